Background: an optimization exercise with open tools, aiming at a short achievable clock period and few clock cycles. Do not read the settings as production practice.
Where RTL was checked, it was by simulation tests only, not by an equivalence proof against the original.
Runs are listed by start time; runs that overlapped did not see each other's results, and the first one shown may already differ from the original design.
The series may have gaps, and a smaller design here may also do less where the tests do not look.
The RTL of run 2 was laid out without a check of its function.

### flow/design.v
package rv_pkg;
    localparam logic [6:0] OP_IMM    = 7'b0010011;
    localparam logic [6:0] OP_REG    = 7'b0110011;
    localparam logic [6:0] OP_BRANCH = 7'b1100011;
    localparam logic [2:0] F3_ADD = 3'd0;
    localparam logic [2:0] F3_BEQ = 3'd0;
    localparam logic [2:0] F3_BNE = 3'd1;
    localparam logic [6:0] F7_ADD = 7'd0;
    typedef enum logic [2:0] {
        FETCH,
        DECODE,
        EXECUTE,
        WRITEBACK,
        HALT
    } state_t;
    typedef enum logic [2:0] {
        I_ADDI,
        I_ADD,
        I_BEQ,
        I_BNE,
        I_ILLEGAL
    } instr_t;
    function automatic logic [2:0] classify(logic [31:0] ir);
        if (ir[6:0] == OP_IMM && ir[14:12] == F3_ADD) begin
            classify = I_ADDI;
        end else if (ir[6:0] == OP_REG && ir[14:12] == F3_ADD && ir[31:25] == F7_ADD) begin
            classify = I_ADD;
        end else if (ir[6:0] == OP_BRANCH && ir[14:12] == F3_BEQ) begin
            classify = I_BEQ;
        end else if (ir[6:0] == OP_BRANCH && ir[14:12] == F3_BNE) begin
            classify = I_BNE;
        end else begin
            classify = I_ILLEGAL;
        end
    endfunction
endpackage
module rv_regfile #(
    parameter int WIDTH = 32,
    parameter int NREGS = 32
) (
    input  logic                     clk,
    input  logic                     rst,
    input  logic [$clog2(NREGS)-1:0] rs1_i,
    input  logic [$clog2(NREGS)-1:0] rs2_i,
    output logic [WIDTH-1:0]         rd1_o,
    output logic [WIDTH-1:0]         rd2_o,
    input  logic                     we_i,
    input  logic [$clog2(NREGS)-1:0] wa_i,
    input  logic [WIDTH-1:0]         wd_i,
    output logic [WIDTH-1:0]         a0_o
);
    logic [WIDTH-1:0] regs_q [NREGS];
    always_ff @(posedge clk or posedge rst) begin
        if (rst) begin
            for (int i = 0; i < NREGS; i++) begin
                regs_q[i] <= '0;
            end
        end else if (we_i && (wa_i != '0)) begin
            regs_q[wa_i] <= wd_i;
        end
    end
    assign rd1_o = (rs1_i == '0) ? '0 : regs_q[rs1_i];
    assign rd2_o = (rs2_i == '0) ? '0 : regs_q[rs2_i];
    assign a0_o  = regs_q[10];
endmodule
import rv_pkg::*;
module rv_multicycle_core #(
    parameter int               WIDTH     = 32,
    parameter int               NREGS     = 32,
    parameter logic [WIDTH-1:0] RESET_PC  = '0,
    parameter int               CNT_WIDTH = 32
) (
    input  logic                  clk,
    input  logic                  rst,
    output logic                  imem_req,
    output logic [WIDTH-1:0]      imem_addr,
    input  logic                  imem_valid,
    input  logic [31:0]           imem_rdata,
    output logic [WIDTH-1:0]      a0,
    output logic [CNT_WIDTH-1:0]  instret,
    output logic                  halted,
    output logic                  trap
);
    localparam int AW = $clog2(NREGS);
    rv_pkg::state_t state_q, state_d;
    logic [WIDTH-1:0]     pc_q, pc_d;
    logic [31:0]          ir_q, ir_d;
    logic [WIDTH-1:0]     a_q, a_d;
    logic [WIDTH-1:0]     b_q, b_d;
    logic [WIDTH-1:0]     imm_q, imm_d;
    rv_pkg::instr_t instr_q, instr_d;
    logic [WIDTH-1:0]     alu_q, alu_d;
    logic [WIDTH-1:0]     target_q, target_d;
    logic                 taken_q, taken_d;
    logic [CNT_WIDTH-1:0] instret_q, instret_d;
    logic                 trap_q, trap_d;
    logic [WIDTH-1:0]     rd1, rd2;
    logic                 rf_we;
    rv_pkg::instr_t dec_instr;
    logic                 dec_legal;
    logic [WIDTH-1:0]     imm_i, imm_b, dec_imm;
    logic                 misaligned, self_loop;
    function automatic logic idx_ok(logic [4:0] idx);
        idx_ok = ({27'b0, idx} < NREGS);
    endfunction
    rv_regfile #(
        .WIDTH (WIDTH),
        .NREGS (NREGS)
    ) u_regfile (
        .clk   (clk),
        .rst   (rst),
        .rs1_i (ir_q[15 +: AW]),
        .rs2_i (ir_q[20 +: AW]),
        .rd1_o (rd1),
        .rd2_o (rd2),
        .we_i  (rf_we),
        .wa_i  (ir_q[7 +: AW]),
        .wd_i  (alu_q),
        .a0_o  (a0)
    );
    always_comb begin
        if (ir_q[6:0] == OP_IMM && ir_q[14:12] == F3_ADD) begin
            dec_instr = I_ADDI;
        end else if (ir_q[6:0] == OP_REG && ir_q[14:12] == F3_ADD && ir_q[31:25] == F7_ADD) begin
            dec_instr = I_ADD;
        end else if (ir_q[6:0] == OP_BRANCH && ir_q[14:12] == F3_BEQ) begin
            dec_instr = I_BEQ;
        end else if (ir_q[6:0] == OP_BRANCH && ir_q[14:12] == F3_BNE) begin
            dec_instr = I_BNE;
        end else begin
            dec_instr = I_ILLEGAL;
        end
        imm_i     = {{(WIDTH-12){ir_q[31]}}, ir_q[31:20]};
        imm_b     = {{(WIDTH-13){ir_q[31]}}, ir_q[31], ir_q[7], ir_q[30:25], ir_q[11:8], 1'b0};
        dec_imm   = (dec_instr == I_BEQ || dec_instr == I_BNE) ? imm_b : imm_i;
        unique case (dec_instr)
            I_ADDI:       dec_legal = idx_ok(ir_q[11:7]) && idx_ok(ir_q[19:15]);
            I_ADD:        dec_legal = idx_ok(ir_q[11:7]) && idx_ok(ir_q[19:15]) && idx_ok(ir_q[24:20]);
            I_BEQ, I_BNE: dec_legal = idx_ok(ir_q[19:15]) && idx_ok(ir_q[24:20]);
            default:      dec_legal = 1'b0;
        endcase
    end
    assign misaligned = taken_q && target_q[1];
    assign self_loop  = taken_q && (target_q == pc_q);
    always_comb begin
        pc_d      = pc_q;
        ir_d      = ir_q;
        a_d       = a_q;
        b_d       = b_q;
        imm_d     = imm_q;
        instr_d   = instr_q;
        alu_d     = alu_q;
        target_d  = target_q;
        taken_d   = taken_q;
        instret_d = instret_q;
        trap_d    = trap_q;
        unique case (state_q)
            FETCH: begin
                if (imem_valid) begin
                    ir_d = imem_rdata;
                end
            end
            DECODE: begin
                a_d     = rd1;
                b_d     = rd2;
                imm_d   = dec_imm;
                instr_d = dec_instr;
                if (!dec_legal) begin
                    trap_d = 1'b1;
                end
            end
            EXECUTE: begin
                alu_d    = a_q + ((instr_q == I_ADDI) ? imm_q : b_q);
                taken_d  = (instr_q == I_BEQ) ? (a_q == b_q) :
                           (instr_q == I_BNE) ? (a_q != b_q) : 1'b0;
                target_d = pc_q + imm_q;
            end
            WRITEBACK: begin
                if (misaligned) begin
                    trap_d = 1'b1;
                end else begin
                    pc_d      = taken_q ? target_q : pc_q + 4;
                    instret_d = instret_q + 1'b1;
                end
            end
            default: ;
        endcase
    end
    always_ff @(posedge clk or posedge rst) begin
        if (rst) begin
            pc_q      <= RESET_PC;
            ir_q      <= '0;
            a_q       <= '0;
            b_q       <= '0;
            imm_q     <= '0;
            instr_q   <= I_ILLEGAL;
            alu_q     <= '0;
            target_q  <= '0;
            taken_q   <= 1'b0;
            instret_q <= '0;
            trap_q    <= 1'b0;
        end else begin
            pc_q      <= pc_d;
            ir_q      <= ir_d;
            a_q       <= a_d;
            b_q       <= b_d;
            imm_q     <= imm_d;
            instr_q   <= instr_d;
            alu_q     <= alu_d;
            target_q  <= target_d;
            taken_q   <= taken_d;
            instret_q <= instret_d;
            trap_q    <= trap_d;
        end
    end
    always_ff @(posedge clk or posedge rst) begin
        if (rst) begin
            state_q <= FETCH;
        end else begin
            state_q <= state_d;
        end
    end
    always_comb begin
        state_d = state_q;
        unique case (state_q)
            FETCH:     if (imem_valid) state_d = DECODE;
            DECODE:    state_d = dec_legal ? EXECUTE : HALT;
            EXECUTE:   state_d = WRITEBACK;
            WRITEBACK: state_d = (misaligned || self_loop) ? HALT : FETCH;
            default:   state_d = HALT;
        endcase
    end
    always_comb begin
        imem_req = (state_q == FETCH) && !rst;
        halted        = (state_q == HALT);
        rf_we         = (state_q == WRITEBACK) && (instr_q == I_ADDI || instr_q == I_ADD);
    end
    assign imem_addr = pc_q;
    assign instret        = instret_q;
    assign trap           = trap_q;
endmodule
### flow/run.sh
#!/bin/bash
# synth_recipe.tcl (not shown) runs the flow's synth.tcl, then flattens the netlist and writes it again
# the make line also repeats each setting of config.mk as NAME=value (left out here)
make -C /OpenROAD-flow-scripts/flow DESIGN_CONFIG=/design/flow/config.mk WORK_HOME=/design/flow/orfs CLKGATE_MAP_FILE= SYNTH_SCRIPT=/design/flow/synth_recipe.tcl finish
### flow/config.mk
export PLATFORM = sky130hd
export DESIGN_NAME = rv_multicycle_core
export DESIGN_NICKNAME = rv_multicycle_core
export VERILOG_FILES = /design/flow/design.v
export SDC_FILE = /design/flow/constraint.sdc
export NUM_CORES = 4
export LEC_CHECK = 0
export CAP_MARGIN = 20
export CORE_MARGIN = 2
export CORE_UTILIZATION = 18
export SLEW_MARGIN = 20
### flow/constraint.sdc
create_clock -name core_clock -period 8.0 [get_ports {clk}]
set_input_delay 1.6000 -clock core_clock [delete_from_list [all_inputs] [get_ports {clk}]]
set_output_delay 1.6000 -clock core_clock [all_outputs]
set_load 0.01 [all_outputs]
==> results of run 1 <==
==> sequential cells by signal (all words and copies together), names as in the netlist <==
name              count
u_regfile.regs_q    992
a_q                  32
alu_q                32
b_q                  32
instret_q            32
ir_q                 32
pc_q                 32
target_q             32
imm_q                13
instr_q               3
state_q               3
taken_q               1
trap_q                1
==> cell type report <==
cell class	count	area, sq um	area share
Tap cell	4599	5750	0.0770
Inverter	29	113	0.00151
Antenna cell	8	20.0	0.000268
Clock inverter	43	694	0.00929
Sequential cell	1237	31000	0.414
Clock buffer	202	4050	0.0541
Multi-Input combinational cell	3865	30600	0.410
Timing Repair Buffer	278	2520	0.0337
==> layout by cell type (no fill, tap or decap), types with 47 or more instances in the layout <==
cell type        netlist  final
dfrtp_1             1236   1224
mux2_2              1012   1012
a22oi_1              796    796
nand2_1              379    368
o21ai_0              257    257
nand4_1              162    162
a21oi_1              148    146
clkbuf_16              0    139
buf_4                  0    136
clkdlybuf4s50_1        0    133
nand3_1              106    105
nor2_1               173     96
nor2_4                 0     75
xnor2_1               73     73
nor3_1                71     71
xor2_1                70     70
ha_1                  67     67
nor4_1                60     49
a222oi_1              47     47
==> cell families after synthesis <==
| group | after synthesis |
|---|---|
| AO/OA/AOI/OAI | 1486 |
| flip-flops | 1237 |
| AND/OR/NAND/NOR | 1113 |
| multiplexers | 1054 |
| buffers and inverters | 523 |
| XOR/XNOR | 143 |
| adder cells (fa/ha/maj) | 69 |
==> per-layer routing <==
| metal | vias up | track usage |
|---|---|---|
| met4 | 20 | 0.0928 |
| met5 | - | 0.00108 |
| met1 | 27281 | 0.198 |
| met3 | 1545 | 0.0808 |
| li1 | 21209 | - |
| met2 | 4953 | 0.219 |
==> cells in the mapped netlist, drive strengths merged, types with 67 or more instances <==
| cell type | number | share of area |
|---|---|---|
| a21oi | 148 | 0.012 |
| a22oi | 796 | 0.095 |
| buf | 244 | 0.018 |
| clkbuf | 250 | 0.015 |
| dfrtp | 1236 | 0.49 |
| ha | 67 | 0.013 |
| mux2 | 1028 | 0.18 |
| nand2 | 379 | 0.023 |
| nand3 | 108 | 0.0087 |
| nand4 | 162 | 0.016 |
| nor2 | 173 | 0.010 |
| nor3 | 71 | 0.0056 |
| o21ai | 257 | 0.020 |
| xnor2 | 73 | 0.010 |
| xor2 | 70 | 0.0097 |
==> through the flow <==
step	instances	hold slack (ps)	cell area [sq um]	util
after floorplan	5625	457	63000	-
after global placement	10006	457	69900	0.200
after detailed placement	10008	458	69900	0.200
after CTS	10253	467	74700	0.214
after global routing	10254	496	74700	0.214
final	10261	466	74800	0.214
==> worst max-delay path, delay by kind of cell, from the launching register on <==
kind                   cells  cell delay (ps)
DFF                        1              910
buffers and inverters      1              440
AOI/OAI and AO/OA          3              850
and+or+nand+nor            4             2450
==> worst paths after layout <==
check / start / slack [ps] / cells past startpoint / endpoint
max: ir_q[16] / 3150 / 8 / a_q[3]
min: instret_q[31] / 470 / 1 / instret_q[31]
max reg2reg: ir_q[16] / 3150 / 8 / a_q[3]
min reg2reg: instret_q[31] / 470 / 1 / instret_q[31]
max in group asynchronous: rst / 4950 / 4 / alu_q[8]
min in group asynchronous: rst / 1200 / 2 / alu_q[21]
==> flow_summary.json, run 1 <==
{
  "viasPerCell": 5.36,
  "clockBufferDepth": 3,
  "fin_crit_ps": 4850,
  "die_h_um": 596,
  "cts_hold_buffers": 0,
  "grt_start_max_net_pins": 159,
  "ys_seq_elements": 1237,
  "synth_comb_area_leader": "multiplexers",
  "wl_met2_um": 114000,
  "clkSinkCount": 1237,
  "n_fill_cell": 37392,
  "area_growth_pct": 18.6,
  "grt_use_total": 0.160,
  "synth-edff-count": 0,
  "worstHoldPathType": "flip-flop to flip-flop",
  "initial_utilization": 0.181,
  "grt_pass1_wl_um": 410000,
  "critPathLaunchType": "flip-flop",
  "clk_pin_slew_worst_paths_ps": 60,
  "avgSynthCellArea_sq_um": 11.2,
  "finalHoldViolCount": 0,
  "fin_tns_setup_ps": 0,
  "rsz0062_at_grt": "no",
  "synth_compound_area_frac": 0.164,
  "max_freq_mhz": 206,
  "synthMuxAreaShare": 0.188,
  "cts_tree": "built",
  "vias": 55008,
  "setup_viol": 0,
  "crit_required_ps": 8650,
  "crit_type": "flip-flop to flip-flop",
  "gp_congestion": 0.953,
  "critPathArrivalTime_ps": 5500,
  "drt-met1-wl_um": 110000,
  "drt-total-wl_um": 295000,
  "slowest_stage": "nor4_1",
  "yosys.area_share.simple": 0.0881,
  "met3_wirelength_um": 48000,
  "synthCells": 5625,
  "cts_setup_buffers": 0,
  "pre_cts_ws_ps": 3470,
  "insertion_delay_ps": 820,
  "drt-wirelength-per-cell_um": 28.8,
  "dominantRegCellSynth": "dfrtp_1",
  "critPathMaxFanout": 24,
  "root_buffer": "clkbuf_16",
  "die-area_sq_mm": 0.355,
  "drc": 0,
  "finClkSkew_ps": 84.3,
  "path_cells": "nor3_1, and2_2, buf_4, a22oi_1, o31ai_1, or4_1, nor4_1, o21ai_0",
  "worstSetupEndpointType": "flip-flop",
  "drv_slew": 0,
  "io_pins": 134,
  "synth_xor_area_frac": 0.0199,
  "post-route-period-util": 0.606,
  "htreeDepth": 4,
  "overflow": 0,
  "worst_slew_pin_slew_ps": 1300,
  "ys_warn_count": 3,
  "ctsResizeCount": 0,
  "drt_iter0_markers": 10645,
  "ant_nets": 0,
  "synth_fa_ha_area_frac": 0.0139,
  "fin_nets": 5651,
  "ys_seq_area_frac": 0.491,
  "drive_gt1_frac": 0.268,
  "relSlewSlack": 0.134,
  "async_flop_share": 1.00,
  "port_buffers": 133,
  "core_sq_mm": 0.349,
  "drv_cap": 0,
  "netlist_area_sq_mm": 0.0630,
  "setup_ws_ps": 3150,
  "run_status": "finished clean",
  "cts_buffers": 136,
  "slowest_delay_ps": 980,
  "post-dp-hpwl_um": 173000,
  "highest_layer": "met5",
  "synth_cell_types": 74,
  "first_pass_iters": 11,
  "grt_pass1_vias": 51634,
  "grt_antenna_before_repair": 14,
  "rows": 217,
  "die_w_um": 596
}
Testbench counts, summed over its fixed seeds: cycles 157,389.
Power of run 1 is not shown: the default activity estimate is doubtful for this run.
==> run 2, diff against run 1 <==
==> flow/design.v (replaced) <==
package rv_pkg;
    localparam logic [6:0] OP_IMM    = 7'b0010011;
    localparam logic [6:0] OP_REG    = 7'b0110011;
    localparam logic [6:0] OP_BRANCH = 7'b1100011;
    localparam logic [2:0] F3_ADD = 3'd0;
    localparam logic [2:0] F3_BEQ = 3'd0;
    localparam logic [2:0] F3_BNE = 3'd1;
    localparam logic [6:0] F7_ADD = 7'd0;
    typedef enum logic [2:0] {
        FETCH,
        DECODE,
        EXECUTE,
        WRITEBACK,
        HALT
    } state_t;
    typedef enum logic [2:0] {
        I_ADDI,
        I_ADD,
        I_BEQ,
        I_BNE,
        I_ILLEGAL
    } instr_t;
    function automatic logic [2:0] classify(logic [31:0] ir);
        if (ir[6:0] == OP_IMM && ir[14:12] == F3_ADD) begin
            classify = I_ADDI;
        end else if (ir[6:0] == OP_REG && ir[14:12] == F3_ADD && ir[31:25] == F7_ADD) begin
            classify = I_ADD;
        end else if (ir[6:0] == OP_BRANCH && ir[14:12] == F3_BEQ) begin
            classify = I_BEQ;
        end else if (ir[6:0] == OP_BRANCH && ir[14:12] == F3_BNE) begin
            classify = I_BNE;
        end else begin
            classify = I_ILLEGAL;
        end
    endfunction
endpackage
module rv_regfile #(
    parameter int WIDTH = 32,
    parameter int NREGS = 32
) (
    input  logic                     clk,
    input  logic                     rst,
    input  logic [$clog2(NREGS)-1:0] rs1_i,
    input  logic [$clog2(NREGS)-1:0] rs2_i,
    output logic [WIDTH-1:0]         rd1_o,
    output logic [WIDTH-1:0]         rd2_o,
    input  logic                     we_i,
    input  logic [$clog2(NREGS)-1:0] wa_i,
    input  logic [WIDTH-1:0]         wd_i,
    output logic [WIDTH-1:0]         a0_o
);
    localparam int A0 = 10;
    logic [WIDTH-1:0] regs_q [NREGS];
    logic [WIDTH-1:0] x10_q;
    logic [NREGS-1:0] wr_q;
    logic [WIDTH-1:0] rv [NREGS];
    always_ff @(posedge clk or posedge rst) begin
        if (rst) begin
            wr_q  <= '0;
            x10_q <= '0;
        end else if (we_i && (wa_i != '0)) begin
            wr_q[wa_i] <= 1'b1;
            if (wa_i == A0) x10_q <= wd_i;
        end
    end
    always_ff @(posedge clk) begin
        if (we_i && (wa_i != '0) && (wa_i != A0)) begin
            regs_q[wa_i] <= wd_i;
        end
    end
    always_comb begin
        for (int i = 0; i < NREGS; i++) begin
            if (i == A0) rv[i] = x10_q;
            else         rv[i] = wr_q[i] ? regs_q[i] : '0;
        end
    end
    assign rd1_o = rv[rs1_i];
    assign rd2_o = rv[rs2_i];
    assign a0_o  = x10_q;
endmodule
import rv_pkg::*;
module rv_multicycle_core #(
    parameter int               WIDTH     = 32,
    parameter int               NREGS     = 32,
    parameter logic [WIDTH-1:0] RESET_PC  = '0,
    parameter int               CNT_WIDTH = 32
) (
    input  logic                  clk,
    input  logic                  rst,
    output logic                  imem_req,
    output logic [WIDTH-1:0]      imem_addr,
    input  logic                  imem_valid,
    input  logic [31:0]           imem_rdata,
    output logic [WIDTH-1:0]      a0,
    output logic [CNT_WIDTH-1:0]  instret,
    output logic                  halted,
    output logic                  trap
);
    localparam int AW = $clog2(NREGS);
    localparam int PW = WIDTH - 2;           
    localparam int CI = 6;                   
    localparam int CN = 1 << CI;             
    localparam int RB = 10;                  
    localparam int TW = RB - CI;             
    localparam logic [7:0] WIN = 16;         
    function automatic logic [CN-1:0] onehot(logic [CI-1:0] i);
        onehot = '0;
        onehot[i] = 1'b1;
    endfunction
    logic [PW-1:0]  fq;                      
    logic           req_q;
    logic [PW-1:RB] region_q;
    logic [31:0]    cw  [CN];                
    logic [TW-1:0]  ct  [CN];                
    logic [RB-1:0]  ctl [CN];                
    logic           cok [CN];                
    logic [1:0]     cb  [CN];                
    logic [CN-1:0]  cv;                      
    logic [PW-1:0]  pcf;
    logic [CN-1:0]  pcf_oh;                  
    logic           fm_q;                    
    logic           d_v;
    logic [PW-1:0]  d_pc;
    logic [31:0]    d_ir;
    logic           d_pt;
    logic [1:0]     d_cb;
    logic           e_v;
    logic [PW-1:0]  e_pc;
    logic [WIDTH-1:0] e_a, e_b;
    logic           e_beq, e_bne, e_ill, e_we;
    logic [AW-1:0]  e_rd;
    logic           e_pt;
    logic [1:0]     e_cb;
    logic [PW-1:0]  e_alt;                   
    logic [CN-1:0]  e_alt_oh;
    logic [31:0]    e_aw;                    
    logic [1:0]     e_acb;
    logic           e_afast;                 
    logic           e_mis, e_self;
    logic [CNT_WIDTH-1:0] instret_q;
    logic           halted_q, trap_q;
    logic           stop_q;                  
    logic           stop_trap_q;
    logic [PW-1:0]  stop_pc_q;
    logic [12:0] f_immb;
    logic [RB:0] f_sum;
    logic        f_isbr, f_beq, f_bne, f_same, f_st, f_cross;
    logic [1:0]  f_cb;
    always_comb begin
        f_immb  = {imem_rdata[31], imem_rdata[7], imem_rdata[30:25], imem_rdata[11:8], 1'b0};
        f_sum   = {1'b0, fq[RB-1:0]} + {1'b0, f_immb[11:2]};
        f_cross = f_sum[RB] ^ f_immb[12];
        f_isbr  = (imem_rdata[6:0] == OP_BRANCH);
        f_beq   = f_isbr && (imem_rdata[14:12] == F3_BEQ);
        f_bne   = f_isbr && (imem_rdata[14:12] == F3_BNE);
        f_same  = (imem_rdata[19:15] == imem_rdata[24:20]);
        f_st    = (f_beq && f_immb[12]) || (f_bne && f_immb[12]);
        if (f_beq && f_same)      f_cb = 2'b11;
        else if (f_bne && f_same) f_cb = 2'b00;
        else                      f_cb = f_st ? 2'b10 : 2'b01;
    end
    wire          fill    = req_q && imem_valid;
    wire [CI-1:0] fill_i  = fq[CI-1:0];
    wire          fill_nr = (fq[PW-1:RB] != region_q);    
    logic          f_hit, f_pt, f_rok;
    logic [31:0]   f_w;
    logic [TW-1:0] f_t;
    logic [RB-1:0] f_tl;
    logic          f_ok, f_v;
    logic [1:0]    f_cbr;
    logic [PW-1:0] f_tgt, f_next;
    logic [CN-1:0] f_next_oh, f_tgt_oh;
    always_comb begin
        f_w   = '0;
        f_t   = '0;
        f_tl  = '0;
        f_ok  = 1'b0;
        f_cbr = '0;
        f_v   = 1'b0;
        for (int i = 0; i < CN; i++) begin
            f_w   = f_w   | ({32{pcf_oh[i]}} & cw[i]);
            f_t   = f_t   | ({TW{pcf_oh[i]}} & ct[i]);
            f_tl  = f_tl  | ({RB{pcf_oh[i]}} & ctl[i]);
            f_ok  = f_ok  | (pcf_oh[i] & cok[i]);
            f_cbr = f_cbr | ({2{pcf_oh[i]}} & cb[i]);
            f_v   = f_v   | (pcf_oh[i] & cv[i]);
        end
        f_rok     = (pcf[PW-1:RB] == region_q);
        f_hit     = f_v && f_rok && (f_t == pcf[RB-1:CI]);
        f_pt      = f_ok && f_cbr[1];
        f_tgt     = {pcf[PW-1:RB], f_tl};
        f_tgt_oh  = onehot(f_tl[CI-1:0]);
        f_next    = f_pt ? f_tgt : pcf + 1'b1;
        f_next_oh = f_pt ? f_tgt_oh : {pcf_oh[CN-2:0], pcf_oh[CN-1]};
    end
    logic [AW-1:0]    d_rs1, d_rs2, d_rd;
    logic [WIDTH-1:0] rd1, rd2, d_a, d_b;
    logic             d_addi, d_add, d_beq, d_bne;
    logic [WIDTH-1:0] d_immi;
    logic [12:0]      d_immb;
    logic [PW-1:0]    d_alt;
    logic [CN-1:0]    d_alt_oh;
    logic [31:0]      a_w;
    logic [TW-1:0]    a_t;
    logic             a_ok, a_v, a_hit, a_x;
    logic [RB:0]      a_lo;
    logic [1:0]       a_cb;
    logic [WIDTH-1:0] e_sum;
    logic             e_wr;
    assign d_rs1 = d_ir[19:15];
    assign d_rs2 = d_ir[24:20];
    assign d_rd  = d_ir[11:7];
    rv_regfile #(
        .WIDTH (WIDTH),
        .NREGS (NREGS)
    ) u_regfile (
        .clk   (clk),
        .rst   (rst),
        .rs1_i (d_rs1),
        .rs2_i (d_rs2),
        .rd1_o (rd1),
        .rd2_o (rd2),
        .we_i  (e_wr),
        .wa_i  (e_rd),
        .wd_i  (e_sum),
        .a0_o  (a0)
    );
    always_comb begin
        d_addi = (d_ir[6:0] == OP_IMM)    && (d_ir[14:12] == F3_ADD);
        d_add  = (d_ir[6:0] == OP_REG)    && (d_ir[14:12] == F3_ADD) && (d_ir[31:25] == F7_ADD);
        d_beq  = (d_ir[6:0] == OP_BRANCH) && (d_ir[14:12] == F3_BEQ);
        d_bne  = (d_ir[6:0] == OP_BRANCH) && (d_ir[14:12] == F3_BNE);
        d_immi = {{(WIDTH-12){d_ir[31]}}, d_ir[31:20]};
        d_immb = {d_ir[31], d_ir[7], d_ir[30:25], d_ir[11:8], 1'b0};
        d_alt  = d_pt ? d_pc + 1'b1 : d_pc + {{(PW-11){d_immb[12]}}, d_immb[12:2]};
        if (d_pt) begin
            a_lo = {1'b0, d_pc[RB-1:0]} + 1'b1;
            a_x  = a_lo[RB];
        end else begin
            a_lo = {1'b0, d_pc[RB-1:0]} + {1'b0, d_immb[11:2]};
            a_x  = a_lo[RB] ^ d_immb[12];
        end
        d_alt_oh = onehot(a_lo[CI-1:0]);
        a_w  = '0;
        a_t  = '0;
        a_ok = 1'b0;
        a_cb = '0;
        a_v  = 1'b0;
        for (int i = 0; i < CN; i++) begin
            a_w  = a_w  | ({32{d_alt_oh[i]}} & cw[i]);
            a_t  = a_t  | ({TW{d_alt_oh[i]}} & ct[i]);
            a_ok = a_ok | (d_alt_oh[i] & cok[i]);
            a_cb = a_cb | ({2{d_alt_oh[i]}} & cb[i]);
            a_v  = a_v  | (d_alt_oh[i] & cv[i]);
        end
        a_hit = a_v && !a_x && (d_pc[PW-1:RB] == region_q) && (a_t == a_lo[RB-1:CI]);
        d_a = (e_wr && e_rd == d_rs1) ? e_sum : rd1;
        d_b = d_addi ? d_immi : ((e_wr && e_rd == d_rs2) ? e_sum : rd2);
    end
    logic       e_eq, e_taken, e_halt, e_trap, e_redir, e_ret, e_bupd;
    logic [1:0] e_cbn;
    always_comb begin
        e_sum   = e_a + e_b;
        e_eq    = (e_a == e_b);
        e_taken = (e_beq && e_eq) || (e_bne && !e_eq);
        e_wr    = e_v && e_we;
        e_trap  = e_v && (e_ill || (e_taken && e_mis));
        e_halt  = e_trap || (e_v && e_taken && e_self);
        e_ret   = e_v && !e_trap;
        e_redir = e_v && !e_halt && (e_taken != e_pt);
        e_bupd  = e_v && (e_beq || e_bne);
        if (e_taken) e_cbn = (e_cb == 2'b11) ? 2'b11 : e_cb + 1'b1;
        else         e_cbn = (e_cb == 2'b00) ? 2'b00 : e_cb - 1'b1;
    end
    always_ff @(posedge clk) begin
        for (int i = 0; i < CN; i++) begin
            if (fill && fill_i == i) begin
                cw [i] <= imem_rdata;
                ct [i] <= fq[RB-1:CI];
                ctl[i] <= f_sum[RB-1:0];
                cok[i] <= f_isbr && !f_cross;
                cb [i] <= f_cb;
            end else if (e_bupd && e_pc[CI-1:0] == i) begin
                cb [i] <= e_cbn;
            end
        end
    end
    wire run = !halted_q && !stop_q;
    wire fetch_busy = req_q && !imem_valid;
    always_ff @(posedge clk or posedge rst) begin
        if (rst) begin
            cv        <= '0;
            region_q  <= RESET_PC[WIDTH-1:RB+2];
            req_q     <= 1'b1;
            fq        <= RESET_PC[WIDTH-1:2];
            pcf       <= RESET_PC[WIDTH-1:2];
            pcf_oh    <= onehot(RESET_PC[CI+1:2]);
            fm_q      <= 1'b0;
            d_v       <= 1'b0;
            e_v       <= 1'b0;
            instret_q <= '0;
            halted_q  <= 1'b0;
            trap_q    <= 1'b0;
            stop_q    <= 1'b0;
            stop_trap_q <= 1'b0;
            stop_pc_q <= '0;
        end else begin
            if (fill) begin
                if (fill_nr) begin
                    cv       <= onehot(fill_i);
                    region_q <= fq[PW-1:RB];
                end else begin
                    cv[fill_i] <= 1'b1;
                end
            end
            if (e_ret) instret_q <= instret_q + 1'b1;
            fm_q <= 1'b0;
            if (!run || e_halt) begin
                d_v <= 1'b0;
                e_v <= 1'b0;
            end else if (e_redir) begin
                e_v    <= 1'b0;
                d_v    <= e_afast;
                if (e_afast) begin
                    pcf    <= e_alt + 1'b1;
                    pcf_oh <= {e_alt_oh[CN-2:0], e_alt_oh[CN-1]};
                end else begin
                    pcf    <= e_alt;
                    pcf_oh <= e_alt_oh;
                end
            end else begin
                e_v  <= d_v;
                d_v  <= f_hit;
                fm_q <= !f_hit && !(fill && fq == pcf);
                if (f_hit) begin
                    pcf    <= f_next;
                    pcf_oh <= f_next_oh;
                end
            end
            if (run && e_halt) begin
                if (fetch_busy) begin
                    stop_q      <= 1'b1;
                    stop_trap_q <= e_trap;
                    stop_pc_q   <= e_pc;
                end else begin
                    halted_q <= 1'b1;
                    trap_q   <= e_trap;
                    req_q    <= 1'b0;
                    fq       <= e_pc;
                end
            end else if (stop_q) begin
                if (!fetch_busy) begin
                    stop_q   <= 1'b0;
                    halted_q <= 1'b1;
                    trap_q   <= stop_trap_q;
                    req_q    <= 1'b0;
                    fq       <= stop_pc_q;
                end
            end else if (run) begin
                if (fill) begin
                    if (fm_q && pcf != fq) begin
                        fq    <= pcf;
                        req_q <= 1'b1;
                    end else begin
                        fq    <= fq + 1'b1;
                        req_q <= ((fq[7:0] + 1'b1 - pcf[7:0]) < WIN);
                    end
                end else if (!req_q) begin
                    if (fm_q) begin
                        fq    <= pcf;
                        req_q <= 1'b1;
                    end else begin
                        req_q <= ((fq[7:0] - pcf[7:0]) < WIN);
                    end
                end
            end
        end
    end
    always_ff @(posedge clk) begin
        d_ir     <= e_redir ? e_aw  : f_w;
        d_pc     <= e_redir ? e_alt : pcf;
        d_pt     <= !e_redir && f_pt;
        d_cb     <= e_redir ? e_acb : f_cbr;
        e_pc     <= d_pc;
        e_a      <= d_a;
        e_b      <= d_b;
        e_beq    <= d_beq;
        e_bne    <= d_bne;
        e_ill    <= !(d_addi || d_add || d_beq || d_bne);
        e_we     <= (d_addi || d_add) && (d_rd != '0);
        e_rd     <= d_rd;
        e_pt     <= d_pt;
        e_cb     <= d_cb;
        e_alt    <= d_alt;
        e_alt_oh <= d_alt_oh;
        e_aw     <= a_w;
        e_acb    <= a_cb;
        e_afast  <= a_hit && !(a_ok && a_cb[1]);
        e_mis    <= d_immb[1];
        e_self   <= (d_immb == '0);
    end
    assign imem_req  = req_q;
    assign imem_addr = {fq, 2'b00};
    assign instret   = instret_q;
    assign halted    = halted_q;
    assign trap      = trap_q;
endmodule
--- a/flow/config.mk
+++ b/flow/config.mk
@@ -7,5 +7,6 @@
 export LEC_CHECK = 0
 export CAP_MARGIN = 20
 export CORE_MARGIN = 2
-export CORE_UTILIZATION = 18
+export CORE_UTILIZATION = 35
+export SETUP_SLACK_MARGIN = 4.5
 export SLEW_MARGIN = 20
==> flow_summary.json, run 2 <==
{
  "ys_warn_count": 8,
  "port_buffers": 131,
  "firstError": "[ERROR GRT-0232] Routing congestion too high. Check the congestion heatmap in the GUI.",
  "io_pins": 134,
  "clkSinkCount": 4770,
  "clockBufferDepth": 4,
  "yosys-top-cells-area": "edfxtp_1, nand3_1, dfrtp_1",
  "grt_start_max_net_pins": 113,
  "rows": 282,
  "stop_stage": "global routing (5_1_grt)",
  "die_h_um": 772,
  "initial_utilization": 0.351,
  "ys_seq_elements": 4770,
  "synth_top_area_cell": "edfxtp_1",
  "synth-edff-count": 4128,
  "htreeDepth": 6,
  "overflow": 1,
  "synth_common_cells": "edfxtp_1, nand3_1, clkbuf_1",
  "run_status": "aborted with a tool error",
  "die_w_um": 772,
  "netlist_area_sq_mm": 0.206,
  "gp_congestion": 1.04,
  "dominantRegCellSynth": "edfxtp_1",
  "grt_use_total": 0.487,
  "post-dp-hpwl_um": 782000,
  "synth_top_area_share": 0.601,
  "pre_cts_ws_ps": 1530,
  "cts_hold_buffers": 0,
  "ys_seq_area_frac": 0.671,
  "async_flop_share": 0.0715,
  "root_buffer": "clkbuf_16",
  "cts_buffers": 536,
  "avgSynthCellArea_sq_um": 13.1,
  "postPlaceCellArea_sq_mm": 0.222,
  "synth_cell_types": 98,
  "synthCells": 15775,
  "synth_most_common_cell": "edfxtp_1"
}
## run 2: cell count changes after synthesis, sizes merged, moves of 416 or more
cell	change
nand2	+416
a22o	+829
nand3	+2007
mux2	-929
clkbuf	+826
nand4	+681
a221oi	+893
dfrtp	-897
edfxtp	+4128
## run 2: layer usage
metal  overflow  GRT usage
met1          0      0.515
met2          1      0.602
met4          0      0.447
met3          0      0.366
met5          0      0.136
## run 2: logic make-up after synthesis
kind of cell             count (synthesis)  synth area share
flip-flops                            4770             0.671
AO/OA/AOI/OAI                         4140             0.155
multiplexers                           148           0.00780
buffers and inverters                 1439            0.0264
AND/OR/NAND/NOR                       4866             0.120
XOR/XNOR                               285            0.0121
adder cells (fa/ha/maj)                126           0.00790
other                                    1         0.0000182
## run 2: through the flow
step	instances	utilization
after global placement	23180	0.378
after CTS	25328	0.443
after floorplan	15776	-
after detailed placement	23188	0.378
## run 2: how the worst min path moves through the flow
stage / from / to / slack (ps) / cells after the start
3_5_place_dp: d_cb[1] / e_cb[1] / 320 / 0
2_1_floorplan: d_cb[0] / e_cb[0] / 310 / 0
3_3_place_gp: d_cb[1] / e_cb[1] / 310 / 0
4_1_cts: d_cb[1] / e_cb[1] / 330 / 0
## run 2: timing repair
item,CTS
cloned,161
setup buffers,1004
hold endpoints to repair,0
endpoints found under the setup margin,4355
pin swaps,431
gates resized for setup,2128
==> run 3, diff against run 2 <==
==> flow/design.v (replaced) <==
package rv_pkg;
    localparam logic [6:0] OP_IMM    = 7'b0010011;
    localparam logic [6:0] OP_REG    = 7'b0110011;
    localparam logic [6:0] OP_BRANCH = 7'b1100011;
    localparam logic [2:0] F3_ADD = 3'd0;
    localparam logic [2:0] F3_BEQ = 3'd0;
    localparam logic [2:0] F3_BNE = 3'd1;
    localparam logic [6:0] F7_ADD = 7'd0;
    typedef enum logic [2:0] {
        FETCH,
        DECODE,
        EXECUTE,
        WRITEBACK,
        HALT
    } state_t;
    typedef enum logic [2:0] {
        I_ADDI,
        I_ADD,
        I_BEQ,
        I_BNE,
        I_ILLEGAL
    } instr_t;
    function automatic logic [2:0] classify(logic [31:0] ir);
        if (ir[6:0] == OP_IMM && ir[14:12] == F3_ADD) begin
            classify = I_ADDI;
        end else if (ir[6:0] == OP_REG && ir[14:12] == F3_ADD && ir[31:25] == F7_ADD) begin
            classify = I_ADD;
        end else if (ir[6:0] == OP_BRANCH && ir[14:12] == F3_BEQ) begin
            classify = I_BEQ;
        end else if (ir[6:0] == OP_BRANCH && ir[14:12] == F3_BNE) begin
            classify = I_BNE;
        end else begin
            classify = I_ILLEGAL;
        end
    endfunction
endpackage
module rv_regfile #(
    parameter int WIDTH = 32,
    parameter int NREGS = 32
) (
    input  logic                     clk,
    input  logic                     rst,
    input  logic [NREGS-1:0]         rs1_oh_i,
    input  logic [NREGS-1:0]         rs2_oh_i,
    output logic [NREGS-1:0]         wr_o,
    output logic [WIDTH-1:0]         rd1_o,
    output logic [WIDTH-1:0]         rd2_o,
    input  logic                     we_i,
    input  logic [$clog2(NREGS)-1:0] wa_i,
    input  logic [WIDTH-1:0]         wd_i
);
    logic [WIDTH-1:0] regs_q [NREGS];
    logic [NREGS-1:0] wr_q;
    always_ff @(posedge clk or posedge rst) begin
        if (rst) begin
            wr_q <= '0;
        end else if (we_i && (wa_i != '0)) begin
            wr_q[wa_i] <= 1'b1;
        end
    end
    always_ff @(posedge clk) begin
        if (we_i && (wa_i != '0)) begin
            regs_q[wa_i] <= wd_i;
        end
    end
    always_comb begin
        rd1_o = '0;
        rd2_o = '0;
        for (int i = 1; i < NREGS; i++) begin
            rd1_o = rd1_o | ({WIDTH{rs1_oh_i[i]}} & regs_q[i]);
            rd2_o = rd2_o | ({WIDTH{rs2_oh_i[i]}} & regs_q[i]);
        end
    end
    assign wr_o = wr_q;
endmodule
import rv_pkg::*;
module rv_multicycle_core #(
    parameter int               WIDTH     = 32,
    parameter int               NREGS     = 32,
    parameter logic [WIDTH-1:0] RESET_PC  = '0,
    parameter int               CNT_WIDTH = 32
) (
    input  logic                  clk,
    input  logic                  rst,
    output logic                  imem_req,
    output logic [WIDTH-1:0]      imem_addr,
    input  logic                  imem_valid,
    input  logic [31:0]           imem_rdata,
    output logic [WIDTH-1:0]      a0,
    output logic [CNT_WIDTH-1:0]  instret,
    output logic                  halted,
    output logic                  trap
);
    localparam int AW = $clog2(NREGS);
    localparam int PW = WIDTH - 2;           
    localparam int CI = 6;                   
    localparam int CN = 1 << CI;             
    localparam int RB = 10;                  
    localparam int TW = RB - CI;             
    localparam logic [7:0] WIN = 16;         
    function automatic logic [NREGS-1:0] onehot_r(logic [AW-1:0] i);
        onehot_r = '0;
        onehot_r[i] = 1'b1;
    endfunction
    function automatic logic [CN-1:0] onehot(logic [CI-1:0] i);
        onehot = '0;
        onehot[i] = 1'b1;
    endfunction
    function automatic logic [31:0] ks_add(logic [31:0] a, logic [31:0] b);
        logic [31:0] g, p;
        g = a & b;
        p = a ^ b;
        for (int d = 1; d < 32; d = d * 2) begin
            g = g | (p & (g << d));
            p = p & (p << d);
        end
        ks_add = (a ^ b) ^ {g[30:0], 1'b0};
    endfunction
    logic [PW-1:0]  fq;                      
    logic           req_q;
    logic [PW-1:0]  ia_q;                    
    logic [CN-1:0]  fq_oh;                   
    logic [PW-1:RB] region_q;
    logic [31:0]    cw  [CN];                
    logic [TW-1:0]  ct  [CN];                
    logic [RB-1:0]  ctl [CN];                
    logic           cok [CN];                
    logic [1:0]     cb  [CN];                
    logic [CN-1:0]  cv;                      
    logic [PW-1:0]  pcf;
    logic [CN-1:0]  pcf_oh;                  
    logic           fm_q;                    
    logic [CN-1:0]  mcur;                    
    logic           mstale;                  
    logic           d_v;
    logic [PW-1:0]  d_pc;
    logic [31:0]    d_ir;
    logic [NREGS-1:0] d_rs1_oh, d_rs2_oh;    
    logic [NREGS-1:0] rf_wr, rf_wr_n;
    logic           d_w1, d_w2;              
    logic           w_we;
    logic [AW-1:0]  w_rd;
    logic [WIDTH-1:0] w_sum;
    logic [WIDTH-1:0] a0_q;
    logic           d_pt;
    logic [1:0]     d_cb;
    logic [CN-1:0]  d_alt_oh;                
    logic [RB-1:0]  d_alt_lo;                
    logic           d_ax;                    
    logic           e_v;
    logic [PW-1:0]  e_pc;
    logic [WIDTH-1:0] e_a, e_b;
    logic           e_beq, e_bne, e_ill, e_we;
    logic [7:0]     e_eqg;                   
    logic           e_misb;                  
    logic           e_selfb;                 
    logic           e_tk, e_mt, e_sh, e_mp;
    logic [AW-1:0]  e_rd;
    logic           e_pt;
    logic [1:0]     e_cb;
    logic [PW-1:0]  e_alt;                   
    logic [CN-1:0]  e_alt_oh;
    logic [31:0]    e_aw;                    
    logic [1:0]     e_acb;
    logic [RB-1:0]  e_atl;                   
    logic           e_aok;
    logic           e_afast;                 
    logic [CNT_WIDTH-1:0] instret_q;
    logic           halted_q, trap_q;
    logic           stop_q;                  
    logic           stop_trap_q;
    logic [PW-1:0]  stop_pc_q;
    logic [12:0] f_immb;
    logic [RB:0] f_sum;
    logic [31:0] f_sum32;
    logic        f_isbr, f_beq, f_bne, f_same, f_st, f_cross;
    logic [1:0]  f_cb;
    always_comb begin
        f_immb  = {imem_rdata[31], imem_rdata[7], imem_rdata[30:25], imem_rdata[11:8], 1'b0};
        f_sum32 = ks_add({{(32-RB){1'b0}}, fq[RB-1:0]}, {{(32-RB){1'b0}}, f_immb[11:2]});
        f_sum   = f_sum32[RB:0];
        f_cross = f_sum[RB] ^ f_immb[12];
        f_isbr  = (imem_rdata[6:0] == OP_BRANCH);
        f_beq   = f_isbr && (imem_rdata[14:12] == F3_BEQ);
        f_bne   = f_isbr && (imem_rdata[14:12] == F3_BNE);
        f_same  = (imem_rdata[19:15] == imem_rdata[24:20]);
        f_st    = (f_beq && f_immb[12]) || (f_bne && f_immb[12]);
        if (f_beq && f_same)      f_cb = 2'b11;
        else if (f_bne && f_same) f_cb = 2'b00;
        else                      f_cb = f_st ? 2'b10 : 2'b01;
    end
    wire          fill    = req_q && imem_valid;
    wire          fill_nr = (fq[PW-1:RB] != region_q);    
    logic          f_hit, f_pt, f_rok;
    logic [31:0]   f_w;
    logic [RB-1:0] f_tl;
    logic          f_ok;
    logic [1:0]    f_cbr;
    logic [PW-1:0] f_tgt, f_next, f_p1;
    logic [CN-1:0] f_next_oh, f_tgt_oh, f_alt_oh;
    logic [CN-1:0] cv_n, m_same, m_p1, m_alt, m_alt1;
    logic [TW-1:0] ct_n [CN];
    logic [TW-1:0] b_same, b_p1, b_alt, b_alt1;
    logic [RB-1:0] alt1_lo;
    logic [RB-1:0] f_alt_lo;
    logic          f_ax;
    always_comb begin
        f_w   = '0;
        f_tl  = '0;
        f_ok  = 1'b0;
        f_cbr = '0;
        for (int i = 0; i < CN; i++) begin
            f_w   = f_w   | ({32{pcf_oh[i]}} & cw[i]);
            f_tl  = f_tl  | ({RB{pcf_oh[i]}} & ctl[i]);
            f_ok  = f_ok  | (pcf_oh[i] & cok[i]);
            f_cbr = f_cbr | ({2{pcf_oh[i]}} & cb[i]);
        end
        f_rok     = (pcf[PW-1:RB] == region_q);
        f_hit     = !mstale && f_rok && |(pcf_oh & mcur);
        f_pt      = f_ok && f_cbr[1];
        f_tgt     = {pcf[PW-1:RB], f_tl};
        f_tgt_oh  = onehot(f_tl[CI-1:0]);
        f_p1      = pcf + 1'b1;
        f_next    = f_pt ? f_tgt : f_p1;
        f_next_oh = f_pt ? f_tgt_oh : {pcf_oh[CN-2:0], pcf_oh[CN-1]};
        f_alt_oh  = f_pt ? {pcf_oh[CN-2:0], pcf_oh[CN-1]} : f_tgt_oh;
        f_alt_lo  = f_pt ? f_p1[RB-1:0] : f_tl;
        f_ax      = f_pt ? (&pcf[RB-1:0]) : !f_ok;
    end
    always_comb begin
        cv_n = fill ? (fill_nr ? fq_oh : (cv | fq_oh)) : cv;
        for (int i = 0; i < CN; i++) ct_n[i] = (fill && fq_oh[i]) ? fq[RB-1:CI] : ct[i];
        alt1_lo = e_alt[RB-1:0] + 1'b1;
        b_same  = pcf[RB-1:CI];
        b_p1    = pcf[RB-1:CI] + 1'b1;
        b_alt   = e_alt[RB-1:CI];
        b_alt1  = alt1_lo[RB-1:CI];
        for (int i = 0; i < CN; i++) begin
            m_same[i] = cv_n[i] && (ct_n[i] == b_same);
            m_p1[i]   = cv_n[i] && (ct_n[i] == b_p1);
            m_alt[i]  = cv_n[i] && (ct_n[i] == b_alt);
            m_alt1[i] = cv_n[i] && (ct_n[i] == b_alt1);
        end
    end
    logic [AW-1:0]    d_rs1, d_rs2, d_rd;
    logic [WIDTH-1:0] rd1, rd2, rd1r, rd2r, d_a, d_b;
    logic             d_addi, d_add, d_beq, d_bne;
    logic [WIDTH-1:0] d_immi;
    logic [12:0]      d_immb;
    logic [PW-1:0]    d_alt;
    logic [WIDTH-1:0] d_tgt;
    logic [31:0]      a_w;
    logic [RB-1:0]    a_tl;
    logic             a_ok, a_hit;
    logic [1:0]       a_cb;
    logic             d_f1, d_f2;
    logic [WIDTH-1:0] d_m, d_m1, d_m2, d_k1, d_k2;
    logic [7:0]       d_eqg;
    logic [CN-1:0]    a_match;
    logic [WIDTH-1:0] e_sum;
    logic             e_wr;
    assign d_rs1 = d_ir[19:15];
    assign d_rs2 = d_ir[24:20];
    assign d_rd  = d_ir[11:7];
    rv_regfile #(
        .WIDTH (WIDTH),
        .NREGS (NREGS)
    ) u_regfile (
        .clk   (clk),
        .rst   (rst),
        .rs1_oh_i (d_rs1_oh),
        .rs2_oh_i (d_rs2_oh),
        .wr_o  (rf_wr),
        .rd1_o (rd1r),
        .rd2_o (rd2r),
        .we_i  (w_we),
        .wa_i  (w_rd),
        .wd_i  (w_sum)
    );
    assign rd1 = rd1r | ({WIDTH{d_w1}} & w_sum);
    assign rd2 = rd2r | ({WIDTH{d_w2}} & w_sum);
    always_comb begin
        d_addi = (d_ir[6:0] == OP_IMM)    && (d_ir[14:12] == F3_ADD);
        d_add  = (d_ir[6:0] == OP_REG)    && (d_ir[14:12] == F3_ADD) && (d_ir[31:25] == F7_ADD);
        d_beq  = (d_ir[6:0] == OP_BRANCH) && (d_ir[14:12] == F3_BEQ);
        d_bne  = (d_ir[6:0] == OP_BRANCH) && (d_ir[14:12] == F3_BNE);
        d_immi = {{(WIDTH-12){d_ir[31]}}, d_ir[31:20]};
        d_immb = {d_ir[31], d_ir[7], d_ir[30:25], d_ir[11:8], 1'b0};
        d_tgt  = ks_add({2'b00, d_pc}, {{(WIDTH-11){d_immb[12]}}, d_immb[12:2]});
        d_alt  = d_pt ? d_pc + 1'b1 : d_tgt[PW-1:0];
        a_w  = '0;
        a_tl = '0;
        a_ok = 1'b0;
        a_cb = '0;
        for (int i = 0; i < CN; i++) begin
            a_w  = a_w  | ({32{d_alt_oh[i]}} & cw[i]);
            a_tl = a_tl | ({RB{d_alt_oh[i]}} & ctl[i]);
            a_ok = a_ok | (d_alt_oh[i] & cok[i]);
            a_cb = a_cb | ({2{d_alt_oh[i]}} & cb[i]);
        end
        for (int i = 0; i < CN; i++) a_match[i] = cv[i] && (ct[i] == d_alt_lo[RB-1:CI]);
        a_hit = !d_ax && (d_pc[PW-1:RB] == region_q) && |(d_alt_oh & a_match);
        d_f1 = e_wr && (e_rd == d_rs1);
        d_f2 = e_wr && (e_rd == d_rs2);
        d_a  = d_f1 ? e_sum : rd1;
        d_b  = d_addi ? d_immi : (d_f2 ? e_sum : rd2);
        d_k1 = (e_a & e_b) | ((e_a | e_b) & ~rd1);
        d_k2 = (e_a & e_b) | ((e_a | e_b) & ~rd2);
        d_m1 = (e_a ^ e_b ^ rd1) ^ {d_k1[WIDTH-2:0], 1'b0};
        d_m2 = (e_a ^ e_b ^ rd2) ^ {d_k2[WIDTH-2:0], 1'b0};
        if (d_rs1 == d_rs2) d_m = '0;
        else if (d_f1)      d_m = d_m2;
        else if (d_f2)      d_m = d_m1;
        else                d_m = rd1 ^ rd2;
        for (int j = 0; j < 8; j++) d_eqg[j] = !(|d_m[4*j +: 4]);
    end
    assign rf_wr_n = (rf_wr | (w_we ? onehot_r(w_rd) : '0)) & ~(e_wr ? onehot_r(e_rd) : '0);
    logic       e_taken, e_halt, e_trap, e_redir, e_ret, e_bupd;
    logic [1:0] e_cbn;
    always_comb begin
        e_sum   = ks_add(e_a, e_b);
        e_tk    = (e_beq && (&e_eqg)) || (e_bne && !(&e_eqg));
        e_mt    = e_tk && e_misb;            
        e_sh    = e_tk && e_selfb;           
        e_mp    = (e_tk != e_pt);            
        e_taken = e_tk;
        e_wr    = e_v && e_we;
        e_trap  = e_v && (e_ill || e_mt);
        e_halt  = e_trap || (e_v && e_sh);
        e_ret   = e_v && !e_trap;
        e_redir = e_v && !e_halt && e_mp;
        e_bupd  = e_v && (e_beq || e_bne);
        if (e_taken) e_cbn = (e_cb == 2'b11) ? 2'b11 : e_cb + 1'b1;
        else         e_cbn = (e_cb == 2'b00) ? 2'b00 : e_cb - 1'b1;
    end
    always_ff @(posedge clk) begin
        for (int i = 0; i < CN; i++) begin
            if (fill && fq_oh[i]) begin
                cw [i] <= imem_rdata;
                ct [i] <= fq[RB-1:CI];
                ctl[i] <= f_sum[RB-1:0];
                cok[i] <= f_isbr && !f_cross;
                cb [i] <= f_cb;
            end else if (e_bupd && e_pc[CI-1:0] == i) begin
                cb [i] <= e_cbn;
            end
        end
    end
    logic run_q;
    wire run = run_q;
    wire fetch_busy = req_q && !imem_valid;
    always_ff @(posedge clk or posedge rst) begin
        if (rst) begin
            cv        <= '0;
            region_q  <= RESET_PC[WIDTH-1:RB+2];
            req_q     <= 1'b1;
            fq        <= RESET_PC[WIDTH-1:2];
            ia_q      <= RESET_PC[WIDTH-1:2];
            fq_oh     <= onehot(RESET_PC[CI+1:2]);
            pcf       <= RESET_PC[WIDTH-1:2];
            pcf_oh    <= onehot(RESET_PC[CI+1:2]);
            fm_q      <= 1'b0;
            mcur      <= '0;
            mstale    <= 1'b0;
            d_v       <= 1'b0;
            e_v       <= 1'b0;
            instret_q <= '0;
            a0_q      <= '0;
            w_we      <= 1'b0;
            halted_q  <= 1'b0;
            run_q     <= 1'b1;
            trap_q    <= 1'b0;
            stop_q    <= 1'b0;
            stop_trap_q <= 1'b0;
            stop_pc_q <= '0;
        end else begin
            if (fill) begin
                if (fill_nr) begin
                    cv       <= fq_oh;
                    region_q <= fq[PW-1:RB];
                end else begin
                    cv       <= cv | fq_oh;
                end
            end
            if (e_ret) instret_q <= instret_q + 1'b1;
            if (e_wr && e_rd == 5'd10) a0_q <= e_sum;
            w_we <= e_wr;
            fm_q   <= 1'b0;
            mcur   <= m_same;
            mstale <= 1'b0;
            if (!run || e_halt) begin
                d_v <= 1'b0;
                e_v <= 1'b0;
            end else if (e_redir) begin
                e_v    <= 1'b0;
                d_v    <= e_afast;
                if (e_afast) begin
                    pcf    <= e_alt + 1'b1;
                    pcf_oh <= {e_alt_oh[CN-2:0], e_alt_oh[CN-1]};
                    mcur   <= m_alt1;
                end else begin
                    pcf    <= e_alt;
                    pcf_oh <= e_alt_oh;
                    mcur   <= m_alt;
                end
            end else begin
                e_v  <= d_v;
                d_v  <= f_hit;
                fm_q <= !f_hit && !mstale && !(fill && fq == pcf);
                if (f_hit) begin
                    pcf    <= f_next;
                    pcf_oh <= f_next_oh;
                    if (f_pt)               mstale <= (f_tl[RB-1:CI] != pcf[RB-1:CI]);
                    else if (pcf_oh[CN-1])  mcur   <= m_p1;
                end
            end
            if (run && e_halt) begin
                run_q <= 1'b0;
                if (fetch_busy) begin
                    stop_q      <= 1'b1;
                    stop_trap_q <= e_trap;
                    stop_pc_q   <= e_pc;
                end else begin
                    halted_q <= 1'b1;
                    trap_q   <= e_trap;
                    req_q    <= 1'b0;
                    ia_q     <= e_pc;
                end
            end else if (stop_q) begin
                if (!fetch_busy) begin
                    stop_q   <= 1'b0;
                    halted_q <= 1'b1;
                    trap_q   <= stop_trap_q;
                    req_q    <= 1'b0;
                    ia_q     <= stop_pc_q;
                end
            end else if (run) begin
                if (fill) begin
                    if (fm_q && pcf != fq) begin
                        fq    <= pcf;
                        ia_q  <= pcf;
                        fq_oh <= pcf_oh;
                        req_q <= 1'b1;
                    end else begin
                        fq    <= fq + 1'b1;
                        ia_q  <= fq + 1'b1;
                        fq_oh <= {fq_oh[CN-2:0], fq_oh[CN-1]};
                        req_q <= ((fq[7:0] + 1'b1 - pcf[7:0]) < WIN);
                    end
                end else if (!req_q) begin
                    if (fm_q) begin
                        fq    <= pcf;
                        ia_q  <= pcf;
                        fq_oh <= pcf_oh;
                        req_q <= 1'b1;
                    end else begin
                        req_q <= ((fq[7:0] - pcf[7:0]) < WIN);
                    end
                end
            end
        end
    end
    always_ff @(posedge clk) begin
        d_ir     <= e_redir ? e_aw  : f_w;
        d_rs1_oh <= rf_wr_n & (e_redir ? onehot_r(e_aw[19:15]) : onehot_r(f_w[19:15]));
        d_rs2_oh <= rf_wr_n & (e_redir ? onehot_r(e_aw[24:20]) : onehot_r(f_w[24:20]));
        d_w1     <= e_wr && (e_rd == (e_redir ? e_aw[19:15] : f_w[19:15]));
        d_w2     <= e_wr && (e_rd == (e_redir ? e_aw[24:20] : f_w[24:20]));
        w_rd     <= e_rd;
        w_sum    <= e_sum;
        d_pc     <= e_redir ? e_alt : pcf;
        d_pt     <= !e_redir && f_pt;
        d_cb     <= e_redir ? e_acb : f_cbr;
        e_pc     <= d_pc;
        e_a      <= d_a;
        e_b      <= d_b;
        e_beq    <= d_beq;
        e_bne    <= d_bne;
        e_ill    <= !(d_addi || d_add || d_beq || d_bne);
        e_we     <= (d_addi || d_add) && (d_rd != '0);
        e_rd     <= d_rd;
        e_pt     <= d_pt;
        e_cb     <= d_cb;
        e_alt    <= d_alt;
        e_alt_oh <= d_alt_oh;
        e_eqg    <= d_eqg;
        e_misb   <= d_immb[1];
        e_selfb  <= (d_immb == '0);
        d_alt_oh <= e_redir ? onehot(e_atl[CI-1:0]) : f_alt_oh;
        d_alt_lo <= e_redir ? e_atl : f_alt_lo;
        d_ax     <= e_redir ? !e_aok : f_ax;
        e_atl    <= a_tl;
        e_aok    <= a_ok;
        e_aw     <= a_w;
        e_acb    <= a_cb;
        e_afast  <= a_hit && !(a_ok && a_cb[1]);
    end
    assign a0        = a0_q;
    assign imem_req  = req_q;
    assign imem_addr = {ia_q, 2'b00};
    assign instret   = instret_q;
    assign halted    = halted_q;
    assign trap      = trap_q;
endmodule
--- a/flow/config.mk
+++ b/flow/config.mk
@@ -6,7 +6,9 @@
 export NUM_CORES = 4
 export LEC_CHECK = 0
 export CAP_MARGIN = 20
+export CELL_PAD_IN_SITES_DETAIL_PLACEMENT = 1
 export CORE_MARGIN = 2
-export CORE_UTILIZATION = 35
+export CORE_UTILIZATION = 18
+export PLACE_DENSITY = 0.3
 export SETUP_SLACK_MARGIN = 4.5
 export SLEW_MARGIN = 20
==> flow_summary.json, run 3 <==
{
  "cts_tree": "built",
  "reg2reg_from": "pcf_oh[57]",
  "cts_hold_buffers": 0,
  "drt-total-wl_um": 1870000,
  "insertion_delay_ps": 1280,
  "synth_most_common_cell": "edfxtp_1",
  "gp_congestion": 0.926,
  "drt-wirelength-per-cell_um": 51.5,
  "worstSetupEndpointType": "flip-flop",
  "reg2reg_depth": 17,
  "ys_warn_count": 8,
  "crit_required_ps": 8990,
  "regToRegEndpoint": "d_rs1_oh[11]",
  "area_growth_pct": 29.4,
  "drt_iter0_markers": 38451,
  "max_freq_mhz": 240,
  "initial_utilization": 0.180,
  "finClkSkew_ps": 203,
  "fin_crit_ps": 4160,
  "avgSynthCellArea_sq_um": 13.0,
  "first_pass_iters": 7,
  "finalHoldViolCount": 0,
  "port_buffers": 131,
  "ant_nets": 1,
  "synth-edff-count": 3872,
  "synth_common_cells": "edfxtp_1, a221oi_1, a22o_1",
  "relSlewSlack": 0.101,
  "core_sq_mm": 1.27,
  "io_pins": 134,
  "rows": 414,
  "die_w_um": 1130,
  "synth_top_area_share": 0.508,
  "synthCells": 17547,
  "yosys-top-cells-area": "edfxtp_1, dfxtp_1, a221oi_1",
  "setup_ws_ps": 3840,
  "met3_wirelength_um": 204000,
  "wl_met2_um": 797000,
  "pre_cts_ws_ps": 1990,
  "dominantRegCellSynth": "edfxtp_1",
  "grt_pass1_wl_um": 2320000,
  "so_faults": "antenna rules",
  "critPathArrivalTime_ps": 5150,
  "crit_type": "flip-flop to flip-flop",
  "drv_cap": 0,
  "grt_use_total": 0.278,
  "highest_layer": "met5",
  "viasPerCell": 5.87,
  "worstHoldPathType": "flip-flop to flip-flop",
  "drt-met1-wl_um": 718000,
  "post-route-period-util": 0.520,
  "die-area_sq_mm": 1.28,
  "mostFrequentLayoutCell": "edfxtp_1",
  "overflow": 0,
  "r2r_slack_ps": 3840,
  "clkSinkCount": 5120,
  "vias": 213214,
  "min-delay-start": "d_cb[0]",
  "largest_register_ffs": 2048,
  "async_flop_share": 0.0980,
  "root_buffer": "clkbuf_16",
  "hold_end": "e_cb[0]",
  "fin_nets": 18909,
  "post-dp-hpwl_um": 1080000,
  "grt_antenna_before_repair": 311,
  "grt_pass1_vias": 196167,
  "whs_path_depth": 0,
  "netlist_area_sq_mm": 0.229,
  "clk_pin_slew_worst_paths_ps": 60,
  "rsz0062_at_grt": "yes",
  "ys_seq_elements": 5120,
  "die_h_um": 1130,
  "grt_start_max_net_pins": 151,
  "synth_cell_types": 95,
  "critPathMaxFanout": 10,
  "cts_buffers": 640,
  "mostFrequentLayoutCells": "edfxtp_1, a22o_1, a221oi_1",
  "drive_gt1_frac": 0.223,
  "drv_slew": 0,
  "synth_top_area_cell": "edfxtp_1",
  "critPathLaunchType": "flip-flop",
  "ys_seq_area_frac": 0.628,
  "drc": 0,
  "worst_slew_pin_slew_ps": 1350,
  "htreeDepth": 6,
  "setup_viol": 0,
  "run_status": "failed layout checks",
  "clockBufferDepth": 5
}
-- run 3: worst max-delay path by stage --
stage / from / end / slack [ps] / depth (start not counted)
finish: pcf_oh[57] / d_rs1_oh[11] / 3840 / 17
global route: pcf_oh[40] / d_rs1_oh[11] / 3840 / 19
CTS: pcf_oh[57] / d_rs1_oh[22] / 3970 / 15
detailed placement: imem_rdata[9] / cok[26] / 1990 / 15
global placement: imem_rdata[9] / cok[63] / 1890 / 15
floorplan: rst / a0_q[0] / -410 / 1
-- run 3: final cells by class --
cell class	instances	area (sq um)
multi-input combinational	10528	85800
antenna	299	748
sequential	5120	145000
timing repair buffer	1795	20000
clock buffer	885	17800
fill	138053	973000
timing repair inverter	8	80.1
tap	16848	21100
clock inverter	292	3060
inverter	570	3170
-- run 3: cell families after synthesis --
family / after synthesis / synth area share
buf+inv: 1918 / 0.0317
compound gates: 5426 / 0.185
mux: 496 / 0.0224
simple gates: 3012 / 0.0675
fa+ha+maj: 213 / 0.0139
xor+xnor: 1361 / 0.0521
other cells: 1 / 0.0000164
flops: 5120 / 0.628
-- run 3: layer usage --
layer  vias up  GRT usage
met4        86      0.191
met3      6575     0.0824
met1    113055      0.346
met5         -   0.000992
met2     20315      0.412
li1      73183          -
-- run 3: timing repair --
| action | 4_1_cts | 5_1_grt |
|---|---|---|
| setup buffers | 617 | 138 |
| resized for setup | 2031 | 565 |
| setup endpoints to repair | 3710 | 1026 |
| pin swaps | 304 | 248 |
| cloned | 51 | 14 |
-- run 3: metrics by stage --
step | utilization | setup TNS (ps) | area, sq um | hold WS, ps | cells
5_1_grt | 0.233 | 0 | 296000 | 334 | 36074
6_report | 0.233 | 0 | 296000 | 328 | 36345
3_3_place_gp | 0.202 | 0 | 256000 | 312 | 34042
3_5_place_dp | 0.202 | 0 | 256000 | 314 | 34049
4_1_cts | 0.229 | 0 | 291000 | 327 | 35894
2_1_floorplan | - | -203770 | 230000 | 310 | 17548
-- run 3: worst max-delay path: stages (launching register included) --
cell	delay, ps
dfrtp_4	610
buf_6	210
buf_12	180
a22o_1	240
a221oi_2	280
nand4_1	150
or4_4	560
buf_12	170
inv_2	90
ha_4	150
inv_6	40
nor3_4	110
xnor2_1	100
a21oi_2	280
buf_6	180
nand2b_4	260
buf_4	180
nor3_4	40
Testbench counts for the RTL of run 3, summed over its fixed seeds: cycles 38,182.
Power of run 3 is not shown: the default activity estimate is doubtful for this run.
==> run 4, diff against run 3 <==
==> flow/design.v (replaced) <==
package rv_pkg;
    localparam logic [6:0] OP_IMM    = 7'b0010011;
    localparam logic [6:0] OP_REG    = 7'b0110011;
    localparam logic [6:0] OP_BRANCH = 7'b1100011;
    localparam logic [2:0] F3_ADD = 3'd0;
    localparam logic [2:0] F3_BEQ = 3'd0;
    localparam logic [2:0] F3_BNE = 3'd1;
    localparam logic [6:0] F7_ADD = 7'd0;
    typedef enum logic [2:0] {
        FETCH,
        DECODE,
        EXECUTE,
        WRITEBACK,
        HALT
    } state_t;
    typedef enum logic [2:0] {
        I_ADDI,
        I_ADD,
        I_BEQ,
        I_BNE,
        I_ILLEGAL
    } instr_t;
    function automatic logic [2:0] classify(logic [31:0] ir);
        if (ir[6:0] == OP_IMM && ir[14:12] == F3_ADD) begin
            classify = I_ADDI;
        end else if (ir[6:0] == OP_REG && ir[14:12] == F3_ADD && ir[31:25] == F7_ADD) begin
            classify = I_ADD;
        end else if (ir[6:0] == OP_BRANCH && ir[14:12] == F3_BEQ) begin
            classify = I_BEQ;
        end else if (ir[6:0] == OP_BRANCH && ir[14:12] == F3_BNE) begin
            classify = I_BNE;
        end else begin
            classify = I_ILLEGAL;
        end
    endfunction
endpackage
module rv_regfile #(
    parameter int WIDTH = 32,
    parameter int NREGS = 32
) (
    input  logic                     clk,
    input  logic                     rst,
    input  logic [$clog2(NREGS)-1:0] rs1_i,
    input  logic [$clog2(NREGS)-1:0] rs2_i,
    output logic [WIDTH-1:0]         rd1_o,
    output logic [WIDTH-1:0]         rd2_o,
    input  logic                     we_i,
    input  logic [$clog2(NREGS)-1:0] wa_i,
    input  logic [WIDTH-1:0]         wd_i,
    output logic [WIDTH-1:0]         a0_o
);
    logic [WIDTH-1:0] regs_q [NREGS];
    logic [NREGS-1:0] wr_q;
    always_ff @(posedge clk or posedge rst) begin
        if (rst) begin
            wr_q <= '0;
        end else if (we_i && (wa_i != '0)) begin
            wr_q[wa_i] <= 1'b1;
        end
    end
    always_ff @(posedge clk) begin
        if (we_i && (wa_i != '0)) begin
            regs_q[wa_i] <= wd_i;
        end
    end
    assign rd1_o = wr_q[rs1_i] ? regs_q[rs1_i] : '0;
    assign rd2_o = wr_q[rs2_i] ? regs_q[rs2_i] : '0;
    assign a0_o  = wr_q[10] ? regs_q[10] : '0;
endmodule
import rv_pkg::*;
module rv_multicycle_core #(
    parameter int               WIDTH     = 32,
    parameter int               NREGS     = 32,
    parameter logic [WIDTH-1:0] RESET_PC  = '0,
    parameter int               CNT_WIDTH = 32
) (
    input  logic                  clk,
    input  logic                  rst,
    output logic                  imem_req,
    output logic [WIDTH-1:0]      imem_addr,
    input  logic                  imem_valid,
    input  logic [31:0]           imem_rdata,
    output logic [WIDTH-1:0]      a0,
    output logic [CNT_WIDTH-1:0]  instret,
    output logic                  halted,
    output logic                  trap
);
    localparam int AW = $clog2(NREGS);
    localparam int PW = WIDTH - 2;           
    localparam int CI = 6;                   
    localparam int CN = 1 << CI;             
    localparam int TW = PW - CI;             
    localparam logic [PW-1:0] WIN = 16;      
    logic [PW-1:0]  fq;                      
    logic           req_q;
    logic [31:0]    cw  [CN];                
    logic [TW-1:0]  ct  [CN];                
    logic [9:0]     ctl [CN];                
    logic [1:0]     ctd [CN];                
    logic           cp  [CN];                
    logic [CN-1:0]  cv;                      
    logic [PW-1:0]  pcf;
    logic           d_v;
    logic [PW-1:0]  d_pc;
    logic [31:0]    d_ir;
    logic           d_pt;
    logic           e_v;
    logic [PW-1:0]  e_pc;
    logic [WIDTH-1:0] e_a, e_b;
    logic           e_alu, e_beq, e_bne, e_ill, e_we;
    logic [AW-1:0]  e_rd;
    logic           e_pt;
    logic [PW-1:0]  e_alt;                   
    logic           e_mis, e_self;
    logic [CNT_WIDTH-1:0] instret_q;
    logic           halted_q, trap_q;
    logic           stop_q;                  
    logic           stop_trap_q;
    logic [PW-1:0]  stop_pc_q;
    logic [12:0] f_immb;
    logic [10:0] f_sum;
    logic        f_isbr, f_beq, f_bne, f_same, f_pt;
    logic [1:0]  f_delta;
    always_comb begin
        f_immb = {imem_rdata[31], imem_rdata[7], imem_rdata[30:25], imem_rdata[11:8], 1'b0};
        f_sum  = {1'b0, fq[9:0]} + {1'b0, f_immb[11:2]};
        if (f_immb[12]) f_delta = f_sum[10] ? 2'd0 : 2'd2;
        else            f_delta = f_sum[10] ? 2'd1 : 2'd0;
        f_isbr = (imem_rdata[6:0] == OP_BRANCH);
        f_beq  = f_isbr && (imem_rdata[14:12] == F3_BEQ);
        f_bne  = f_isbr && (imem_rdata[14:12] == F3_BNE);
        f_same = (imem_rdata[19:15] == imem_rdata[24:20]);
        f_pt   = !f_immb[1] && ((f_beq && (f_same || f_immb[12])) || (f_bne && !f_same && f_immb[12]));
    end
    wire fill = req_q && imem_valid;
    always_ff @(posedge clk) begin
        if (fill) begin
            cw [fq[CI-1:0]] <= imem_rdata;
            ct [fq[CI-1:0]] <= fq[PW-1:CI];
            ctl[fq[CI-1:0]] <= f_sum[9:0];
            ctd[fq[CI-1:0]] <= f_delta;
            cp [fq[CI-1:0]] <= f_pt;
        end
    end
    logic [CI-1:0] fi;
    logic          f_hit;
    logic [31:0]   f_w;
    logic [PW-1:0] f_tgt, f_next;
    logic [PW-11:0] pch_p1, pch_m1;
    assign fi     = pcf[CI-1:0];
    assign f_hit  = cv[fi] && (ct[fi] == pcf[PW-1:CI]);
    assign f_w    = cw[fi];
    assign pch_p1 = pcf[PW-1:10] + 1'b1;
    assign pch_m1 = pcf[PW-1:10] - 1'b1;
    always_comb begin
        unique case (ctd[fi])
            2'd1:    f_tgt = {pch_p1, ctl[fi]};
            2'd2:    f_tgt = {pch_m1, ctl[fi]};
            default: f_tgt = {pcf[PW-1:10], ctl[fi]};
        endcase
        f_next = cp[fi] ? f_tgt : pcf + 1'b1;
    end
    logic [AW-1:0]    d_rs1, d_rs2, d_rd;
    logic [WIDTH-1:0] rd1, rd2, d_a, d_b;
    logic             d_addi, d_add, d_beq, d_bne;
    logic [WIDTH-1:0] d_immi;
    logic [12:0]      d_immb;
    logic [WIDTH-1:0] e_sum;
    logic             e_wr;
    assign d_rs1 = d_ir[19:15];
    assign d_rs2 = d_ir[24:20];
    assign d_rd  = d_ir[11:7];
    rv_regfile #(
        .WIDTH (WIDTH),
        .NREGS (NREGS)
    ) u_regfile (
        .clk   (clk),
        .rst   (rst),
        .rs1_i (d_rs1),
        .rs2_i (d_rs2),
        .rd1_o (rd1),
        .rd2_o (rd2),
        .we_i  (e_wr),
        .wa_i  (e_rd),
        .wd_i  (e_sum),
        .a0_o  (a0)
    );
    always_comb begin
        d_addi = (d_ir[6:0] == OP_IMM)    && (d_ir[14:12] == F3_ADD);
        d_add  = (d_ir[6:0] == OP_REG)    && (d_ir[14:12] == F3_ADD) && (d_ir[31:25] == F7_ADD);
        d_beq  = (d_ir[6:0] == OP_BRANCH) && (d_ir[14:12] == F3_BEQ);
        d_bne  = (d_ir[6:0] == OP_BRANCH) && (d_ir[14:12] == F3_BNE);
        d_immi = {{(WIDTH-12){d_ir[31]}}, d_ir[31:20]};
        d_immb = {d_ir[31], d_ir[7], d_ir[30:25], d_ir[11:8], 1'b0};
        d_a = (e_wr && e_rd == d_rs1) ? e_sum : rd1;
        d_b = d_addi ? d_immi : ((e_wr && e_rd == d_rs2) ? e_sum : rd2);
    end
    logic e_eq, e_taken, e_halt, e_trap, e_redir, e_ret;
    always_comb begin
        e_sum   = e_a + e_b;
        e_eq    = (e_a == e_b);
        e_taken = (e_beq && e_eq) || (e_bne && !e_eq);
        e_wr    = e_v && e_we;
        e_trap  = e_v && (e_ill || (e_taken && e_mis));
        e_halt  = e_trap || (e_v && e_taken && e_self);
        e_ret   = e_v && !e_trap;
        e_redir = e_v && !e_halt && (e_taken != e_pt);
    end
    wire run = !halted_q && !stop_q;
    wire fetch_busy = req_q && !imem_valid;
    always_ff @(posedge clk or posedge rst) begin
        if (rst) begin
            cv        <= '0;
            req_q     <= 1'b1;
            fq        <= RESET_PC[WIDTH-1:2];
            pcf       <= RESET_PC[WIDTH-1:2];
            d_v       <= 1'b0;
            e_v       <= 1'b0;
            instret_q <= '0;
            halted_q  <= 1'b0;
            trap_q    <= 1'b0;
            stop_q    <= 1'b0;
            stop_trap_q <= 1'b0;
            stop_pc_q <= '0;
        end else begin
            if (fill) cv[fq[CI-1:0]] <= 1'b1;
            if (e_ret) instret_q <= instret_q + 1'b1;
            if (!run || e_halt) begin
                d_v <= 1'b0;
                e_v <= 1'b0;
            end else if (e_redir) begin
                d_v <= 1'b0;
                e_v <= 1'b0;
                pcf <= e_alt;
            end else begin
                e_v <= d_v;
                d_v <= f_hit;
                if (f_hit) pcf <= f_next;
            end
            if (run && e_halt) begin
                if (fetch_busy) begin
                    stop_q      <= 1'b1;
                    stop_trap_q <= e_trap;
                    stop_pc_q   <= e_pc;
                end else begin
                    halted_q <= 1'b1;
                    trap_q   <= e_trap;
                    req_q    <= 1'b0;
                    fq       <= e_pc;
                end
            end else if (stop_q) begin
                if (!fetch_busy) begin
                    stop_q   <= 1'b0;
                    halted_q <= 1'b1;
                    trap_q   <= stop_trap_q;
                    req_q    <= 1'b0;
                    fq       <= stop_pc_q;
                end
            end else if (run) begin
                if (fill) begin
                    if (!f_hit && !e_redir && pcf != fq) begin
                        fq <= pcf;
                        req_q <= 1'b1;
                    end else begin
                        fq <= fq + 1'b1;
                        req_q <= ((fq + 1'b1 - pcf) < WIN);
                    end
                end else if (!req_q) begin
                    if (!f_hit && !e_redir) begin
                        fq <= pcf;
                        req_q <= 1'b1;
                    end else begin
                        req_q <= ((fq - pcf) < WIN);
                    end
                end
            end
        end
    end
    always_ff @(posedge clk) begin
        d_ir   <= f_w;
        d_pc   <= pcf;
        d_pt   <= cp[fi];
        e_pc   <= d_pc;
        e_a    <= d_a;
        e_b    <= d_b;
        e_alu  <= d_addi || d_add;
        e_beq  <= d_beq;
        e_bne  <= d_bne;
        e_ill  <= !(d_addi || d_add || d_beq || d_bne);
        e_we   <= (d_addi || d_add) && (d_rd != '0);
        e_rd   <= d_rd;
        e_pt   <= d_pt;
        e_alt  <= d_pt ? d_pc + 1'b1 : d_pc + {{(PW-11){d_immb[12]}}, d_immb[12:2]};
        e_mis  <= d_immb[1];
        e_self <= (d_immb == '0);
    end
    assign imem_req  = req_q;
    assign imem_addr = {fq, 2'b00};
    assign instret   = instret_q;
    assign halted    = halted_q;
    assign trap      = trap_q;
endmodule
--- a/flow/config.mk
+++ b/flow/config.mk
@@ -6,9 +6,6 @@
 export NUM_CORES = 4
 export LEC_CHECK = 0
 export CAP_MARGIN = 20
-export CELL_PAD_IN_SITES_DETAIL_PLACEMENT = 1
 export CORE_MARGIN = 2
 export CORE_UTILIZATION = 18
-export PLACE_DENSITY = 0.3
-export SETUP_SLACK_MARGIN = 4.5
 export SLEW_MARGIN = 20
==> flow_summary.json, run 4 <==
{
  "vias": 125969,
  "max_freq_mhz": 146,
  "ctsResizeCount": 0,
  "first_pass_iters": 6,
  "yosys-top-cells-area": "edfxtp_1, mux4_2, dfrtp_1",
  "rows": 423,
  "crit_required_ps": 9060,
  "clkSinkCount": 5863,
  "run_status": "finished clean",
  "die_h_um": 1160,
  "grt_pass1_vias": 124766,
  "io_pins": 134,
  "cts_setup_buffers": 0,
  "clockBufferDepth": 4,
  "final-seq-area_sq_mm": 0.173,
  "ys_seq_elements": 5863,
  "grt_antenna_before_repair": 66,
  "cts_buffers": 595,
  "viasPerCell": 4.21,
  "finalHoldViolCount": 0,
  "synth_common_cells": "edfxtp_1, mux4_2, clkbuf_1",
  "htreeDepth": 6,
  "post-route-period-util": 0.854,
  "post-place-cells": 28823,
  "crit_type": "flip-flop to flip-flop",
  "die-area_sq_mm": 1.34,
  "ys_warn_count": 2,
  "drive_gt1_frac": 0.291,
  "netlist_area_sq_mm": 0.239,
  "synthCells": 11256,
  "async_flop_share": 0.0384,
  "ant_nets": 0,
  "multiInputGateArea_sq_mm": 0.0640,
  "synth_top_area_share": 0.683,
  "worst_slew_pin_slew_ps": 1250,
  "post-dp-hpwl_um": 407000,
  "drv_slew": 0,
  "clk_pin_slew_worst_paths_ps": 70,
  "rsz0062_at_grt": "no",
  "mostFrequentLayoutCell": "edfxtp_1",
  "n_fill_cell": 136734,
  "critPathArrivalTime_ps": 7890,
  "insertion_delay_ps": 1140,
  "die_w_um": 1160,
  "critPathMaxFanout": 32,
  "core_sq_mm": 1.33,
  "grt_pass1_wl_um": 1030000,
  "cts_tree": "built",
  "relSlewSlack": 0.167,
  "finClkSkew_ps": 102,
  "fin_tns_setup_ps": 0,
  "largest_register_ffs": 2048,
  "worstSetupEndpointType": "flip-flop",
  "area_growth_pct": 18.9,
  "fin_cells": 29920,
  "synth-edff-count": 5440,
  "initial_utilization": 0.180,
  "gp_congestion": 0.829,
  "synth_most_common_cell": "edfxtp_1",
  "fin_nets": 11980,
  "port_buffers": 131,
  "drt_iter0_markers": 18395,
  "drt-total-wl_um": 756000,
  "drc": 0,
  "grt_use_total": 0.108,
  "hold_ws_ps": 358,
  "cts_hold_buffers": 0,
  "fin_crit_ps": 6830,
  "worstHoldPathType": "flip-flop to flip-flop",
  "synth_top_area_cell": "edfxtp_1",
  "grt_start_max_net_pins": 161,
  "dominantRegCellSynth": "edfxtp_1",
  "overflow": 0,
  "drv_cap": 0,
  "design_area_sq_mm": 0.284,
  "avgSynthCellArea_sq_um": 21.3,
  "ys_seq_area_frac": 0.723,
  "drt-wirelength-per-cell_um": 25.3,
  "postPlaceCellArea_sq_mm": 0.265,
  "synth_cell_types": 101,
  "mostFrequentLayoutCells": "edfxtp_1, mux4_2, clkbuf_16",
  "setup_viol": 0,
  "root_buffer": "clkbuf_16",
  "critPathLaunchType": "flip-flop"
}
==> run 4: cell count changes after synthesis, sizes merged, moves of 561 or more <==
cell	previous run	this run
a221oi	1464	23
clkbuf	915	339
xnor2	933	167
nand2	799	238
edfxtp	3872	5440
a22oi	1053	89
a22o	1462	17
mux4	0	1972
nand4	652	41
==> run 4: path summary, 6_finish.rpt <==
path                       startpoint       end  slack [ps]  cells after the start
setup / recovery               pcf[0]     fq[8]        1170                     13
hold / removal               d_pc[22]  e_pc[22]         360                      0
setup reg to reg               pcf[0]     fq[8]        1170                     13
hold reg to reg              d_pc[22]  e_pc[22]         360                      0
max in group asynchronous         rst    fq[16]        5200                      3
min in group asynchronous         rst    pcf[0]        1290                      2
==> run 4: cells by family (layout without fill, tap and decap cells) <==
kind of cell / Yosys count / count (layout) / share of synthesized area
adders and majority gates: 162 / 162 / 0.00860
DFF: 5863 / 5863 / 0.723
AOI/OAI and AO/OA: 950 / 950 / 0.0273
other: 1 / 16 / 0.0000157
buffers and inverters: 750 / 1762 / 0.0142
xor gates and xnor gates: 218 / 218 / 0.00798
and+or+nand+nor: 1088 / 1088 / 0.0222
muxes: 2224 / 2224 / 0.197
==> run 4: cell type report <==
class	instances	area share
inverter	137	0.00188
multi-input combinational	4644	0.225
clock buffer	771	0.0559
sequential	5863	0.608
timing repair buffer	542	0.0193
antenna	14	0.000123
clock inverter	312	0.0118
tap	17637	0.0776
==> run 4: critical path: stages (launching register included) <==
cell	delay [ps]
dfrtp_4	820
buf_4	600
buf_4	630
mux4_2	580
a22oi_1	270
nand3_1	140
a2111oi_1	990
buf_4	280
xnor2_1	140
nand4b_1	280
or4_1	1050
nand2_8	340
mux2_2	370
a31oi_1	150
==> run 4: stage by stage <==
stage,utilization,setup WS [ps]
3_5_place_dp,0.200,1360
3_3_place_gp,0.200,1150
4_1_cts,0.214,1330
5_1_grt,0.214,973
6_report,0.215,1170
2_1_floorplan,-,239
==> run 4: layer usage <==
layer	vias to the layer above	wire, um	global-route usage
met4	22	26700	0.0336
met1	69032	294000	0.141
met2	6806	362000	0.179
met3	1290	73300	0.0226
met5	-	147	0
li1	48819	-	-
Testbench counts for the RTL of run 4, summed over its fixed seeds: cycles 41,504.
Power of run 4 is not shown: the default activity estimate is doubtful for this run.
==> run 5, diff against run 4 <==
--- a/flow/config.mk
+++ b/flow/config.mk
@@ -8,4 +8,5 @@
 export CAP_MARGIN = 20
 export CORE_MARGIN = 2
 export CORE_UTILIZATION = 18
+export SETUP_SLACK_MARGIN = 3.5
 export SLEW_MARGIN = 20
==> flow_summary.json, run 5 <==
{
  "slowest_delay_ps": 610,
  "finClkSkew_ps": 131,
  "finalHoldViolCount": 0,
  "post-dp-hpwl_um": 407000,
  "htreeDepth": 6,
  "synthCells": 11256,
  "drv_slew": 0,
  "fin_nets": 12189,
  "setup_viol": 0,
  "clockBufferDepth": 4,
  "viasPerCell": 4.26,
  "grt_use_total": 0.110,
  "run_status": "finished clean",
  "drt_iter0_markers": 19990,
  "die_w_um": 1160,
  "async_flop_share": 0.0384,
  "cts_tree": "built",
  "vias": 128475,
  "gp_congestion": 0.843,
  "dominantRegCellSynth": "edfxtp_1",
  "cpMostUsedCell": "mux4_2",
  "worstHoldPathType": "flip-flop to flip-flop",
  "die_h_um": 1160,
  "overflow": 0,
  "path_delay_family": "multiplexers",
  "grt_antenna_before_repair": 59,
  "drt-wirelength-per-cell_um": 25.6,
  "critPathMaxFanout": 6,
  "io_pins": 134,
  "area_growth_pct": 20.5,
  "grt_pass1_wl_um": 1050000,
  "core_sq_mm": 1.33,
  "r2r_slack_ps": 2710,
  "grt_pass1_vias": 127013,
  "port_buffers": 131,
  "synth_top_area_share": 0.683,
  "path_cells": "buf_12, buf_12, buf_16, mux4_2, mux4_2, mux4_2, inv_2, ha_4, inv_2, fa_2, nor2b_4, o21ai_2, a21boi_2, o21ai_2, a21oi_2, o2111ai_2, a31oi_1, o21ai_0, a31oi_1, o21ai_1, mux2_4",
  "mostFrequentLayoutCells": "edfxtp_1, mux4_2, clkbuf_16",
  "rows": 423,
  "fin_tns_setup_ps": 0,
  "ys_seq_area_frac": 0.723,
  "root_buffer": "clkbuf_16",
  "worst_slew_pin_slew_ps": 1210,
  "grt_start_max_net_pins": 153,
  "netlist_area_sq_mm": 0.239,
  "ys_warn_count": 2,
  "relSlewSlack": 0.189,
  "synth_common_cells": "edfxtp_1, mux4_2, clkbuf_1",
  "drv_cap": 0,
  "synth_cell_types": 101,
  "die-area_sq_mm": 1.34,
  "crit_buf_inv": 5,
  "synth_top_area_cell": "edfxtp_1",
  "ant_nets": 0,
  "slowest_stage": "mux4_2",
  "post-route-period-util": 0.661,
  "drc": 0,
  "critPathLaunchType": "flip-flop",
  "drive_gt1_frac": 0.316,
  "insertion_delay_ps": 1130,
  "crit_type": "flip-flop to flip-flop",
  "worstSetupEndpointType": "flip-flop",
  "drt-total-wl_um": 770000,
  "first_pass_iters": 6,
  "ys_seq_elements": 5863,
  "crit_required_ps": 8910,
  "fin_crit_ps": 5290,
  "yosys-top-cells-area": "edfxtp_1, mux4_2, dfrtp_1",
  "clkSinkCount": 5863,
  "initial_utilization": 0.180,
  "synth_most_common_cell": "edfxtp_1",
  "max_freq_mhz": 189,
  "avgSynthCellArea_sq_um": 21.3,
  "largest_register_ffs": 2048,
  "cts_buffers": 592,
  "synth-edff-count": 5440,
  "critPathArrivalTime_ps": 6200,
  "rsz0062_at_grt": "yes",
  "clk_pin_slew_worst_paths_ps": 60,
  "mostFrequentLayoutCell": "edfxtp_1"
}
## run 5: cell counts after synthesis
No cell type changed its count.
## run 5: path summary, 6_finish.rpt
kind / to / cells after the start / startpoint
max in group asynchronous: fq[28] / 4 / rst
min: e_pc[11] / 0 / d_pc[11]
min reg2reg: e_pc[11] / 0 / d_pc[11]
min in group asynchronous: instret_q[31] / 2 / rst
max: pcf[22] / 21 / pcf[0]
max reg2reg: pcf[22] / 21 / pcf[0]
## run 5: kinds of logic after synthesis
group	after synthesis	synth area share
flip-flops	5863	0.723
multiplexers	2224	0.197
AND/OR/NAND/NOR	1088	0.0222
AO/OA/AOI/OAI	950	0.0273
buffers and inverters	750	0.0142
XOR/XNOR	218	0.00798
adder cells (fa/ha/maj)	162	0.00860
other	1	0.0000157
## run 5: cell type report
cell class	count	area, sq um
fill	136478	1040000
sequential	5863	173000
multi-input combinational	4653	65000
tap	17637	22100
clock buffer	758	15800
timing repair buffer	742	8670
clock inverter	318	3150
inverter	137	557
antenna	25	62.6
timing repair inverter	3	23.8
## run 5: what timing repair did
| action | CTS | global route |
|---|---|---|
| pin swaps | 81 | 45 |
| setup buffers | 126 | 43 |
| hold buffers | 0 | 0 |
| endpoints found under the hold margin | 0 | 0 |
| cloned | 44 | 7 |
| setup endpoints to repair | 501 | 384 |
| gates resized for setup | 331 | 98 |
## run 5: worst reg2reg max path, delay by kind of cell, from the launching register on
kind,cells,cell delay [ps]
AO/OA/AOI/OAI,9,1390
adder cells (fa/ha/maj),2,610
buffers and inverters,5,670
flip-flops,1,490
multiplexers,4,1790
AND/OR/NAND/NOR,1,130
## run 5: through the flow
| stage | instances | utilization | cell area [sq um] | hold slack, ps | setup WS, ps |
|---|---|---|---|---|---|
| finish | 30136 | 0.218 | 288000 | 360 | 2710 |
| global route | 30114 | 0.217 | 288000 | 369 | 2630 |
| CTS | 30057 | 0.217 | 287000 | 362 | 2750 |
| detailed placement | 28811 | 0.200 | 265000 | 349 | 2020 |
| global placement | 28805 | 0.200 | 265000 | 349 | 1830 |
| floorplan | 11257 | - | 240000 | 323 | 2150 |
## run 5: routing by layer
metal  vias up  track usage  routed length [um]
met5         -            0                  86
met4        16       0.0416               33200
met3      1490       0.0218               77900
met2      7579        0.178              363000
met1     70084        0.144              296000
li1      49306            -                   -
Power of run 5 is not shown: the default activity estimate is doubtful for this run.
==> run 6, diff against run 5 <==
--- a/flow/config.mk
+++ b/flow/config.mk
@@ -8,5 +8,5 @@
 export CAP_MARGIN = 20
 export CORE_MARGIN = 2
 export CORE_UTILIZATION = 18
-export SETUP_SLACK_MARGIN = 3.5
+export SETUP_SLACK_MARGIN = 2.0
 export SLEW_MARGIN = 20
==> flow_summary.json, run 6 <==
{
  "netlist_area_sq_mm": 0.239,
  "gp_congestion": 0.839,
  "synth_top_area_share": 0.683,
  "worst_slew_pin_slew_ps": 1230,
  "die-area_sq_mm": 1.34,
  "root_buffer": "clkbuf_16",
  "crit_type": "flip-flop to flip-flop",
  "setup_viol": 0,
  "crit_required_ps": 9050,
  "ant_nets": 0,
  "fin_tns_setup_ps": 0,
  "fin_crit_ps": 5910,
  "largest_register_ffs": 2048,
  "synth-edff-count": 5440,
  "drt-total-wl_um": 753000,
  "insertion_delay_ps": 1190,
  "fin_nets": 12026,
  "port_buffers": 131,
  "clockBufferDepth": 4,
  "reg2reg_from": "fq[0]",
  "whs_path_depth": 0,
  "mostFrequentLayoutCells": "edfxtp_1, mux4_2, clkbuf_16",
  "synth_cell_types": 101,
  "run_status": "finished clean",
  "first_pass_iters": 6,
  "post-route-period-util": 0.739,
  "hold_end": "e_pc[21]",
  "synth_most_common_cell": "edfxtp_1",
  "htreeDepth": 6,
  "grt_pass1_wl_um": 1030000,
  "mostFrequentLayoutCell": "edfxtp_1",
  "ys_seq_area_frac": 0.723,
  "rsz0062_at_grt": "yes",
  "core_sq_mm": 1.33,
  "io_pins": 134,
  "synth_top_area_cell": "edfxtp_1",
  "drt_iter0_markers": 18475,
  "overflow": 0,
  "avgSynthCellArea_sq_um": 21.3,
  "drive_gt1_frac": 0.294,
  "initial_utilization": 0.180,
  "synthCells": 11256,
  "critPathLaunchType": "flip-flop",
  "yosys-top-cells-area": "edfxtp_1, mux4_2, dfrtp_1",
  "finalHoldViolCount": 0,
  "die_w_um": 1160,
  "post-dp-hpwl_um": 416000,
  "max_freq_mhz": 169,
  "grt_antenna_before_repair": 70,
  "grt_pass1_vias": 124551,
  "drv_cap": 0,
  "rows": 423,
  "dominantRegCellSynth": "edfxtp_1",
  "ys_warn_count": 2,
  "area_growth_pct": 18.8,
  "finClkSkew_ps": 146,
  "regToRegEndpoint": "req_q",
  "cts_buffers": 589,
  "die_h_um": 1160,
  "drc": 0,
  "cts_hold_buffers": 0,
  "worstHoldPathType": "flip-flop to flip-flop",
  "drv_slew": 0,
  "grt_use_total": 0.107,
  "reg2reg_depth": 19,
  "cts_tree": "built",
  "synth_common_cells": "edfxtp_1, mux4_2, clkbuf_1",
  "drt-wirelength-per-cell_um": 25.2,
  "viasPerCell": 4.22,
  "clkSinkCount": 5863,
  "async_flop_share": 0.0384,
  "critPathArrivalTime_ps": 6960,
  "critPathMaxFanout": 15,
  "min-delay-start": "d_pc[21]",
  "relSlewSlack": 0.179,
  "clk_pin_slew_worst_paths_ps": 80,
  "ys_seq_elements": 5863,
  "vias": 126308,
  "grt_start_max_net_pins": 134,
  "worstSetupEndpointType": "flip-flop",
  "r2r_slack_ps": 2090
}
## run 6: worst max-delay path by stage
stage	from	end	slack, ps	cells past startpoint
3_3_place_gp	pcf[0]	pcf[22]	1070	16
6_report	fq[0]	req_q	2090	19
2_1_floorplan	imem_valid	cp[1]	360	4
5_1_grt	fq[4]	req_q	1880	16
4_1_cts	pcf[0]	pcf[27]	1930	16
3_5_place_dp	pcf[0]	pcf[25]	1140	16
## run 6: cells by family after synthesis
kind of cell | after synthesis | synth area share
buffers and inverters | 750 | 0.0142
AOI/OAI and AO/OA | 950 | 0.0273
xor gates and xnor gates | 218 | 0.00798
DFF | 5863 | 0.723
other | 1 | 0.0000157
muxes | 2224 | 0.197
and+or+nand+nor | 1088 | 0.0222
adders and majority gates | 162 | 0.00860
## run 6: cell type report
type / count / area, sq um
fill: 136679 / 1040000
sequential: 5863 / 173000
multi-input combinational: 4644 / 64000
tap: 17637 / 22100
clock buffer: 764 / 15700
timing repair buffer: 594 / 5810
clock inverter: 293 / 3020
inverter: 137 / 549
antenna: 24 / 60.1
## run 6: worst max-delay path, cell delays in order (launching register included)
cell	delay [ps]
dfrtp_1	320
buf_4	420
ha_1	570
nand3_1	220
nor3_1	580
nand2_1	310
nor2_1	210
xnor2_1	220
ha_1	380
nand2_1	90
nand2_1	50
a21o_1	200
a21oi_1	410
nor3_1	80
a31oi_1	230
nand4_1	190
a2111oi_0	470
nor3_1	140
or4_1	550
a32oi_1	170
## run 6: per-layer routing
layer | track usage | part of all wire | up-vias
li1 | - | - | 48896
met1 | 0.142 | 0.39 | 68839
met2 | 0.176 | 0.47 | 7237
met3 | 0.0226 | 0.10 | 1314
met4 | 0.0341 | 0.036 | 22
met5 | 0 | 0.00020 | -
## run 6: metrics by stage
step	utilization	std cells	hold slack (ps)	setup WS (ps)	area [sq um]
after CTS	0.214	29917	313	1930	284000
after detailed placement	0.200	28853	343	1140	265000
after floorplan	-	11257	323	360	239000
after global routing	0.214	29933	323	1880	284000
after global placement	0.200	28847	347	1070	265000
final	0.214	29956	295	2090	284000
## run 6: repair_timing
| action | CTS | global route |
|---|---|---|
| setup buffers | 6 | 11 |
| resized for setup | 7 | 17 |
| gates cloned | 1 | 1 |
| pin swaps | 1 | 4 |
| endpoints found under the setup margin | 62 | 52 |
Power of run 6 is not shown: the default activity estimate is doubtful for this run.

what the ideal ports hide:
The flow's constraints put no driver on any port. The routed layouts listed below were extracted and timed again, unchanged, in two steps. Step 1, drivers: a clkbuf_16 drives clk and a buf_2 each remaining input, both assumed. Step 2 adds t to the input delays and takes it off the output delays; t is the mean of the earliest and latest rising clock arrival at the registers after step 1. Input paths then give back, and output paths get back, about the clock's delay inside the block. Slacks: ideal / step 1 / step 2; pairs: ideal / step 1.
run	shift t [ns]	slack for setup (ns)	worst setup path after step 2	cell pins on the clock port's net
run 1	0.866	3.149 / 3.149 / 3.149	register to register	1
run 3	1.352	3.840 / 3.840 / 2.876	input to register	1
run 4	1.252	1.171 / 1.171 / 1.171	register to register	1
run 5	1.219	2.714 / 2.714 / 2.063	input to register	1
run 6	1.260	2.088 / 2.088 / 1.789	input to register	1
The setup slack of run 3, which loses most, moves by 0.000 ns with the drivers and by -0.964 ns with both steps.
